Context: an optimization exercise on an open-source flow, tuned for small area and a short achievable clock period. The choices shown serve that exercise and are no tape-out recipe. The RTL was checked by simulation tests, not by an equivalence proof against the original design. The runs stand in the order in which they began. Some may have run side by side, so a run need not build on the results above it, and the first need not be the original design. Not every run is shown, and edits may drop behaviour that the tests do not exercise. No activity file was given, so power comes from the tool's default toggle rates.

==> flow/design.v <==
package sd_sector_buffer_pkg;
   localparam int unsigned SD_SECTOR_BYTES = 512;
   localparam int unsigned SSB_TMR_W       = 25;
   typedef enum logic [1:0] {
      SSB_IDLE  = 2'd0,
      SSB_ISSUE = 2'd1,
      SSB_FILL  = 2'd2,
      SSB_DONE  = 2'd3
   } ssb_state_e;
endpackage
module ssb_byte_ram #(
   parameter int unsigned DEPTH = 512,
   parameter int unsigned AW    = 9
) (
   input  logic          i_clk,
   input  logic          i_we,
   input  logic [AW-1:0] i_waddr,
   input  logic [7:0]    i_wdata,
   input  logic [AW-1:0] i_raddr,
   output logic [7:0]    o_rdata
);
   logic [7:0] r_mem [DEPTH];
   logic [7:0] r_rdata;
   always_ff @(posedge i_clk) begin
      if (i_we) r_mem[i_waddr] <= i_wdata;
      r_rdata <= r_mem[i_raddr];
   end
   assign o_rdata = r_rdata;
endmodule
module sd_sector_buffer #(
   parameter int unsigned SECTOR_BYTES   = sd_sector_buffer_pkg::SD_SECTOR_BYTES,
   parameter int unsigned IDX_W          = 9
) (
   input  logic             clk,
   input  logic             reset_n,
   input  logic             cmd_read,
   input  logic [31:0]      cmd_addr,
   input  logic             sd_ready,
   input  logic             sd_byte_available,
   input  logic [7:0]       sd_dout,
   output logic             sd_rd,
   output logic [31:0]      sd_address,
   input  logic [IDX_W-1:0] rd_index,
   output logic [7:0]       rd_data,
   output logic             sector_valid,
   output logic             busy,
   output logic             error
);
   sd_sector_buffer_pkg::ssb_state_e       r_state, w_state_nxt;
   logic [IDX_W-1:0] r_count;
   logic             r_byte_av_d;
   logic [31:0]      r_sd_address;
   logic             r_sector_valid, r_busy, r_error, r_rd_en;
   logic             w_rise, w_sd_rd, w_accept, w_drop, w_we, w_last;
   logic             w_timeout, w_tmo_hit;
   logic [7:0]       w_ram_q;
   assign w_rise = sd_byte_available & ~r_byte_av_d;
   assign w_last = (r_count == '1);
   assign w_tmo_hit = 1'b0;
   always_ff @(posedge clk or negedge reset_n) begin
      if (!reset_n) r_state <= sd_sector_buffer_pkg::SSB_IDLE;
      else          r_state <= w_state_nxt;
   end
   always_comb begin
      w_state_nxt = r_state;
      w_sd_rd     = 1'b0;
      w_accept    = 1'b0;
      w_drop      = 1'b0;
      w_we        = 1'b0;
      w_timeout   = 1'b0;
      case (r_state)
         sd_sector_buffer_pkg::SSB_IDLE, sd_sector_buffer_pkg::SSB_DONE: begin
            if (cmd_read) begin
               w_accept    = 1'b1;
               w_state_nxt = sd_sector_buffer_pkg::SSB_ISSUE;
            end
         end
         sd_sector_buffer_pkg::SSB_ISSUE: begin
            w_drop = cmd_read;
            if (sd_ready) begin
               w_sd_rd     = 1'b1;
               w_state_nxt = sd_sector_buffer_pkg::SSB_FILL;
            end else if (w_tmo_hit) begin
               w_timeout   = 1'b1;
               w_state_nxt = sd_sector_buffer_pkg::SSB_IDLE;
            end
         end
         sd_sector_buffer_pkg::SSB_FILL: begin
            w_drop = cmd_read;
            if (w_rise) begin
               w_we = 1'b1;
               if (w_last) w_state_nxt = sd_sector_buffer_pkg::SSB_DONE;
            end else if (w_tmo_hit) begin
               w_timeout   = 1'b1;
               w_state_nxt = sd_sector_buffer_pkg::SSB_IDLE;
            end
         end
         default: w_state_nxt = sd_sector_buffer_pkg::SSB_IDLE;
      endcase
   end
   always_ff @(posedge clk or negedge reset_n) begin
      if (!reset_n) begin
         r_count        <= '0;
         r_byte_av_d    <= 1'b0;
         r_sd_address   <= '0;
         r_sector_valid <= 1'b0;
         r_busy         <= 1'b0;
         r_error        <= 1'b0;
         r_rd_en        <= 1'b0;
      end else begin
         r_byte_av_d <= sd_byte_available;
         r_rd_en     <= 1'b1;
         if (w_accept) begin
            r_sd_address   <= cmd_addr;
            r_sector_valid <= 1'b0;
            r_error        <= 1'b0;
            r_busy         <= 1'b1;
            r_count        <= '0;
         end
         if (w_drop) r_error <= 1'b1;
         if (w_we) begin
            r_count <= r_count + 1'b1;
            if (w_last) begin
               r_sector_valid <= 1'b1;
               r_busy         <= 1'b0;
            end
         end
         if (w_timeout) begin
            r_busy         <= 1'b0;
            r_sector_valid <= 1'b0;
            r_error        <= 1'b1;
         end
      end
   end
   ssb_byte_ram #(
      .DEPTH (SECTOR_BYTES),
      .AW    (IDX_W)
   ) u_ram (
      .i_clk   (clk),
      .i_we    (w_we),
      .i_waddr (r_count),
      .i_wdata (sd_dout),
      .i_raddr (rd_index),
      .o_rdata (w_ram_q)
   );
   assign rd_data      = r_rd_en ? w_ram_q : '0;
   assign sd_rd        = w_sd_rd;
   assign sd_address   = r_sd_address;
   assign sector_valid = r_sector_valid;
   assign busy         = r_busy;
   assign error        = r_error;
endmodule
==> flow/run.sh <==
#!/bin/bash
# synth_recipe.tcl (not shown) runs the flow's synth.tcl, then flattens the netlist and writes it again
# the make line also repeats each setting of config.mk as NAME=value (left out here)
make -C /OpenROAD-flow-scripts/flow DESIGN_CONFIG=/design/flow/config.mk WORK_HOME=/design/flow/orfs CLKGATE_MAP_FILE= SYNTH_SCRIPT=/design/flow/synth_recipe.tcl finish
==> flow/config.mk <==
export PLATFORM = sky130hd
export DESIGN_NAME = sd_sector_buffer
export DESIGN_NICKNAME = sd_sector_buffer
export VERILOG_FILES = /design/flow/design.v
export SDC_FILE = /design/flow/constraint.sdc
export NUM_CORES = 4
export LEC_CHECK = 0
export CAP_MARGIN = 20
export CORE_MARGIN = 2
export CORE_UTILIZATION = 40
export SLEW_MARGIN = 20
==> flow/constraint.sdc <==
create_clock -name core_clock -period 4.0 [get_ports {clk}]
set_input_delay 0.8000 -clock core_clock [delete_from_list [all_inputs] [get_ports {clk}]]
set_output_delay 0.8000 -clock core_clock [all_outputs]
set_load 0.01 [all_outputs]
==> qor.txt, run 1 <==
CP Max Fanout: 8
DP HPWL: 294100 um
Seq/Total Area, Yosys: 75.59%
Post-synth net total: 8286
Final Hold Fails: 0
Critical Path Max Stage Delay: 730 ps
Ys async rst share: 1.156%
Average vias per placed instance: 5.752
Hold Path Class: input port to flop
Slowest CP cell: dfrtp_1
Die footprint: 416400 sq um
Initial DRC Count: 10880
Area of the mapped netlist: 164500 sq um
CP startpoint kind: flop
Sw frac: 21.62%
Initial Util: 40.17%
VDD IR-drop max: 0.3992 mV
Worst-Skew Late Latency: 990 ps
# nets final: 9412
Synthesized flop and latch total: 4152
Cell Pwr Density: 476.9 nW/um^2
Fillcell total: 33690
Core ar.: 409600 sq um
Ports: 98
Int Power: 71.76 mW
Final worst-path setup slack: 466.1 ps
CP Cell Sequence: and2_1 -> clkdlybuf4s50_1
RR Startpoint: r_count[6]$_DFFE_PN0P_
Min-Delay Path Depth: 1
Final Critical Period: 3534 ps
Ys Warns: 2
Total Power: 91.55 mW
CP Class: flop to output port
Post-route insts no fill: 15150
RSZ-0062 raised after global routing: no
Commonest non-fill, non-tap cell in the layout: edfxtp_1
Detailed-route via count: 87170
Sequential Power Share: 52.6%
Leakage: 63.12 nW
Storage cell area: 124400 sq um
# rows: 235
Final setup violating endpoints: 0
Top_reg_cell synth: edfxtp_1
Die Wd: 645.3 um
Switching power: 19.80 mW
Die Y: 645.3 um
Multi-input gate area: 36230 sq um
R2R depth: 5
Relative slew slack: 19.90%
Critical Path RT: 3200 ps
Clock transition at path regs: 60 ps
Overflow after GRT: 0
Post-synth EDFFs: 4096
CTS buffer count: 396
CTS sink count: 4152
TritonCTS clock tree: built
Setup slack, reg-to-reg: 1040 ps
Placer Congestion: 0.9718
Post-Synthesis Cells: 8225
Clk root buf: clkbuf_16
Final period utilization: 88.35%
Total GRT Usage: 21.20%
Slew Limit Fails: 0
Most frequent cells in the layout: edfxtp_1 (4096), buf_4 (1002), mux2i_1 (699)
Clock Skews: 50.67 ps
Status: finished clean
Routed wire length: 450600 um
Worst-Margin Slew: 1201 ps
Crit. End Element: output port
Cells after DPL: 14400
Clock power frac: 41.2%
Critical R2R Capture: u_ram.r_mem[234][1]$_DFFE_PP_
Port Buffers: 97
Distinct cells, synth: 93
Residual DRC count: 0
Combinational share of power: 6.2%
H-tree levels: 5
FMAX: 283.0 MHz
Hold EP: u_ram.r_mem[101][1]$_DFFE_PP_
Layout area overhead: 16.70%
Wirelength per Cell: 29.74 um
Share of cells above drive strength 1: 25.03%
First-pass GRT wire length: 641400 um
Initial antenna violation count: 29
Pre-antenna DRT Iters: 7
Max clock buf depth: 4
DRT antenna net count: 0
Largest net degree at the start of global routing: 163
Vias in the first global route: 87590
Hold wc startpoint: sd_dout[1]
Post-place setup slack: -351.4 ps
Hold_ws: 280.4 ps
Avg Cell Area, Syn: 20.00 sq um
WP data arrival: 2730 ps
Total of max-cap violations: 0
Post-cts resize count: 0
worst max-delay path: cells and delay by family (launching register included):
kind | cells | cell delay (ps)
buf+inv | 1 | 600
flops | 1 | 730
simple gates | 1 | 410
synthesized netlist by cell type, types with 9 or more instances:
| cell | count | share of area [%] |
|---|---|---|
| and2_1 | 29 | 0.11 |
| nor3_1 | 147 | 0.45 |
| dfrtp_1 | 48 | 0.73 |
| o22ai_1 | 218 | 0.83 |
| a2111oi_0 | 17 | 0.091 |
| and3_1 | 15 | 0.057 |
| mux2i_1 | 699 | 4.3 |
| buf_4 | 31 | 0.14 |
| a21oi_1 | 104 | 0.32 |
| buf_1 | 15 | 0.034 |
| nor4_1 | 40 | 0.15 |
| clkbuf_1 | 205 | 0.47 |
| nor4b_1 | 11 | 0.059 |
| nor2_1 | 605 | 1.4 |
| nand3_1 | 69 | 0.21 |
| or3_1 | 18 | 0.068 |
| buf_2 | 96 | 0.29 |
| nand2b_1 | 13 | 0.049 |
| a211oi_1 | 68 | 0.31 |
| or2_2 | 13 | 0.049 |
| edfxtp_1 | 4096 | 75 |
| buf_12 | 55 | 0.67 |
| o21a_1 | 15 | 0.068 |
| o221ai_2 | 12 | 0.11 |
| o21ai_0 | 116 | 0.35 |
| buf_6 | 49 | 0.34 |
| buf_8 | 38 | 0.35 |
| mux4_1 | 156 | 2.5 |
| nand2_1 | 165 | 0.38 |
| mux2_2 | 40 | 0.27 |
| mux4_2 | 558 | 7.6 |
| o211ai_1 | 9 | 0.041 |
| a31oi_1 | 21 | 0.080 |
| o221ai_1 | 197 | 1.0 |
| nor2b_1 | 11 | 0.042 |
| clkbuf_8 | 24 | 0.20 |
| nand4_1 | 26 | 0.099 |
timing repair:
item                       4_1_cts  5_1_grt
hold buffers                     1        0
hold endpoints to repair        33        0
setup buffers                    0        0
setup endpoints to repair        0        0
flip-flops by register name, summed over array words and instances, names as in the netlist:
register,flops
r_byte_av_d,1
r_rd_en,1
r_count,9
r_sector_valid,1
r_state,2
r_busy,1
u_ram.r_mem,4096
r_sd_address,32
r_error,1
u_ram.r_rdata,8
power groups by stage:
stage	Sequential (mW)	Combinational [mW]	Clock, mW
2_1_floorplan	49.1	2.71	0
5_1_grt	48.1	5.93	39.9
3_5_place_dp	49.0	5.67	0
4_1_cts	48.1	5.69	38.3
6_report	48.1	5.70	37.7
3_3_place_gp	49.0	5.59	0
logic make-up (layout without fill, tap and decap cells):
family	count (synthesis)	in the layout	synth area share [%]
buffers and inverters	529	1985	2.534
adder cells (fa/ha/maj)	7	7	0.05323
flip-flops	4152	4152	75.59
other	1	23	0.002279
AO/OA/AOI/OAI	869	869	3.761
AND/OR/NAND/NOR	1214	1214	3.402
multiplexers	1453	1453	14.66
per-stage QoR:
stage	area [sq um]	TNS (ps)	utilization (%)
2_1_floorplan	164500	0	-
3_3_place_gp	178900	-1205	43.68
3_5_place_dp	178900	-998.3	43.68
4_1_cts	191900	0	46.85
5_1_grt	192000	0	46.87
6_report	192000	0	46.87
metal layers:
metal / part of all wire [%] / GRT usage, %
met1: 40 / 28.63
met2: 48 / 34.74
met3: 8.0 / 3.943
met4: 3.5 / 6.978
met5: 0.0095 / 0
area by class of cell:
type	count	area share, %
sequential	4152	64.77
timing repair buffer	1246	5.979
multi-input combinational	3544	18.87
clock inverter	255	1.395
clock buffer	473	5.372
tap	5451	3.552
inverter	11	0.02802
antenna	22	0.02867
worst max path at each step:
| stage | from | end | slack [ps] | depth (start not counted) |
|---|---|---|---|---|
| global route | r_rd_en$_DFF_PN0_ | rd_data[6] | 490 | 2 |
| finish | r_rd_en$_DFF_PN0_ | rd_data[5] | 470 | 2 |
| CTS | r_rd_en$_DFF_PN0_ | rd_data[6] | 440 | 2 |
| floorplan | rd_index[0] | u_ram.r_rdata[0]$_DFF_P_ | 940 | 10 |
| global placement | rd_index[5] | u_ram.r_rdata[7]$_DFF_P_ | -730 | 12 |
| detailed placement | rd_index[1] | u_ram.r_rdata[7]$_DFF_P_ | -350 | 11 |
==> run 2: changes to the inputs <==
--- a/flow/design.v
+++ b/flow/design.v
@@ -12,7 +12,9 @@
    parameter int unsigned DEPTH = 512,
-   parameter int unsigned AW    = 9
+   parameter int unsigned AW    = 9,
+   parameter int unsigned LW    = 6             
 ) (
    input  logic          i_clk,
-   input  logic          i_we,
-   input  logic [AW-1:0] i_waddr,
+   input  logic          i_rst_n,
+   input  logic          i_we,        
+   input  logic          i_shift,     
    input  logic [7:0]    i_wdata,
@@ -21,9 +23,25 @@
 );
-   logic [7:0] r_mem [DEPTH];
-   logic [7:0] r_rdata;
+   localparam int unsigned NG = DEPTH >> LW;    
+   localparam int unsigned GS = 1 << LW;        
+   logic [8*DEPTH-1:0] r_mem;                   
    always_ff @(posedge i_clk) begin
-      if (i_we) r_mem[i_waddr] <= i_wdata;
-      r_rdata <= r_mem[i_raddr];
+      if (i_we) r_mem[8*(DEPTH-1) +: 8] <= i_wdata;
    end
-   assign o_rdata = r_rdata;
+   always_ff @(posedge i_clk) begin
+      if (i_shift) r_mem[8*(DEPTH-1)-1:0] <= r_mem[8*DEPTH-1:8];
+   end
+   logic [8*NG-1:0]  r_grp;
+   logic [AW-LW-1:0] r_hi;
+   for (genvar g = 0; g < NG; g++) begin : g_rd
+      wire [8*GS-1:0] w_grp = r_mem[8*GS*g +: 8*GS];
+      always_ff @(posedge i_clk or negedge i_rst_n) begin
+         if (!i_rst_n) r_grp[8*g +: 8] <= '0;
+         else          r_grp[8*g +: 8] <= w_grp[8*i_raddr[LW-1:0] +: 8];
+      end
+   end
+   always_ff @(posedge i_clk or negedge i_rst_n) begin
+      if (!i_rst_n) r_hi <= '0;
+      else          r_hi <= i_raddr[AW-1:LW];
+   end
+   assign o_rdata = r_grp[8*r_hi +: 8];
 endmodule
@@ -52,9 +70,6 @@
    logic [31:0]      r_sd_address;
-   logic             r_sector_valid, r_busy, r_error, r_rd_en;
+   logic             r_sector_valid, r_busy, r_error, r_shift;
    logic             w_rise, w_sd_rd, w_accept, w_drop, w_we, w_last;
-   logic             w_timeout, w_tmo_hit;
-   logic [7:0]       w_ram_q;
    assign w_rise = sd_byte_available & ~r_byte_av_d;
    assign w_last = (r_count == '1);
-   assign w_tmo_hit = 1'b0;
    always_ff @(posedge clk or negedge reset_n) begin
@@ -69,3 +84,2 @@
       w_we        = 1'b0;
-      w_timeout   = 1'b0;
       case (r_state)
@@ -82,5 +96,2 @@
                w_state_nxt = sd_sector_buffer_pkg::SSB_FILL;
-            end else if (w_tmo_hit) begin
-               w_timeout   = 1'b1;
-               w_state_nxt = sd_sector_buffer_pkg::SSB_IDLE;
             end
@@ -92,5 +103,2 @@
                if (w_last) w_state_nxt = sd_sector_buffer_pkg::SSB_DONE;
-            end else if (w_tmo_hit) begin
-               w_timeout   = 1'b1;
-               w_state_nxt = sd_sector_buffer_pkg::SSB_IDLE;
             end
@@ -108,6 +116,6 @@
          r_error        <= 1'b0;
-         r_rd_en        <= 1'b0;
+         r_shift        <= 1'b0;
       end else begin
          r_byte_av_d <= sd_byte_available;
-         r_rd_en     <= 1'b1;
+         r_shift     <= w_we & ~w_last;
          if (w_accept) begin
@@ -127,7 +135,2 @@
          end
-         if (w_timeout) begin
-            r_busy         <= 1'b0;
-            r_sector_valid <= 1'b0;
-            r_error        <= 1'b1;
-         end
       end
@@ -139,9 +142,9 @@
       .i_clk   (clk),
+      .i_rst_n (reset_n),
       .i_we    (w_we),
-      .i_waddr (r_count),
+      .i_shift (r_shift),
       .i_wdata (sd_dout),
       .i_raddr (rd_index),
-      .o_rdata (w_ram_q)
+      .o_rdata (rd_data)
    );
-   assign rd_data      = r_rd_en ? w_ram_q : '0;
    assign sd_rd        = w_sd_rd;
==> qor.txt, run 2 <==
Share of cells above drive strength 1: 26.87% (+1.8 points)
Clock Skews: 51.04 ps (+0.3712 ps)
Distinct cells, synth: 43 (-54%)
FMAX: 257.8 MHz (-8.9%)
Post-synth EDFFs: 4096 (unchanged)
Initial DRC Count: 7911 (-27%)
Average vias per placed instance: 5.653 (-1.7%)
Synth top area share: 76.99% (+2.2 points)
Slew Limit Fails: 0 (unchanged)
Most frequent cells in the layout: edfxtp_1 (4096), mux4_2 (998), clkbuf_16 (433)
Leakage: 43.91 nW (-30%)
Port Buffers: 97 (unchanged)
DP HPWL: 194800 um (-34%)
Vias in the first global route: 75290 (-14%)
Post-place setup slack: 208.8 ps (+560.2 ps)
Max clock buf depth: 4 (unchanged)
Routed wl met3: 19820 um (-45%)
TritonCTS clock tree: built
# nets final: 7377 (-22%)
Placer Congestion: 0.7694 (-21%)
Most frequent cells after synthesis: edfxtp_1 (4096), mux4_2 (998), mux2i_1 (378)
Top flop regs: u_ram.r_mem x4096, u_ram.r_grp x64, r_sd_address x32
Post-Route M1 WL: 151100 um (-16%)
RR Startpoint: r_shift$_DFF_PN0_
CP Class: flop to output port
Crit. End Element: output port
Overflow after GRT: 0 (unchanged)
Critical Path Max Stage Delay: 620 ps (-110 ps)
Post-synth net total: 6885 (-17%)
H-tree levels: 5 (unchanged)
Total GRT Usage: 16.04% (-5.2 points)
Routed wire length: 333600 um (-26%)
CP Max Fanout: 10 (+2)
DRT antenna net count: 0 (unchanged)
Wirelength per Cell: 25.76 um (-13%)
Hold_ws: 336.3 ps (+55.93 ps)
Post-Synthesis Cells: 6827 (-17%)
Ys Warns: 2 (unchanged)
Clock transition at path regs: 60 ps (about the same)
Met2 wire length: 155000 um (-29%)
Slowest CP cell: mux4_2
Die footprint: 404500 sq um (-2.9%)
Worst-Margin Slew: 1064 ps (-137.7 ps)
Largest cells by area after synthesis: edfxtp_1 (77%), mux4_2 (14%), mux2i_1 (2.4%), dfrtp_1 (1.8%), a22oi_1 (0.72%)
Synthesized flop and latch total: 4211 (+1.4%)
Final setup violating endpoints: 0 (unchanged)
VDD IR-drop max: 0.4428 mV (+11%)
R2R depth: 2 (-3)
RSZ-0062 raised after global routing: no
WP data arrival: 3080 ps (+350 ps)
Total Power: 94.36 mW (+3.1%)
Post-synthesis compound-gate area fraction: 2.218% (-1.5 points)
Largest net degree at the start of global routing: 154 (-5.5%)
Origin of the worst setup path: u_ram.r_hi[0]$_DFF_PN0_
Buf/Inv on CP: 2 (+1)
Avg Cell Area, Syn: 23.40 sq um (+17%)
Area of the mapped netlist: 159800 sq um (-2.9%)
Ys async rst share: 2.731% (+1.6 points)
Top Layer Used: met5
Critical Path Sink: rd_data[5]
Post-synthesis simple-gate area fraction: 0.9015% (-2.5 points)
Die Y: 636.0 um (-1.4%)
Final period utilization: 96.99% (+8.6 points)
Relative slew slack: 29.08% (+9.2 points)
First-pass GRT wire length: 498500 um (-22%)
Core ar.: 398600 sq um (-2.7%)
Status: finished clean
Pre-antenna DRT Iters: 6 (-1)
Detailed-route via count: 73220 (-16%)
Residual DRC count: 0 (unchanged)
CTS buffer count: 424 (+7.1%)
Seq/Total Area, Yosys: 78.79% (+3.2 points)
Largest family of logic cells by synthesized area: multiplexers
Area share of xor/xnor cells in the synthesized design: 0% (unchanged)
Critical R2R Capture: u_ram.r_mem[2499]$_DFFE_PP_
Most area-hungry cell type in the Yosys netlist: edfxtp_1
Cell Pwr Density: 514.6 nW/um^2 (+7.9%)
CP startpoint kind: flop
Final Critical Period: 3880 ps (+345.8 ps)
Commonest non-fill, non-tap cell in the layout: edfxtp_1
Biggest register: u_ram.r_mem
Critical Path Stages: 4 (+2)
Post-route insts no fill: 12950 (-15%)
Initial antenna violation count: 19 (-34%)
Largest register FFs: 4096 (unchanged)
# rows: 232 (-1.3%)
Final Hold Fails: 0 (unchanged)
Total of max-cap violations: 0 (unchanged)
Post-synthesis mux area share: 16.85% (+2.2 points)
Top_reg_cell synth: edfxtp_1
CP Cell Sequence: buf_12 -> mux4_2 -> mux2_2 -> clkdlybuf4s50_1
Layout area overhead: 14.78%
Most frequent cell after synthesis: edfxtp_1
CTS sink count: 4211 (+1.4%)
Adder-Cell Fraction of Synth Area: 0.03133% (-0.022 points)
Final worst-path setup slack: 120.3 ps (-345.8 ps)
Die Wd: 636.0 um (-1.4%)
Setup_tns: 0 ps (unchanged)
Ports: 98 (unchanged)
Clk root buf: clkbuf_16
Min-Delay Path Depth: 3 (+2)
Hold Path Class: input port to flop
Critical Path RT: 3200 ps (about the same)
Setup slack, reg-to-reg: 1590 ps (+550 ps)
Worst-Skew Late Latency: 960 ps (-30 ps)
Crit-path leading delay family: multiplexers
Initial Util: 40.08% (-0.083 points)
Cells after DPL: 12160 (-16%)
## run 2: how the worst min path moves through the flow
| stage | start | to | slack (ps) |
|---|---|---|---|
| finish | rd_index[4] | u_ram.r_grp[13]$_DFF_PN0_ | 340 |
| global route | rd_index[6] | u_ram.r_hi[0]$_DFF_PN0_ | 300 |
| CTS | rd_index[7] | u_ram.r_hi[1]$_DFF_PN0_ | 280 |
| detailed placement | u_ram.r_mem[55]$_DFFE_PP_ | u_ram.r_mem[47]$_DFFE_PP_ | 430 |
| global placement | u_ram.r_mem[491]$_DFFE_PP_ | u_ram.r_mem[483]$_DFFE_PP_ | 420 |
| floorplan | u_ram.r_mem[1296]$_DFFE_PP_ | u_ram.r_mem[1288]$_DFFE_PP_ | 420 |
## run 2: kinds of logic after synthesis
family	count (synthesis)
AO/OA/AOI/OAI	493
adder cells (fa/ha/maj)	4
AND/OR/NAND/NOR	297
flip-flops	4211
buffers and inverters	387
multiplexers	1435
## run 2: tightest hold or removal path, cell delays in order
cell and delay (ps):
buf_8 200, nand2_1 140, a2bb2oi_1 60
## run 2: where the power goes
part	switching [mW]	total (mW)	internal, mW
sequential	0.368	49.7	49.3
combinational	3.46	5.32	1.86
clock	16.7	39.4	22.6
## run 2: timing repair
| action | in CTS | in global routing |
|---|---|---|
| setup endpoints to repair | 8 | 0 |
| endpoints found under the hold margin | 35 | 0 |
| setup buffers | 1 | 0 |
| hold buffers | 1 | 0 |
| gates resized for setup | 5 | 0 |
## run 2: metrics by stage
step                area, sq um  utilization [%]
global placement         169500            42.53
floorplan                159800                -
CTS                      183400            46.01
detailed placement       169500            42.53
finish                   183400            46.01
global route             183400            46.01
## run 2: cell type report
class | count | area [sq um]
antenna | 4 | 10.01
clock buffer | 570 | 11760
clock inverter | 221 | 2042
fill | 32290 | 215200
inverter | 6 | 22.52
multi-input combinational | 2229 | 32050
sequential | 4211 | 125900
tap | 5265 | 6588
timing repair buffer | 447 | 5014
## run 2: routing by layer
metal,up-vias,track usage [%]
met5,-,0
met4,2,3.820
met3,484,2.410
met2,2404,24.72
met1,40010,24.17
li1,30330,-
==> run 3: changes to the inputs <==
--- a/flow/design.v
+++ b/flow/design.v
@@ -12,4 +12,3 @@
    parameter int unsigned DEPTH = 512,
-   parameter int unsigned AW    = 9,
-   parameter int unsigned LW    = 6             
+   parameter int unsigned AW    = 9
 ) (
@@ -19,2 +18,3 @@
    input  logic          i_shift,     
+   input  logic          i_hold,      
    input  logic [7:0]    i_wdata,
@@ -23,25 +23,76 @@
 );
-   localparam int unsigned NG = DEPTH >> LW;    
-   localparam int unsigned GS = 1 << LW;        
-   logic [8*DEPTH-1:0] r_mem;                   
+   logic [7:0]         r_new;                   
+   logic               r_ph;                    
+   logic [8*DEPTH-9:0] r_mem;                   
+   logic [8*DEPTH-1:0] w_slot;                  
    always_ff @(posedge i_clk) begin
-      if (i_we) r_mem[8*(DEPTH-1) +: 8] <= i_wdata;
-   end
-   always_ff @(posedge i_clk) begin
-      if (i_shift) r_mem[8*(DEPTH-1)-1:0] <= r_mem[8*DEPTH-1:8];
-   end
-   logic [8*NG-1:0]  r_grp;
-   logic [AW-LW-1:0] r_hi;
-   for (genvar g = 0; g < NG; g++) begin : g_rd
-      wire [8*GS-1:0] w_grp = r_mem[8*GS*g +: 8*GS];
-      always_ff @(posedge i_clk or negedge i_rst_n) begin
-         if (!i_rst_n) r_grp[8*g +: 8] <= '0;
-         else          r_grp[8*g +: 8] <= w_grp[8*i_raddr[LW-1:0] +: 8];
-      end
+      if (i_we) r_new <= i_wdata;
    end
    always_ff @(posedge i_clk or negedge i_rst_n) begin
-      if (!i_rst_n) r_hi <= '0;
-      else          r_hi <= i_raddr[AW-1:LW];
-   end
-   assign o_rdata = r_grp[8*r_hi +: 8];
+      if (!i_rst_n) r_ph <= 1'b0;
+      else          r_ph <= ~r_ph;
+   end
+   assign w_slot = {r_new ^ {8{r_ph}}, r_mem};
+   for (genvar i = 0; i < 8*(DEPTH-1); i++) begin : g_sr
+      logic w_d;
+      ssb_oai22 u_d (.a0(w_slot[i+8]), .s0_n(i_hold), .a1(r_mem[i]), .s1_n(i_shift), .y(w_d));
+      always_ff @(posedge i_clk) r_mem[i] <= w_d;
+   end
+   logic [DEPTH-1:0] w_sel_n;
+   always_comb begin
+      for (int i = 0; i < DEPTH; i++) w_sel_n[i] = (i_raddr != AW'(i));
+   end
+   logic [7:0] w_rd;                            
+   for (genvar b = 0; b < 8; b++) begin : g_bit
+      logic [255:0] w_l1;                       
+      logic [127:0] w_l2;                       
+      logic [31:0]  w_l3;                       
+      logic [7:0]   w_l4;                       
+      logic [1:0]   w_l5;                       
+      for (genvar k = 0; k < 256; k++) begin : g_l1
+         ssb_oai22 u_g (.a0(w_slot[8*(2*k) + b]),   .s0_n(w_sel_n[2*k]),
+                        .a1(w_slot[8*(2*k+1) + b]), .s1_n(w_sel_n[2*k+1]), .y(w_l1[k]));
+      end
+      for (genvar k = 0; k < 128; k++) begin : g_l2
+         ssb_nor2 u_g (.a(w_l1[2*k +: 2]), .y(w_l2[k]));
+      end
+      for (genvar k = 0; k < 32; k++) begin : g_l3
+         ssb_nand4 u_g (.a(w_l2[4*k +: 4]), .y(w_l3[k]));
+      end
+      for (genvar k = 0; k < 8; k++) begin : g_l4
+         ssb_nor4 u_g (.a(w_l3[4*k +: 4]), .y(w_l4[k]));
+      end
+      for (genvar k = 0; k < 2; k++) begin : g_l5
+         ssb_nand4 u_g (.a(w_l4[4*k +: 4]), .y(w_l5[k]));
+      end
+      ssb_nor2 u_l6 (.a(w_l5), .y(w_rd[b]));
+   end
+   always_ff @(posedge i_clk or negedge i_rst_n) begin
+      if (!i_rst_n) o_rdata <= '0;
+      else          o_rdata <= w_rd ^ {8{r_ph}};
+   end
+endmodule
+module ssb_oai22 (
+   input  logic a0, s0_n, a1, s1_n,
+   output logic y
+);
+   assign y = ~((a0 | s0_n) & (a1 | s1_n));
+endmodule
+module ssb_nor4 (
+   input  logic [3:0] a,
+   output logic       y
+);
+   assign y = ~|a;
+endmodule
+module ssb_nor2 (
+   input  logic [1:0] a,
+   output logic       y
+);
+   assign y = ~|a;
+endmodule
+module ssb_nand4 (
+   input  logic [3:0] a,
+   output logic       y
+);
+   assign y = ~&a;
 endmodule
@@ -70,4 +121,4 @@
    logic [31:0]      r_sd_address;
-   logic             r_sector_valid, r_busy, r_error, r_shift;
-   logic             w_rise, w_sd_rd, w_accept, w_drop, w_we, w_last;
+   logic             r_sector_valid, r_busy, r_error, r_shift, r_hold, r_issue;
+   logic             w_rise, w_accept, w_drop, w_we, w_last;
    assign w_rise = sd_byte_available & ~r_byte_av_d;
@@ -78,5 +129,8 @@
    end
+   always_ff @(posedge clk or negedge reset_n) begin
+      if (!reset_n) r_issue <= 1'b0;
+      else          r_issue <= (w_state_nxt == sd_sector_buffer_pkg::SSB_ISSUE);
+   end
    always_comb begin
       w_state_nxt = r_state;
-      w_sd_rd     = 1'b0;
       w_accept    = 1'b0;
@@ -94,3 +148,2 @@
             if (sd_ready) begin
-               w_sd_rd     = 1'b1;
                w_state_nxt = sd_sector_buffer_pkg::SSB_FILL;
@@ -107,2 +160,6 @@
       endcase
+   end
+   always_ff @(posedge clk or negedge reset_n) begin
+      if (!reset_n) r_hold <= 1'b1;
+      else          r_hold <= ~(w_we & ~w_last);
    end
@@ -145,2 +202,3 @@
       .i_shift (r_shift),
+      .i_hold  (r_hold),
       .i_wdata (sd_dout),
@@ -149,3 +207,3 @@
    );
-   assign sd_rd        = w_sd_rd;
+   assign sd_rd        = r_issue & sd_ready;
    assign sd_address   = r_sd_address;
--- a/flow/config.mk
+++ b/flow/config.mk
@@ -9,3 +9,7 @@
 export CORE_MARGIN = 2
-export CORE_UTILIZATION = 40
+export CORE_UTILIZATION = 60
+export CTS_CLUSTER_DIAMETER = 100
+export CTS_CLUSTER_SIZE = 30
+export SETUP_SLACK_MARGIN = 1.6
 export SLEW_MARGIN = 20
+export SYNTH_HIERARCHICAL = 1
==> qor.txt, run 3 <==
Status: finished clean
Relative slew slack: 31.89% (+2.8 points)
Share of cells above drive strength 1: 12.76% (-14 points)
Detailed-route via count: 119300 (+63%)
Die footprint: 226000 sq um (-44%)
Critical Path Max Stage Delay: 630 ps (about the same)
RSZ-0062 raised after global routing: yes
Routed wire length: 424600 um (+27%)
Critical Path RT: 4800 ps (+1600 ps)
First-pass GRT wire length: 638900 um (+28%)
# nets final: 13830 (+87%)
Synthesized flop and latch total: 4155 (-1.3%)
CP Max Fanout: 8 (-2)
Most frequent cells after synthesis: o22ai_1 (6137), dfxtp_1 (4088), nor2_1 (1034)
Initial Util: 60.16% (+20 points)
TritonCTS clock tree: built
Port Buffers: 97 (unchanged)
Pre-antenna DRT Iters: 8 (+2)
Post-synth EDFFs: 8 (-99.8%)
Fillcell total: 17020 (-47%)
Distinct cells, synth: 46 (+7.0%)
Residual DRC count: 0 (unchanged)
Top_reg_cell synth: dfxtp_1
Hold Path Class: input port to flop
Total GRT Usage: 35.29% (+19 points)
# rows: 173 (-25%)
FMAX: 301.7 MHz (+17%)
Layout area overhead: 16.38%
Final setup violating endpoints: 0 (unchanged)
Synth top area share: 61.37% (-16 points)
Final Critical Period: 3315 ps (-565.1 ps)
Placer Congestion: 1.006 (+31%)
Slowest CP cell: nor4_4
CP Class: input port to flop
Largest register FFs: 4088 (-0.20%)
Worst-Margin Slew: 1022 ps (-42.17 ps)
Final Hold Fails: 0 (unchanged)
CTS buffer count: 156 (-63%)
Leakage: 57.28 nW (+30%)
Avg Cell Area, Syn: 10.67 sq um (-54%)
Average vias per placed instance: 7.112 (+26%)
WP data arrival: 4110 ps (+1030 ps)
Initial DRC Count: 15260 (+93%)
CTS sink count: 4155 (-1.3%)
DP HPWL: 281200 um (+44%)
Die Wd: 475.4 um (-25%)
Die Y: 475.4 um (-25%)
Crit. End Element: flop
Core ar.: 221700 sq um (-44%)
Cells after DPL: 16390 (+35%)
Total of max-cap violations: 0 (unchanged)
Commonest non-fill, non-tap cell in the layout: o22ai_1
Biggest register: u_ram.r_mem
Vias in the first global route: 108800 (+44%)
CP Cell Sequence: buf_6 -> buf_12 -> nor3b_4 -> buf_12 -> buf_12 -> buf_12 -> nand3_4 -> buf_6 -> o22ai_2 -> nor2_1 -> nand4_1 -> nor4_4 -> nand4_1 -> buf_6 -> nor2_4 -> xor2_1
H-tree levels: 4 (-1)
VDD IR-drop max: 0.6110 mV (+38%)
Most frequent cell after synthesis: o22ai_1
Wirelength per Cell: 25.31 um (-1.7%)
Largest cells by area after synthesis: dfxtp_1 (61%), o22ai_1 (29%), nor2_1 (2.9%), nand3_1 (1.9%), nand4_1 (1.3%)
Overflow after GRT: 0 (unchanged)
Final period utilization: 82.87% (-14 points)
Post-route insts no fill: 16770 (+29%)
Slew Limit Fails: 0 (unchanged)
Ports: 98 (unchanged)
Ys Warns: 8 (+6)
DRT antenna net count: 0 (unchanged)
Clock transition at path regs: 110 ps (+50 ps)
Area of the mapped netlist: 133300 sq um (-17%)
Clk root buf: clkbuf_16
Most area-hungry cell type in the Yosys netlist: dfxtp_1
Cell Pwr Density: 558.6 nW/um^2 (+8.6%)
Ys async rst share: 1.420% (-1.3 points)
Clock Skews: 33.58 ps (-17.46 ps)
Setup slack, reg-to-reg: 1070 ps (-520 ps)
Max clock buf depth: 3 (-1)
Largest net degree at the start of global routing: 204 (+32%)
Most frequent cells in the layout: o22ai_1 (6119), dfxtp_1 (4088), nor2_1 (1013)
Seq/Total Area, Yosys: 62.66% (-16 points)
Storage cell area: 83570 sq um (-34%)
Most frequent CP cell: buf_12
Hold_ws: 433.0 ps (+96.73 ps)
Top flop regs: u_ram.r_mem x4088, r_sd_address x32, r_count x9
Worst-Skew Late Latency: 870 ps (-90 ps)
Post-synth net total: 12550 (+82%)
Multi-input gate area: 50440 sq um (+57%)
CP startpoint kind: input port
Post-Synthesis Cells: 12490 (+83%)
Initial antenna violation count: 7 (-12)
[run 3: cell count changes in the layout (fill, tap and decap cells not counted), moves of 604 or more]
| cell | previous run | this run |
|---|---|---|
| edfxtp_1 | 4096 | 8 |
| nor2_1 | 45 | 1013 |
| buf_4 | 240 | 844 |
| mux4_2 | 998 | 0 |
| o22ai_1 | 64 | 6119 |
| dfxtp_1 | 0 | 4088 |
[run 3: modules after synthesis, one instance, submodules excluded, a selection]
module / area [sq um] / flops+latches
ssb_nand4: 6.256 / 0
ssb_oai22: 6.256 / 0
ssb_nor4: 12.51 / 0
ssb_nor2: 3.754 / 0
sd_sector_buffer: 2073 / 50
[run 3: worst paths after layout]
path	start	to	depth (start not counted)
min reg2reg	u_ram.r_mem[4]$_DFF_P_	u_ram.r_mem[4]$_DFF_P_	1
min in group asynchronous	reset_n	r_sd_address[17]$_DFFE_PN0P_	2
max reg2reg	u_ram.r_ph$_DFF_PN0_	u_ram.o_rdata[5]$_DFF_PN0_	8
max in group asynchronous	reset_n	u_ram.o_rdata[1]$_DFF_PN0_	3
max	rd_index[6]	u_ram.o_rdata[3]$_DFF_PN0_	16
min	sd_ready	r_state[1]$_DFF_PN0_	3
[run 3: layout make-up]
cell class | instances | area share (%)
Antenna cell | 3 | 0.004837
Sequential cell | 4155 | 53.85
Inverter | 7 | 0.01693
Timing Repair Buffer | 1296 | 8.489
Clock buffer | 178 | 2.691
Tap cell | 2975 | 2.399
Clock inverter | 8 | 0.04757
Multi-Input combinational cell | 8151 | 32.50
[run 3: through the flow]
stage          utilization [%]  total power, mW  instance area [sq um]  TNS (ps)  setup WS [ps]
3_3_place_gp             66.09            66.09                 146500     -7641          -1245
4_1_cts                  69.45            86.25                 153900         0          927.4
3_5_place_dp             66.09            66.82                 146500     -7139          -1236
5_1_grt                  70.01            89.91                 155200         0          753.2
6_report                 70.01            86.69                 155200         0          685.4
2_1_floorplan                -            64.32                 133400         -         -17350
[run 3: critical path: cells and delay by family]
family / cells / cell delay (ps)
compound gates: 1 / 80
xor+xnor: 1 / 150
simple gates: 7 / 1920
buf+inv: 7 / 1100
[run 3: metal layers]
layer | global-route usage (%) | vias up | part of all wire (%)
met5 | 0 | - | 0.031
met4 | 14.17 | 12 | 4.3
met3 | 5.482 | 881 | 7.7
met2 | 54.07 | 5350 | 45
met1 | 50.06 | 58610 | 43
li1 | - | 54440 | -
[run 3: cell families (layout without fill, tap and decap cells)]
family | Yosys count | after routing | share of synthesized area (%)
adders and majority gates | 4 | 4 | 0.03753
buffers and inverters | 188 | 1489 | 0.9149
DFF | 4155 | 4155 | 62.66
and+or+nand+nor | 1943 | 1944 | 7.111
AOI/OAI and AO/OA | 6149 | 6149 | 28.85
xor gates and xnor gates | 17 | 17 | 0.1117
other | 0 | 3 | 0
muxes | 37 | 37 | 0.3171
[run 3: report_power, final]
part	total [mW]	leakage, nW	internal (mW)	switching, mW
sequential	58.0	35.3	50.2	7.84
clock	19.8	2.09	7.52	12.3
combinational	8.81	19.9	4.55	4.25
total	86.7	57.3	62.3	24.4
[run 3: what timing repair did]
| action | 4_1_cts | 5_1_grt |
|---|---|---|
| hold buffers | 1 | 0 |
| gates resized for setup | 476 | 180 |
| setup buffers | 137 | 40 |
| setup endpoints to repair | 52 | 108 |
| hold endpoints to repair | 31 | 0 |
| pin swaps | 106 | 88 |
| gates cloned | 11 | 5 |
==> run 4: changes to the inputs <==
--- a/flow/design.v
+++ b/flow/design.v
@@ -49,4 +49,6 @@
       logic [31:0]  w_l3;                       
-      logic [7:0]   w_l4;                       
-      logic [1:0]   w_l5;                       
+      logic [15:0]  w_l4;                       
+      logic [7:0]   w_l5;                       
+      logic [3:0]   w_l6;                       
+      logic [1:0]   w_l7;                       
       for (genvar k = 0; k < 256; k++) begin : g_l1
@@ -61,9 +63,15 @@
       end
-      for (genvar k = 0; k < 8; k++) begin : g_l4
-         ssb_nor4 u_g (.a(w_l3[4*k +: 4]), .y(w_l4[k]));
-      end
-      for (genvar k = 0; k < 2; k++) begin : g_l5
-         ssb_nand4 u_g (.a(w_l4[4*k +: 4]), .y(w_l5[k]));
-      end
-      ssb_nor2 u_l6 (.a(w_l5), .y(w_rd[b]));
+      for (genvar k = 0; k < 16; k++) begin : g_l4
+         ssb_nor2 u_g (.a(w_l3[2*k +: 2]), .y(w_l4[k]));
+      end
+      for (genvar k = 0; k < 8; k++) begin : g_l5
+         ssb_nand2 u_g (.a(w_l4[2*k +: 2]), .y(w_l5[k]));
+      end
+      for (genvar k = 0; k < 4; k++) begin : g_l6
+         ssb_nor2 u_g (.a(w_l5[2*k +: 2]), .y(w_l6[k]));
+      end
+      for (genvar k = 0; k < 2; k++) begin : g_l7
+         ssb_nand2 u_g (.a(w_l6[2*k +: 2]), .y(w_l7[k]));
+      end
+      ssb_nor2 u_l8 (.a(w_l7), .y(w_rd[b]));
    end
@@ -80,8 +88,2 @@
 endmodule
-module ssb_nor4 (
-   input  logic [3:0] a,
-   output logic       y
-);
-   assign y = ~|a;
-endmodule
 module ssb_nor2 (
@@ -91,2 +93,8 @@
    assign y = ~|a;
+endmodule
+module ssb_nand2 (
+   input  logic [1:0] a,
+   output logic       y
+);
+   assign y = ~&a;
 endmodule
--- a/flow/config.mk
+++ b/flow/config.mk
@@ -9,3 +9,3 @@
 export CORE_MARGIN = 2
-export CORE_UTILIZATION = 60
+export CORE_UTILIZATION = 45
 export CTS_CLUSTER_DIAMETER = 100
==> qor.txt, run 4 <==
CP Cell Sequence: buf_12 -> bufbuf_16 -> buf_6 -> nor4b_4 -> buf_4 -> buf_8 -> buf_16 -> buf_12 -> nand3_1 -> buf_6 -> o22ai_1 -> nor2_1 -> nand4_1 -> nor2_1 -> buf_4 -> nand2_4 -> nor2_4 -> nand2_2 -> nor2_4 -> xor2_1
Detailed-route via count: 117700 (-1.3%)
TritonCTS clock tree: built
RR Startpoint: u_ram.r_ph$_DFF_PN0_
Residual DRC count: 0 (unchanged)
Total GRT Usage: 25.87% (-9.4 points)
Distinct cells, synth: 45 (-2.2%)
Fillcell total: 25920 (+52%)
Avg Cell Area, Syn: 10.54 sq um (-1.3%)
Most frequent cells after synthesis: o22ai_1 (6137), dfxtp_1 (4088), nor2_1 (1194)
Buf/Inv on CP: 9 (+2)
CP Max Fanout: 8 (unchanged)
Worst-Margin Slew: 1037 ps (+15.80 ps)
Cells after DPL: 17730 (+8.2%)
Worst-Skew Late Latency: 910 ps (+40 ps)
Slowest CP cell: nor4b_4
Post-synth EDFFs: 8 (unchanged)
Relative slew slack: 30.84% (-1.1 points)
Synth top area share: 61.37% (unchanged)
Largest cells by area after synthesis: dfxtp_1 (61%), o22ai_1 (29%), nor2_1 (3.4%), nand3_1 (1.9%), nand4_1 (1.2%)
H-tree levels: 4 (unchanged)
FMAX: 349.2 MHz (+16%)
Wirelength per Cell: 23.12 um (-8.7%)
R2R depth: 12 (+4)
Placer Congestion: 0.8783 (-13%)
Cell Pwr Density: 547.4 nW/um^2 (-2.0%)
Seq/Total Area, Yosys: 62.66% (unchanged)
Clock Skews: 66.32 ps (+32.74 ps)
Ys Warns: 8 (unchanged)
Critical Path RT: 4780 ps (-20 ps)
Pre-antenna DRT Iters: 8 (unchanged)
Storage cell area: 83570 sq um (about the same)
Final setup violating endpoints: 0 (unchanged)
DP HPWL: 275500 um (-2.1%)
Commonest non-fill, non-tap cell in the layout: o22ai_1
First-pass GRT wire length: 634200 um (-0.73%)
Post-route insts no fill: 18060 (+7.6%)
Hold Path Class: input port to async pin
RSZ-0062 raised after global routing: yes
Critical Path Max Stage Delay: 280 ps (-350 ps)
Total Power: 86.87 mW (+0.20%)
Clock transition at path regs: 110 ps (about the same)
Top flop regs: u_ram.r_mem x4088, r_sd_address x32, r_count x9
WP data arrival: 3640 ps (-470 ps)
Most frequent cells in the layout: o22ai_1 (6106), dfxtp_1 (4088), nor2_1 (1063)
Core ar.: 294300 sq um (+33%)
Final Util: 53.92% (-16 points)
Clk root buf: clkbuf_16
Largest net degree at the start of global routing: 193 (-5.4%)
Post-Synthesis Cells: 12650 (+1.3%)
Largest register FFs: 4088 (unchanged)
Routed wire length: 417400 um (-1.7%)
Synthesized flop and latch total: 4155 (unchanged)
Share of cells above drive strength 1: 14.90% (+2.1 points)
Average vias per placed instance: 6.521 (-8.3%)
Die Wd: 548.4 um (+15%)
CP Class: input port to flop
Ys async rst share: 1.420% (unchanged)
VDD IR-drop max: 0.4589 mV (-25%)
Hold_ws: 201.9 ps (-231.2 ps)
Final Critical Period: 2863 ps (-451.3 ps)
Die footprint: 300700 sq um (+33%)
Multi-input gate area: 51030 sq um (+1.2%)
Total of max-cap violations: 0 (unchanged)
Biggest register: u_ram.r_mem
Overflow after GRT: 0 (unchanged)
CTS sink count: 4155 (unchanged)
Layout area overhead: 19.02%
Initial DRC Count: 12300 (-19%)
Post-synth net total: 12710 (+1.3%)
Die Y: 548.4 um (+15%)
Final Hold Fails: 0 (unchanged)
Initial antenna violation count: 2 (-5)
Setup_tns: 0 ps (unchanged)
Crit. End Element: flop
Area of the mapped netlist: 133300 sq um (unchanged)
DRT antenna net count: 0 (unchanged)
Vias in the first global route: 109900 (+1.0%)
Slew Limit Fails: 0 (unchanged)
Max clock buf depth: 4 (+1)
# rows: 199 (+15%)
Most area-hungry cell type in the Yosys netlist: dfxtp_1
# nets final: 14170 (+2.5%)
CP startpoint kind: input port
Ports: 98 (unchanged)
Critical R2R Capture: u_ram.o_rdata[6]$_DFF_PN0_
Final period utilization: 71.58% (-11 points)
Setup slack, reg-to-reg: 1390 ps (+320 ps)
Initial Util: 45.31% (-15 points)
Most frequent cell after synthesis: o22ai_1
Crit-path leading delay family: buffers and inverters
Leakage: 58.56 nW (+2.2%)
Port Buffers: 97 (unchanged)
Status: finished clean
Top_reg_cell synth: dfxtp_1
CTS buffer count: 162 (+3.8%)
## run 4: logic make-up after synthesis
kind of cell               Yosys count  synth area share, %
buffers and inverters              188               0.9149
and+or+nand+nor                   2103                7.111
xor gates and xnor gates            17               0.1117
muxes                               37               0.3171
AOI/OAI and AO/OA                 6149                28.85
adders and majority gates            4              0.03753
DFF                               4155                62.66
## run 4: area by class of cell
cell class                      count  share of cell area, %
Antenna cell                        2               0.003154
Clock buffer                      181                  2.653
Clock inverter                      9                 0.1025
Inverter                            7                0.01656
Multi-Input combinational cell   8311                  32.15
Sequential cell                  4155                  52.66
Tap cell                         3919                  3.090
Timing Repair Buffer             1471                  9.321
## run 4: per-module statistics from Yosys, one instance, submodules excluded, a selection
module | flops+latches | times used | area, sq um
sd_sector_buffer | 50 | 1 | 2073
ssb_nand4 | 0 | 256 | 6.256
ssb_nor2 | 0 | 1192 | 3.754
ssb_nand2 | 0 | 80 | 3.754
ssb_oai22 | 0 | 6136 | 6.256
## run 4: routing by layer
metal / global-route usage, % / vias to the layer above / share of wire [%] / wire [um]
met2: 41.48 / 3812 / 46 / 191900
met5: 0 / - / 0.0026 / 11
met4: 8.446 / 2 / 3.4 / 14020
met3: 2.703 / 590 / 5.4 / 22460
li1: - / 55090 / - / -
met1: 36.49 / 58240 / 45 / 189000
## run 4: metrics by stage
step,instance area [sq um],setup slack [ps]
global placement,149800,-1265
detailed placement,149800,-1180
floorplan,133400,-17350
global route,158700,1165
finish,158700,1137
CTS,157200,1205
## run 4: where the power goes
group | leakage [nW] | switching [mW] | total, mW | internal (mW)
clock | 2.13 | 12.7 | 20.3 | 7.67
combinational | 21.1 | 4.27 | 8.86 | 4.59
sequential | 35.3 | 7.45 | 57.7 | 50.2
## run 4: what timing repair did
item,in CTS,in global routing
hold endpoints to repair,15,0
setup endpoints to repair,1120,91
hold buffers,1,0
pin swaps,161,148
setup buffers,76,43
resized for setup,717,218
cloned,11,5
## run 4: worst max-delay path by stage
stage	startpoint	endpoint	slack (ps)	cells after the start
6_report	rd_index[1]	u_ram.o_rdata[3]$_DFF_PN0_	1140	20
3_3_place_gp	rd_index[3]	u_ram.o_rdata[7]$_DFF_PN0_	-1260	17
3_5_place_dp	rd_index[3]	u_ram.o_rdata[7]$_DFF_PN0_	-1180	17
4_1_cts	rd_index[2]	u_ram.o_rdata[4]$_DFF_PN0_	1200	20
5_1_grt	rd_index[2]	u_ram.o_rdata[3]$_DFF_PN0_	1170	20
2_1_floorplan	r_shift$_DFF_PN0_	u_ram.r_mem[3698]$_DFF_P_	-17350	1
## run 4: worst reg2reg max path, cell delays in order (launching register included)
cell	delay (ps)
dfrtp_1	430
buf_4	350
xor2_1	250
o22ai_1	120
nor2_1	220
nand4_1	170
nor2_1	230
nand2_4	130
nor2_2	140
buf_4	120
nand2_1	110
nor2_2	140
xor2_1	140
==> run 5: changes to the inputs <==
--- a/flow/design.v
+++ b/flow/design.v
@@ -44,3 +44,4 @@
    end
-   logic [7:0] w_rd;                            
+   logic [15:0] w_half;                         
+   logic [15:0] r_half;
    for (genvar b = 0; b < 8; b++) begin : g_bit
@@ -75,7 +76,10 @@
       end
-      ssb_nor2 u_l8 (.a(w_l7), .y(w_rd[b]));
+      assign w_half[2*b +: 2] = w_l7;
    end
    always_ff @(posedge i_clk or negedge i_rst_n) begin
-      if (!i_rst_n) o_rdata <= '0;
-      else          o_rdata <= w_rd ^ {8{r_ph}};
+      if (!i_rst_n) r_half <= '0;
+      else          r_half <= w_half;
+   end
+   for (genvar b = 0; b < 8; b++) begin : g_out
+      assign o_rdata[b] = (r_half[2*b] | r_half[2*b+1]) ^ r_ph;
    end
==> qor.txt, run 5 <==
Setup slack, reg-to-reg: 1580 ps (+190 ps)
Commonest non-fill, non-tap cell in the layout: o22ai_1
# rows: 199 (unchanged)
Share of cells above drive strength 1: 13.01% (-1.9 points)
Hold Path Class: input port to flop
Hold wc startpoint: sd_byte_available
Buf/Inv on CP: 1 (-8)
Pre-antenna DRT Iters: 7 (-1)
Residual DRC count: 0 (unchanged)
Slew Limit Fails: 0 (unchanged)
CP Cell Sequence: nor2_4 -> xnor2_2 -> buf_2
Relative slew slack: 38.65% (+7.8 points)
Vias in the first global route: 109200 (-0.64%)
Ports: 98 (unchanged)
Final Util: 53.40% (-0.52 points)
Most frequent cells after synthesis: o22ai_1 (6137), dfxtp_1 (4088), nor2_1 (1194)
Status: finished clean
Total of max-cap violations: 0 (unchanged)
Detailed-route via count: 117200 (-0.45%)
# nets final: 13880 (-2.0%)
Final period utilization: 71.24% (-0.34 points)
Critical R2R Capture: u_ram.r_half[3]$_DFF_PN0_
Distinct cells, synth: 47 (+4.4%)
Die footprint: 301100 sq um (+0.12%)
Final Critical Period: 2850 ps (-13.71 ps)
Initial Util: 45.33% (about the same)
Area of the mapped netlist: 133500 sq um (+0.12%)
RSZ-0062 raised after global routing: yes
Post-synth EDFFs: 8 (unchanged)
Port Buffers: 97 (unchanged)
Wirelength per Cell: 23.85 um (+3.2%)
DRT antenna net count: 0 (unchanged)
CP Class: flop to output port
Clk root buf: clkbuf_16
Post-Synthesis Cells: 12660 (+0.063%)
Worst-Skew Late Latency: 910 ps (about the same)
Largest family of logic cells by synthesized area: compound AO/OA/AOI/OAI gates
Cells after DPL: 17400 (-1.9%)
Max clock buf depth: 4 (unchanged)
Initial antenna violation count: 7 (+5)
Post-route insts no fill: 17770 (-1.6%)
Largest cells by area after synthesis: dfxtp_1 (61%), o22ai_1 (29%), nor2_1 (3.4%), nand3_1 (1.9%), dfrtp_1 (1.2%)
CTS buffer count: 165 (+1.9%)
Die Wd: 548.7 um (about the same)
Most frequent cell after synthesis: o22ai_1
Top_reg_cell synth: dfxtp_1
Ys Warns: 8 (unchanged)
VDD IR-drop max: 0.4422 mV (-3.6%)
Total GRT Usage: 25.95% (+0.078 points)
Post-synth net total: 12720 (+0.063%)
Final Hold Fails: 0 (unchanged)
Slowest CP cell: dfrtp_2
Critical Path Max Stage Delay: 470 ps (+190 ps)
Seq/Total Area, Yosys: 62.73% (+0.072 points)
Worst-Margin Slew: 920.2 ps (-117.2 ps)
Leakage: 57.49 nW (-1.8%)
Top flop regs: u_ram.r_mem x4088, r_sd_address x32, u_ram.r_half x16
Avg Cell Area, Syn: 10.55 sq um (about the same)
Clock transition at path regs: 120 ps (about the same)
Clock Skews: 38.44 ps (-27.88 ps)
WP data arrival: 2050 ps (-1590 ps)
Initial DRC Count: 12360 (+0.48%)
Crit-path leading delay family: flip-flops
TritonCTS clock tree: built
R2R depth: 10 (-2)
CTS sink count: 4163 (+0.19%)
CP Max Fanout: 1 (-7)
Post-synthesis simple-gate area fraction: 7.100% (-0.011 points)
Die Y: 548.7 um (about the same)
Post-synthesis compound-gate area fraction: 28.81% (-0.036 points)
Placer Congestion: 0.9094 (+3.5%)
FMAX: 350.9 MHz (+0.48%)
Largest net degree at the start of global routing: 182 (-5.7%)
Fillcell total: 25790 (-0.49%)
Critical Path RT: 3200 ps (-1580 ps)
Synth top area share: 61.30% (-0.076 points)
Origin of the worst setup path: u_ram.r_half[12]$_DFF_PN0_
Ys async rst share: 1.609% (+0.19 points)
Largest register FFs: 4088 (unchanged)
Post-synthesis mux area share: 0.3168% (-0.00040 points)
DP HPWL: 275100 um (-0.15%)
Layout area overhead: 17.82%
First-pass GRT wire length: 633500 um (-0.11%)
Core ar.: 294600 sq um (about the same)
H-tree levels: 4 (unchanged)
Crit. End Element: output port
CP startpoint kind: flop
Adder-Cell Fraction of Synth Area: 0.03749% (-0.000047 points)
Area share of xor/xnor cells in the synthesized design: 0.1115% (-0.00014 points)
Final setup violating endpoints: 0 (unchanged)
Synthesized flop and latch total: 4163 (+0.19%)
RR Startpoint: u_ram.r_ph$_DFF_PN0_
Hold EP: r_byte_av_d$_DFF_PN0_
Biggest register: u_ram.r_mem
Most frequent cells in the layout: o22ai_1 (6124), dfxtp_1 (4088), nor2_1 (1096)
Overflow after GRT: 0 (unchanged)
Cell Pwr Density: 553.2 nW/um^2 (+1.1%)
Min-Delay Path Depth: 1
Most area-hungry cell type in the Yosys netlist: dfxtp_1
Average vias per placed instance: 6.597 (+1.2%)
Routed wire length: 423800 um (+1.5%)
==> run 5: cell types whose count changed in the layout (fill, tap and decap cells not counted), sizes merged, moves of 3 or more <==
| cell | previous run | this run |
|---|---|---|
| xor2 | 17 | 9 |
| dfrtp | 58 | 66 |
| clkdlybuf4s15 | 4 | 26 |
| buf | 1413 | 1076 |
| clkbuf | 188 | 208 |
| clkinv | 6 | 3 |
| xnor2 | 0 | 8 |
==> run 5: cell families (layout without fill, tap and decap cells) <==
group                      count (synthesis)  in the layout
DFF                                     4163           4163
and+or+nand+nor                         2103           2104
AOI/OAI and AO/OA                       6149           6149
adders and majority gates                  4              4
xor gates and xnor gates                  17             17
muxes                                     37             37
other                                      0              2
buffers and inverters                    188           1372
==> run 5: area by class of cell <==
| type | instances | area (sq um) | area share, % |
|---|---|---|---|
| timing repair buffer | 1174 | 13080 | 8.316 |
| sequential | 4163 | 83780 | 53.26 |
| clock buffer | 184 | 4274 | 2.717 |
| multi-input combinational | 8311 | 51130 | 32.51 |
| antenna | 2 | 5.005 | 0.003182 |
| clock inverter | 7 | 97.59 | 0.06204 |
| tap | 3919 | 4903 | 3.117 |
| inverter | 7 | 26.28 | 0.01670 |
==> run 5: Yosys stat by module (local to each module, per instance), excerpt <==
module	flops+latches	copies in the design	cells
ssb_nor2	0	1184	1
ssb_nand2	0	80	1
sd_sector_buffer	50	1	151
ssb_oai22	0	6136	1
ssb_nand4	0	256	1
==> run 5: worst max path at each step <==
| stage | endpoint | cells after the start |
|---|---|---|
| 2_1_floorplan | u_ram.r_mem[3698]$_DFF_P_ | 1 |
| 3_3_place_gp | u_ram.r_half[3]$_DFF_PN0_ | 14 |
| 3_5_place_dp | u_ram.r_half[3]$_DFF_PN0_ | 14 |
| 4_1_cts | rd_data[6] | 3 |
| 5_1_grt | rd_data[6] | 3 |
| 6_report | rd_data[6] | 3 |
==> run 5: report_power, final <==
part           leakage, nW  switching, mW  internal, mW
registers             35.4           7.50          50.3
logic                 19.9           4.29          4.56
clock network         2.13           12.6          7.79
==> run 5: stage by stage <==
| stage | setup slack, ps | hold WS (ps) | cell area, sq um | setup TNS, ps | total power [mW] |
|---|---|---|---|---|---|
| 2_1_floorplan | -17350 | 411.8 | 133500 | - | 64.41 |
| 3_3_place_gp | -605.7 | 421.3 | 147700 | -1885 | 65.97 |
| 3_5_place_dp | -614.2 | 429.5 | 147700 | -2123 | 66.67 |
| 4_1_cts | 1085 | 373.9 | 155000 | 0 | 86.84 |
| 5_1_grt | 1135 | 390.3 | 157300 | 0 | 90.54 |
| 6_report | 1150 | 427.0 | 157300 | 0 | 87.02 |
==> run 5: timing repair <==
action | in CTS | in global routing
cloned | 18 | 17
gates resized for setup | 562 | 304
setup buffers | 68 | 71
hold endpoints to repair | 44 | 0
pin swaps | 102 | 132
setup endpoints to repair | 239 | 55
hold buffers | 1 | 0
==> run 5: layer usage <==
| metal | wire [um] | GRT usage (%) | vias up |
|---|---|---|---|
| met5 | 13 | 0 | - |
| li1 | - | - | 54610 |
| met4 | 18460 | 10.55 | 2 |
| met2 | 199400 | 42.48 | 3961 |
| met1 | 183000 | 34.89 | 57950 |
| met3 | 22910 | 2.994 | 693 |
==> run 6: changes to the inputs <==
--- a/flow/design.v
+++ b/flow/design.v
@@ -44,4 +44,3 @@
    end
-   logic [15:0] w_half;                         
-   logic [15:0] r_half;
+   logic [7:0] w_rd;                            
    for (genvar b = 0; b < 8; b++) begin : g_bit
@@ -76,11 +75,10 @@
       end
-      assign w_half[2*b +: 2] = w_l7;
-   end
+      ssb_nor2 u_l8 (.a(w_l7), .y(w_rd[b]));
+   end
+   logic [7:0] r_rd;
    always_ff @(posedge i_clk or negedge i_rst_n) begin
-      if (!i_rst_n) r_half <= '0;
-      else          r_half <= w_half;
-   end
-   for (genvar b = 0; b < 8; b++) begin : g_out
-      assign o_rdata[b] = (r_half[2*b] | r_half[2*b+1]) ^ r_ph;
-   end
+      if (!i_rst_n) r_rd <= '1;
+      else          r_rd <= w_rd;
+   end
+   assign o_rdata = ~(r_rd ^ {8{r_ph}});
 endmodule
==> qor.txt, run 6 <==
Status: finished clean
Top_reg_cell synth: dfxtp_1
CP Class: input port to flop
Detailed-route via count: 117000 (-0.18%)
Hold Path Class: input port to async pin
Layout area overhead: 17.28%
Combinational share of power: 10.1% (about the same)
Worst-Margin Slew: 1033 ps (+113.3 ps)
Most area-hungry cell type in the Yosys netlist: dfxtp_1
Pre-antenna DRT Iters: 6 (-1)
Post-synth net total: 12710 (-0.063%)
CP Max Fanout: 6 (+5)
Overflow after GRT: 0 (unchanged)
CTS sink count: 4155 (-0.19%)
Critical R2R Capture: u_ram.r_rd[1]$_DFF_PN1_
Fillcell total: 26090 (+1.2%)
Hold Buf Count CTS: 0 (-1)
VDD IR-drop max: 0.3613 mV (-18%)
Ys async rst share: 1.420% (-0.19 points)
Cell Pwr Density: 559.7 nW/um^2 (+1.2%)
Crit. End Element: flop
Biggest register: u_ram.r_mem
Die footprint: 300600 sq um (-0.16%)
Share of cells above drive strength 1: 12.42% (-0.59 points)
Clock Skews: 57.01 ps (+18.57 ps)
Relative slew slack: 31.10% (-7.6 points)
Routed wire length: 427000 um (+0.76%)
Total of max-cap violations: 0 (unchanged)
Post-synth EDFFs: 8 (unchanged)
Avg Cell Area, Syn: 10.53 sq um (about the same)
# rows: 199 (unchanged)
CTS buffer count: 164 (-0.61%)
Core ar.: 294300 sq um (about the same)
Seq/Total Area, Yosys: 62.69% (about the same)
RR Startpoint: u_ram.r_ph$_DFF_PN0_
DRT antenna net count: 0 (unchanged)
Wirelength per Cell: 24.15 um (+1.3%)
Vias in the first global route: 108300 (-0.76%)
# nets final: 13780 (-0.70%)
First-pass GRT wire length: 644900 um (+1.8%)
DP HPWL: 278600 um (+1.3%)
CP startpoint kind: input port
Clock power frac: 23.8% (+0.4 points)
Synth top area share: 61.39% (+0.097 points)
Initial DRC Count: 13830 (+12%)
Leakage: 57.15 nW (-0.59%)
Most frequent cell after synthesis: o22ai_1
Die Wd: 548.3 um (about the same)
Ports: 98 (unchanged)
Top flop regs: u_ram.r_mem x4088, r_sd_address x32, r_count x9
Average vias per placed instance: 6.619 (+0.33%)
WP data arrival: 3690 ps (+1640 ps)
Synthesized flop and latch total: 4155 (-0.19%)
Worst-Skew Late Latency: 910 ps (about the same)
Clk root buf: clkbuf_16
Final Hold Fails: 0 (unchanged)
TritonCTS clock tree: built
Final period utilization: 71.13% (-0.11 points)
Final worst-path setup slack: 1155 ps (+4.350 ps)
Most frequent cells in the layout: o22ai_1 (6109), dfxtp_1 (4088), nor2_1 (1081)
Commonest non-fill, non-tap cell in the layout: o22ai_1
Area of the mapped netlist: 133300 sq um (-0.16%)
Clock transition at path regs: 110 ps (about the same)
H-tree levels: 4 (unchanged)
R2R depth: 11 (+1)
Placer Congestion: 0.9258 (+1.8%)
Sequential Power Share: 66.1% (-0.3 points)
Initial antenna violation count: 7 (unchanged)
Max clock buf depth: 4 (unchanged)
Int Power: 62.80 mW (+0.23%)
Initial Util: 45.29% (about the same)
Critical Path RT: 4850 ps (+1650 ps)
Slew Limit Fails: 0 (unchanged)
Post-Synthesis Cells: 12650 (-0.063%)
Distinct cells, synth: 47 (unchanged)
FMAX: 351.5 MHz (+0.15%)
Hold_ws: 60.51 ps (-366.5 ps)
Total GRT Usage: 26.60% (+0.65 points)
Ys Warns: 8 (unchanged)
Largest register FFs: 4088 (unchanged)
Sw frac: 28.23% (+0.23 points)
Port Buffers: 97 (unchanged)
RSZ-0062 raised after global routing: yes
Die Y: 548.3 um (about the same)
Most frequent cells after synthesis: o22ai_1 (6137), dfxtp_1 (4088), nor2_1 (1194)
Setup slack, reg-to-reg: 1530 ps (-50 ps)
Final Critical Period: 2845 ps (-4.350 ps)
Largest net degree at the start of global routing: 204 (+12%)
Final setup violating endpoints: 0 (unchanged)
Post-place setup slack: -1131 ps (-516.5 ps)
Switching power: 24.70 mW (+1.4%)
Residual DRC count: 0 (unchanged)
Largest cells by area after synthesis: dfxtp_1 (61%), o22ai_1 (29%), nor2_1 (3.4%), nand3_1 (1.9%), nand4_1 (1.2%)
[run 6: cell count changes after synthesis, sizes merged]
cell / previous run / this run
buf: 126 / 108
clkbuf: 55 / 73
dfrtp: 66 / 50
dfstp: 1 / 9
[run 6: kinds of logic after synthesis]
family	count (synthesis)	synth area share, %
adders and majority gates	4	0.03755
buffers and inverters	188	0.8617
AOI/OAI and AO/OA	6149	28.86
and+or+nand+nor	2103	7.125
muxes	37	0.3173
DFF	4155	62.69
xor gates and xnor gates	17	0.1117
[run 6: metal layers]
metal | track usage (%) | vias to the layer above | wire length (um)
met1 | 37.35 | 57840 | 191400
met3 | 3.201 | 692 | 24690
met4 | 10.13 | 0 | 16510
li1 | - | 54430 | -
met5 | 0 | - | 0
met2 | 41.88 | 4043 | 194400
[run 6: power by group through the flow]
stage          registers, mW  logic, mW  clock network, mW
2_1_floorplan           57.4       6.90                  0
3_3_place_gp            58.3       7.78                  0
3_5_place_dp            58.4       8.20                  0
4_1_cts                 57.5       8.57               21.2
5_1_grt                 58.8       9.55               22.6
6_report                57.8       8.84               20.8
[run 6: through the flow]
step	area, sq um	power [mW]	std cells	util [%]	setup TNS [ps]
final	156300	87.50	17680	53.12	0
after detailed placement	147000	66.61	17360	49.95	-8433
after floorplan	133300	64.34	12650	-	-
after global placement	147000	66.03	17360	49.95	-8302
after global routing	156300	91.02	17680	53.12	0
after CTS	155300	87.35	17650	52.77	0
[run 6: Yosys stat by module, one instance, submodules excluded, excerpt]
module,flops+latches,cell area (sq um)
sd_sector_buffer,50,2073
ssb_nand4,0,6.256
ssb_oai22,0,6.256
ssb_nand2,0,3.754
ssb_nor2,0,3.754
[run 6: timing repair]
action | CTS | global route
gates cloned | 17 | 2
setup buffers | 81 | 19
pin swaps | 169 | 126
endpoints found under the setup margin | 324 | 20
resized for setup | 748 | 173
[run 6: how the worst max path moves through the flow]
stage / endpoint / cells after the start / start / slack (ps)
6_report: u_ram.r_rd[1]$_DFF_PN1_ / 19 / rd_index[1] / 1150
2_1_floorplan: u_ram.r_mem[3698]$_DFF_P_ / 1 / r_shift$_DFF_PN0_ / -17350
3_3_place_gp: u_ram.r_rd[2]$_DFF_PN1_ / 15 / rd_index[0] / -1130
4_1_cts: rd_data[6] / 3 / u_ram.r_ph$_DFF_PN0_ / 1130
5_1_grt: rd_data[1] / 3 / u_ram.r_ph$_DFF_PN0_ / 1140
3_5_place_dp: u_ram.r_rd[2]$_DFF_PN1_ / 15 / rd_index[0] / -1130
[run 6: critical path, stage by stage]
cell and delay [ps]:
buf_6 90, buf_12 120, buf_12 120, nor4b_4 120, buf_4 150, buf_12 140
buf_12 130, buf_12 130, buf_12 130, nand3_4 80, buf_12 140, o22ai_2 80
nor2_1 130, nand4_1 210, nor2_2 250, nand2_2 150, nor2_4 390, nand2_1 130
nor2_1 140
[run 6: layout make-up]
cell class                 instances  area [sq um]  area share [%]
antenna                            3         7.507        0.004802
clock buffer                     183          4377           2.800
clock inverter                    14         216.5          0.1385
inverter                           7         26.28         0.01681
multi-input combinational       8311         51400           32.88
sequential                      4155         83580           53.46
tap                             3919          4903           3.137
timing repair buffer            1086         11820           7.562
==> run 7: changes to the inputs <==
--- a/flow/config.mk
+++ b/flow/config.mk
@@ -9,5 +9,5 @@
 export CORE_MARGIN = 2
-export CORE_UTILIZATION = 45
-export CTS_CLUSTER_DIAMETER = 100
-export CTS_CLUSTER_SIZE = 30
+export CORE_UTILIZATION = 52
+export CTS_CLUSTER_DIAMETER = 90
+export CTS_CLUSTER_SIZE = 26
 export SETUP_SLACK_MARGIN = 1.6
==> qor.txt, run 7 <==
Die footprint: 260400 sq um (-13%)
Top Layer Used: met5
Vias in the first global route: 105500 (-2.6%)
VDD IR-drop max: 0.4781 mV (+32%)
RSZ-0062 raised after global routing: yes
Adder-Cell Fraction of Synth Area: 0.03755% (unchanged)
Total GRT Usage: 29.61% (+3.0 points)
Slew Limit Fails: 0 (unchanged)
Ys Warns: 8 (unchanged)
Seq/Total Area, Yosys: 62.69% (unchanged)
Pre-antenna DRT Iters: 9 (+3)
Largest register FFs: 4088 (unchanged)
TritonCTS clock tree: built
Detailed-route via count: 115400 (-1.4%)
Worst-Skew Late Latency: 870 ps (-40 ps)
Slowest CP cell: dfrtp_4
Placer Congestion: 0.8829 (-4.6%)
Leakage: 57.30 nW (+0.26%)
CTS sink count: 4155 (unchanged)
Post-synthesis simple-gate area fraction: 7.125% (unchanged)
Post-Route M1 WL: 189100 um (-1.2%)
DRT antenna net count: 0 (unchanged)
Final setup violating endpoints: 0 (unchanged)
Synth top area share: 61.39% (unchanged)
Most frequent cells after synthesis: o22ai_1 (6137), dfxtp_1 (4088), nor2_1 (1194)
Largest net degree at the start of global routing: 233 (+14%)
Critical Path RT: 3200 ps (-1650 ps)
Avg Cell Area, Syn: 10.53 sq um (unchanged)
Share of cells above drive strength 1: 13.23% (+0.81 points)
Area of the mapped netlist: 133300 sq um (unchanged)
Top_reg_cell synth: dfxtp_1
Post-synth net total: 12710 (unchanged)
Largest cells by area after synthesis: dfxtp_1 (61%), o22ai_1 (29%), nor2_1 (3.4%), nand3_1 (1.9%), nand4_1 (1.2%)
Initial Util: 52.35% (+7.1 points)
Most frequent CP cell: buf_6
Clock Skews: 37.35 ps (-19.66 ps)
Post-synth EDFFs: 8 (unchanged)
Total of max-cap violations: 0 (unchanged)
Clk root buf: clkbuf_16
DP HPWL: 265100 um (-4.9%)
# rows: 185 (-7.0%)
Ports: 98 (unchanged)
Final period utilization: 72.72% (+1.6 points)
Post-Synthesis Cells: 12650 (unchanged)
Most frequent cells in the layout: o22ai_1 (6065), dfxtp_1 (4088), nor2_1 (1024)
CP Cell Sequence: buf_12 -> xnor2_4 -> buf_6 -> buf_6
Average vias per placed instance: 6.736 (+1.8%)
Placement Cell Area: 145600 sq um (-0.99%)
Hold Path Class: input port to async pin
Sw frac: 27.81% (-0.42 points)
Int Power: 63.31 mW (+0.82%)
Relative slew slack: 30.61% (-0.49 points)
Initial DRC Count: 12250 (-11%)
Max clock buf depth: 3 (-1)
First-pass GRT wire length: 621100 um (-3.7%)
Routed wl met3: 24530 um (-0.66%)
Post-synthesis mux area share: 0.3173% (unchanged)
Die Y: 510.3 um (-6.9%)
CP Class: flop to output port
Final Util: 61.51% (+8.4 points)
Final instance area: 156600 sq um (+0.18%)
Biggest register: u_ram.r_mem
Met2 wire length: 183000 um (-5.8%)
Distinct cells, synth: 47 (unchanged)
Critical Path Max Stage Delay: 560 ps (+170 ps)
Post-synthesis compound-gate area fraction: 28.86% (unchanged)
Layout area overhead: 17.48%
Cell Pwr Density: 560.0 nW/um^2 (about the same)
Area share of xor/xnor cells in the synthesized design: 0.1117% (unchanged)
CP Max Fanout: 5 (-1)
Ys async rst share: 1.420% (unchanged)
Largest family of logic cells by synthesized area: compound AO/OA/AOI/OAI gates
FMAX: 343.8 MHz (-2.2%)
Setup slack, reg-to-reg: 1460 ps (-70 ps)
Die Wd: 510.3 um (-6.9%)
Wirelength per Cell: 23.89 um (-1.1%)
Most frequent cell after synthesis: o22ai_1
Hold_ws: 99.44 ps (+38.93 ps)
Commonest non-fill, non-tap cell in the layout: o22ai_1
H-tree levels: 4 (unchanged)
Routed wire length: 409300 um (-4.1%)
# nets final: 13800 (+0.087%)
R2R depth: 11 (unchanged)
Sequential Power Share: 65.8% (-0.3 points)
Critical R2R Capture: u_ram.r_rd[2]$_DFF_PN1_
Status: finished clean
Port Buffers: 97 (unchanged)
Clock transition at path regs: 100 ps (about the same)
Setup_tns: 0 ps (unchanged)
Clock power frac: 24.1% (+0.3 points)
Switching power: 24.39 mW (-1.3%)
Initial antenna violation count: 5 (-2)
Crit. End Element: output port
Worst-Margin Slew: 1041 ps (+7.385 ps)
Combinational share of power: 10.1% (about the same)
Final Critical Period: 2909 ps (+63.68 ps)
Overflow after GRT: 0 (unchanged)
Top flop regs: u_ram.r_mem x4088, r_sd_address x32, r_count x9
Core ar.: 254600 sq um (-13%)
Residual DRC count: 0 (unchanged)
CP startpoint kind: flop
Final Hold Fails: 0 (unchanged)
CTS buffer count: 178 (+8.5%)
RR Startpoint: u_ram.r_ph$_DFF_PN0_
Synthesized flop and latch total: 4155 (unchanged)
Most area-hungry cell type in the Yosys netlist: dfxtp_1
WP data arrival: 2110 ps (-1580 ps)
==> run 7: cell families after synthesis <==
family | Yosys count
multiplexers | 37
XOR/XNOR | 17
flip-flops | 4155
AO/OA/AOI/OAI | 6149
adder cells (fa/ha/maj) | 4
AND/OR/NAND/NOR | 2103
buffers and inverters | 188
==> run 7: layout make-up <==
cell class | count | area (sq um)
antenna | 2 | 5.005
clock buffer | 198 | 4700
clock inverter | 8 | 98.84
fill | 21180 | 98010
inverter | 7 | 26.28
multi-input combinational | 8311 | 52050
sequential | 4155 | 83580
tap | 3366 | 4212
timing repair buffer | 1084 | 11930
==> run 7: worst max-delay path by stage <==
stage	start	endpoint	slack [ps]	depth (start not counted)
4_1_cts	u_ram.r_ph$_DFF_PN0_	rd_data[0]	1020	4
3_5_place_dp	rd_index[4]	u_ram.r_rd[2]$_DFF_PN1_	-800	15
6_report	u_ram.r_ph$_DFF_PN0_	rd_data[6]	1090	4
5_1_grt	u_ram.r_ph$_DFF_PN0_	rd_data[6]	1050	4
3_3_place_gp	rd_index[1]	u_ram.r_rd[5]$_DFF_PN1_	-880	17
2_1_floorplan	r_shift$_DFF_PN0_	u_ram.r_mem[3698]$_DFF_P_	-17350	1
==> run 7: stage by stage <==
step | total power [mW] | setup WS, ps | std cells
6_report | 87.70 | 1091 | 17130
3_5_place_dp | 66.42 | -801.8 | 16770
4_1_cts | 87.48 | 1020 | 17080
2_1_floorplan | 64.34 | -17350 | 12650
3_3_place_gp | 65.77 | -881.1 | 16770
5_1_grt | 91.32 | 1051 | 17130
==> run 7: what timing repair did <==
| action | in CTS | in global routing |
|---|---|---|
| resized for setup | 769 | 373 |
| pin swaps | 204 | 242 |
| hold endpoints to repair | 0 | 0 |
| setup buffers | 86 | 51 |
| endpoints found under the setup margin | 174 | 89 |
| cloned | 15 | 2 |
| hold buffers | 0 | 0 |
==> run 7: Yosys stat by module, one instance, submodules excluded, excerpt <==
| module | area, sq um | cells | flip-flops and latches |
|---|---|---|---|
| ssb_nand4 | 6.256 | 1 | 0 |
| ssb_oai22 | 6.256 | 1 | 0 |
| ssb_nor2 | 3.754 | 1 | 0 |
| sd_sector_buffer | 2073 | 151 | 50 |
| ssb_nand2 | 3.754 | 1 | 0 |
==> run 7: metal layers <==
metal / up-vias / GRT usage (%)
li1: 54390 / -
met1: 56940 / 43.32
met3: 544 / 4.226
met5: - / 0
met2: 3525 / 45.33
met4: 4 / 8.868
==> run 7: worst max-delay path: cells and delay by family, from the launching register on <==
family	cells	cell delay [ps]
flip-flops	1	560
buffers and inverters	3	490
XOR/XNOR	1	180
==> run 7: power groups by stage <==
stage	registers, mW	clock network (mW)	logic [mW]
3_3_place_gp	58.0	0	7.76
6_report	57.7	21.1	8.86
5_1_grt	58.8	22.9	9.62
2_1_floorplan	57.4	0	6.90
4_1_cts	57.4	21.5	8.55
3_5_place_dp	58.2	0	8.18
==> run 8: changes to the inputs <==
--- a/flow/design.v
+++ b/flow/design.v
@@ -44,3 +44,4 @@
    end
-   logic [7:0] w_rd;                            
+   logic [15:0] w_half;                         
+   logic [15:0] r_half;
    for (genvar b = 0; b < 8; b++) begin : g_bit
@@ -75,10 +76,11 @@
       end
-      ssb_nor2 u_l8 (.a(w_l7), .y(w_rd[b]));
-   end
-   logic [7:0] r_rd;
+      assign w_half[2*b +: 2] = w_l7;
+   end
    always_ff @(posedge i_clk or negedge i_rst_n) begin
-      if (!i_rst_n) r_rd <= '1;
-      else          r_rd <= w_rd;
-   end
-   assign o_rdata = ~(r_rd ^ {8{r_ph}});
+      if (!i_rst_n) r_half <= '0;
+      else          r_half <= w_half;
+   end
+   for (genvar b = 0; b < 8; b++) begin : g_out
+      assign o_rdata[b] = (r_half[2*b] | r_half[2*b+1]) ^ r_ph;
+   end
 endmodule
==> qor.txt, run 8 <==
Max clock buf depth: 3 (unchanged)
Die Y: 510.7 um (about the same)
VDD IR-drop max: 0.5073 mV (+6.1%)
Initial Util: 52.15% (-0.20 points)
Placer Congestion: 0.8757 (-0.82%)
Leakage: 57.31 nW (about the same)
Met2 Usage GRT: 47.03% (+1.7 points)
Slowest CP cell: dfrtp_2
Most frequent cells in the layout: o22ai_1 (6070), dfxtp_1 (4088), nor2_1 (1050)
Top flop regs: u_ram.r_mem x4088, r_sd_address x32, u_ram.r_half x16
Synthesized flop and latch total: 4163 (+0.19%)
Relative slew slack: 26.25% (-4.4 points)
Final setup violating endpoints: 0 (unchanged)
DRT antenna net count: 0 (unchanged)
Final Hold Fails: 0 (unchanged)
Cells after DPL: 16690 (-0.49%)
WP data arrival: 2060 ps (-50 ps)
Met1 Track Usage GR: 43.77% (+0.45 points)
Clock Skews: 36.80 ps (-0.5459 ps)
Routed wire length: 430500 um (+5.2%)
Hold_ws: 440.7 ps (+341.3 ps)
CTS sink count: 4163 (+0.19%)
H-tree levels: 4 (unchanged)
CP Cell Sequence: nor2_4 -> xnor2_1 -> buf_2
Clock transition at path regs: 100 ps (about the same)
Final period utilization: 71.44% (-1.3 points)
Share of cells above drive strength 1: 13.26% (+0.029 points)
Buf/Inv on CP: 1 (-2)
Top_reg_cell synth: dfxtp_1
CP startpoint kind: flop
Most frequent cells after synthesis: o22ai_1 (6137), dfxtp_1 (4088), nor2_1 (1194)
Final Util: 61.42% (-0.085 points)
CP Max Fanout: 1 (-4)
Residual DRC count: 0 (unchanged)
Most area-hungry cell type in the Yosys netlist: dfxtp_1
CTS buffer count: 178 (unchanged)
CP Class: flop to output port
First-pass GRT wire length: 639300 um (+2.9%)
Worst-Skew Late Latency: 860 ps (about the same)
Setup_tns: 0 ps (unchanged)
Post-route insts no fill: 17140 (+0.029%)
Final Critical Period: 2858 ps (-51.31 ps)
Vias in the first global route: 108000 (+2.4%)
Initial antenna violation count: 16 (+11)
Post-synth net total: 12720 (+0.063%)
Initial DRC Count: 13330 (+8.8%)
TritonCTS clock tree: built
Crit-path leading delay family: flip-flops
DP HPWL: 275300 um (+3.8%)
Avg Cell Area, Syn: 10.55 sq um (about the same)
Port Buffers: 97 (unchanged)
Wirelength per Cell: 25.12 um (+5.1%)
Setup slack, reg-to-reg: 1520 ps (+60 ps)
Distinct cells, synth: 47 (unchanged)
Clk root buf: clkbuf_16
Cell Pwr Density: 559.8 nW/um^2 (about the same)
Die footprint: 260800 sq um (+0.16%)
Ys Warns: 8 (unchanged)
Largest register FFs: 4088 (unchanged)
FMAX: 349.9 MHz (+1.8%)
Largest cells by area after synthesis: dfxtp_1 (61%), o22ai_1 (29%), nor2_1 (3.4%), nand3_1 (1.9%), dfrtp_1 (1.2%)
Crit. End Element: output port
# rows: 186 (+0.54%)
Commonest non-fill, non-tap cell in the layout: o22ai_1
Overflow after GRT: 0 (unchanged)
Seq/Total Area, Yosys: 62.73% (about the same)
Average vias per placed instance: 6.844 (+1.6%)
RSZ-0062 raised after global routing: yes
Slew Limit Fails: 0 (unchanged)
Detailed-route via count: 117300 (+1.6%)
Critical Path Max Stage Delay: 540 ps (-20 ps)
Critical Path RT: 3200 ps (about the same)
Total GRT Usage: 30.34% (+0.73 points)
Post-Synthesis Cells: 12660 (+0.063%)
Layout area overhead: 17.77%
Status: finished clean
Ports: 98 (unchanged)
Hold Path Class: flop to flop
GRT busiest layer: met2
Most frequent cell after synthesis: o22ai_1
Worst-Margin Slew: 1106 ps (+65.45 ps)
Largest net degree at the start of global routing: 213 (-8.6%)
M3 GR Usage: 3.913% (-0.31 points)
Core ar.: 256000 sq um (+0.54%)
# nets final: 13770 (-0.19%)
Post-synth EDFFs: 8 (unchanged)
Die Wd: 510.7 um (about the same)
Area of the mapped netlist: 133500 sq um (+0.16%)
Biggest register: u_ram.r_mem
Pre-antenna DRT Iters: 6 (-3)
Synth top area share: 61.30% (-0.097 points)
Ys async rst share: 1.609% (+0.19 points)
Total of max-cap violations: 0 (unchanged)
==> run 8: cell types whose count changed after synthesis, sizes merged <==
cell / delta
dfstp: -8
clkbuf: -18
dfrtp: +16
buf: +18
==> run 8: worst paths after layout <==
kind	from	end	cells after the start
setup reg to reg	u_ram.r_ph$_DFF_PN0_	u_ram.r_half[15]$_DFF_PN0_	9
hold reg to reg	u_ram.r_mem[4]$_DFF_P_	u_ram.r_mem[4]$_DFF_P_	1
setup / recovery	u_ram.r_half[8]$_DFF_PN0_	rd_data[4]	3
hold / removal	u_ram.r_mem[4]$_DFF_P_	u_ram.r_mem[4]$_DFF_P_	1
max in group asynchronous	reset_n	u_ram.r_half[2]$_DFF_PN0_	2
min in group asynchronous	reset_n	r_sd_address[25]$_DFFE_PN0P_	2
==> run 8: routing by layer <==
metal / up-vias / routed length (um)
li1: 54360 / -
met1: 58170 / 194400
met2: 4107 / 193100
met3: 636 / 27460
met4: 8 / 15420
met5: - / 60
==> run 8: modules after synthesis, one instance, submodules excluded, a selection <==
module,cells inside,flip-flops and latches,cell area (sq um),times used
sd_sector_buffer,151,50,2073,1
ssb_nand2,1,0,3.754,80
ssb_nand4,1,0,6.256,256
ssb_nor2,1,0,3.754,1184
ssb_oai22,1,0,6.256,6136
==> run 8: power by group <==
part / switching, mW / leakage, nW / total (mW) / internal [mW]
sequential: 7.52 / 35.4 / 57.8 / 50.3
clock: 12.7 / 2.38 / 21.2 / 8.57
combinational: 4.36 / 19.5 / 8.95 / 4.58
==> run 8: layout make-up <==
class                      instances  area (sq um)
inverter                           7         26.28
antenna                            4         10.01
multi-input combinational       8313         52450
clock buffer                     210          4787
fill                           21230         98760
sequential                      4163         83790
timing repair buffer            1048         11860
clock inverter                     7         82.58
tap                             3384          4234
==> run 8: what timing repair did <==
item,CTS,global route
pin swaps,121,259
endpoints found under the hold margin,24,0
hold buffers,1,0
gates resized for setup,639,557
cloned,19,15
setup buffers,89,105
endpoints found under the setup margin,60,49
==> run 8: metrics by stage <==
| stage | power [mW] | cell area [sq um] | worst slack, ps |
|---|---|---|---|
| 2_1_floorplan | 64.41 | 133500 | -17350 |
| 3_3_place_gp | 65.88 | 145000 | -774.0 |
| 3_5_place_dp | 66.55 | 145000 | -794.0 |
| 4_1_cts | 87.63 | 153300 | 1077 |
| 5_1_grt | 91.55 | 157200 | 1115 |
| 6_report | 88.02 | 157200 | 1142 |
==> run 8: logic make-up (layout without fill, tap and decap cells) <==
| group | Yosys count | in the layout | synth area share, % |
|---|---|---|---|
| AOI/OAI and AO/OA | 6149 | 6149 | 28.81 |
| DFF | 4163 | 4163 | 62.73 |
| and+or+nand+nor | 2103 | 2106 | 7.100 |
| buffers and inverters | 188 | 1272 | 0.8903 |
| muxes | 37 | 37 | 0.3168 |
| xor gates and xnor gates | 17 | 17 | 0.1115 |
| adders and majority gates | 4 | 4 | 0.03749 |
| other | 0 | 4 | 0 |

-- port drivers added, routing unchanged --
No port has a modelled driver above. Below, the same layouts with a new extraction and two added sets of constraints. Step 1, drivers: a clkbuf_16 drives clk and a buf_2 each remaining input, both assumed. Step 2 adds t to the input delays and takes it off the output delays; t is the mean of the earliest and latest rising clock arrival at the registers after step 1. Input paths then give back, and output paths get back, about the clock's delay inside the block. a / b / c = no drivers / after step 1 / after step 2; a / b = the first two.
| run | t, ns | setup slack, ns | hold WS [ns] | slew at the worst register clock pin (ns) |
|---|---|---|---|---|
| run 1 | 1.065 | 0.466 / 0.371 / -0.422 | 0.280 / 0.226 / 0.503 | 0.07 / 0.07 |
| run 2 | 1.042 | 0.120 / 0.008 / 0.240 | 0.336 / 0.264 / 0.413 | 0.07 / 0.07 |
| run 3 | 0.951 | 0.685 / 0.657 / -0.294 | 0.433 / 0.372 / 0.458 | 0.12 / 0.12 |
| run 4 | 0.993 | 1.137 / 1.195 / 0.202 | 0.202 / 0.115 / 0.447 | 0.12 / 0.12 |
| run 5 | 0.990 | 1.150 / 1.052 / 0.490 | 0.427 / 0.397 / 0.448 | 0.12 / 0.12 |
| run 6 | 0.992 | 1.155 / 1.050 / 0.058 | 0.061 / -0.019 / 0.446 | 0.12 / 0.12 |
| run 7 | 0.946 | 1.091 / 0.999 / 0.444 | 0.099 / 0.037 / 0.444 | 0.11 / 0.11 |
| run 8 | 0.946 | 1.142 / 1.044 / 0.511 | 0.441 / 0.395 / 0.441 | 0.11 / 0.11 |
Met with ideal ports but missed after step 2: setup timing in run 1 and run 3. For run 6, which loses most, drivers alone change the setup slack by -0.105 ns; drivers and shift together by -1.097 ns.
